This design comes from an exercise in tuning for small area, a short achievable clock period and few clock cycles per item on the open sky130 flow, not from production work. RTL that was checked went through simulation tests only; none was proved equivalent to the original. Order is by start time. A run may have started before the one above it ended, and the first run may already hold edits. Some runs may be left out. An edit can pass the tests and still lose a function that they never use. Function not checked in runs 2 and 3: the RTL went through the layout flow alone. Power is estimated from default activity; no workload was simulated.

[flow/constraint.sdc]
create_clock -name core_clock -period 7.0 [get_ports {clock}]
set_input_delay 1.4000 -clock core_clock [delete_from_list [all_inputs] [get_ports {clock}]]
set_output_delay 1.4000 -clock core_clock [all_outputs]
set_load 0.01 [all_outputs]
[flow/design.v]
`default_nettype none
package pbu_pkg;
   localparam int unsigned ChanWidth = 8;
   localparam int unsigned ModeWidth = 3;
   localparam int unsigned NumWidth  = 16;
   localparam int unsigned NumChans  = 3;
   localparam logic [ModeWidth-1:0] MODE_MULTIPLY = 3'd0;
   localparam logic [ModeWidth-1:0] MODE_SUBTRACT = 3'd1;
   localparam logic [ModeWidth-1:0] MODE_ADD      = 3'd2;
   localparam logic [ModeWidth-1:0] MODE_SCREEN   = 3'd3;
   localparam logic [ModeWidth-1:0] MODE_OVERLAY  = 3'd4;
   localparam logic [ChanWidth-1:0] CHAN_MAX = 8'd255;
   typedef logic [ChanWidth-1:0] chan_type;
   typedef struct packed {
      logic [NumWidth-1:0] num;
      logic                use_div;
      logic                invert;
      chan_type            direct;
   } mid_type;
endpackage
`default_nettype wire
`default_nettype none
module pbu_prod (
   input  wire logic                             clock,
   input  wire logic [pbu_pkg::ModeWidth-1:0]    mode,
   input  wire pbu_pkg::chan_type                chan_a,
   input  wire pbu_pkg::chan_type                chan_b,
   output pbu_pkg::mid_type                      mid_ff
);
   pbu_pkg::chan_type                op_x;
   pbu_pkg::chan_type                op_y;
   logic [2*pbu_pkg::ChanWidth-1:0]  prod;
   logic [2*pbu_pkg::ChanWidth:0]    prod2;
   logic [pbu_pkg::ChanWidth:0]      sum;
   pbu_pkg::mid_type                 mid_in;
   always_comb begin
      op_x = chan_a;
      op_y = chan_b;
      unique case (mode)
         pbu_pkg::MODE_SCREEN: begin
            op_x = ~chan_a;
            op_y = ~chan_b;
         end
         pbu_pkg::MODE_OVERLAY: begin
            if (chan_b[pbu_pkg::ChanWidth-1]) begin
               op_x = ~chan_a;
               op_y = ~chan_b;
            end
         end
         default: begin
            op_x = chan_a;
            op_y = chan_b;
         end
      endcase
   end
   assign prod  = op_x * op_y;
   assign prod2 = {prod, 1'b0};
   assign sum   = {1'b0, chan_a} + {1'b0, chan_b};
   always_comb begin
      mid_in.num     = '0;
      mid_in.use_div = 1'b0;
      mid_in.invert  = 1'b0;
      mid_in.direct  = '0;
      unique case (mode)
         pbu_pkg::MODE_MULTIPLY: begin
            mid_in.num     = prod + pbu_pkg::NumWidth'(127);
            mid_in.use_div = 1'b1;
         end
         pbu_pkg::MODE_SCREEN: begin
            mid_in.num     = prod + pbu_pkg::NumWidth'(127);
            mid_in.use_div = 1'b1;
            mid_in.invert  = 1'b1;
         end
         pbu_pkg::MODE_OVERLAY: begin
            mid_in.use_div = 1'b1;
            if (chan_b[pbu_pkg::ChanWidth-1]) begin
               mid_in.num    = prod2[pbu_pkg::NumWidth-1:0] + pbu_pkg::NumWidth'(254);
               mid_in.invert = 1'b1;
            end else begin
               mid_in.num = prod2[pbu_pkg::NumWidth-1:0];
            end
         end
         pbu_pkg::MODE_SUBTRACT: begin
            mid_in.direct = (chan_a > chan_b) ? chan_a - chan_b : '0;
         end
         pbu_pkg::MODE_ADD: begin
            mid_in.direct = sum[pbu_pkg::ChanWidth] ? pbu_pkg::CHAN_MAX : sum[pbu_pkg::ChanWidth-1:0];
         end
         default: begin
            mid_in.direct = '0;
         end
      endcase
   end
   always_ff @(posedge clock) begin
      mid_ff <= mid_in;
   end
endmodule
`default_nettype wire
`default_nettype none
module pbu_scale (
   input  wire logic                 clock,
   input  wire pbu_pkg::mid_type     mid,
   output pbu_pkg::chan_type         res_ff
);
   logic [pbu_pkg::NumWidth:0]       num_inc;
   logic [pbu_pkg::NumWidth+8:0]     recip;
   pbu_pkg::chan_type                quot;
   pbu_pkg::chan_type                res_in;
   assign num_inc = {1'b0, mid.num} + (pbu_pkg::NumWidth+1)'(1);
   assign recip   = {num_inc, 8'd0} + {8'd0, num_inc};
   assign quot    = recip[pbu_pkg::NumWidth+pbu_pkg::ChanWidth-1:pbu_pkg::NumWidth];
   always_comb begin
      if (mid.use_div) begin
         res_in = mid.invert ? pbu_pkg::CHAN_MAX - quot : quot;
      end else begin
         res_in = mid.direct;
      end
   end
   always_ff @(posedge clock) begin
      res_ff <= res_in;
   end
endmodule
`default_nettype wire
`default_nettype none
module pixel_blend_unit_top (
   input  wire logic                          clock,
   input  wire logic                          reset,
   input  wire logic                          start,
   output      logic                          busy,
   input  wire logic [7:0]                    req_top_blue,
   input  wire logic [7:0]                    req_top_green,
   input  wire logic [7:0]                    req_top_red,
   input  wire logic [7:0]                    req_bottom_blue,
   input  wire logic [7:0]                    req_bottom_green,
   input  wire logic [7:0]                    req_bottom_red,
   input  wire logic                          csr_wr_en,
   input  wire logic [pbu_pkg::ModeWidth-1:0] csr_wr_data,
   output      logic                          rsp_strobe,
   output      logic [7:0]                    rsp_out_blue,
   output      logic [7:0]                    rsp_out_green,
   output      logic [7:0]                    rsp_out_red
);
   logic [pbu_pkg::ModeWidth-1:0] blend_mode_ff;
   logic [pbu_pkg::ModeWidth-1:0] stage_mode_ff;
   pbu_pkg::chan_type [pbu_pkg::NumChans-1:0]             top_ff;
   pbu_pkg::chan_type [pbu_pkg::NumChans-1:0]             bottom_ff;
   logic [pbu_pkg::NumChans*pbu_pkg::ChanWidth-1:0] res;
   logic                 in_vld_ff;
   logic                 mid_vld_ff;
   logic                 out_vld_ff;
   logic                 accept;
   assign busy   = 1'b0;
   assign accept = start & ~busy;
   always_ff @(posedge clock) begin
      if (reset) begin
         blend_mode_ff <= pbu_pkg::MODE_MULTIPLY;
         in_vld_ff     <= 1'b0;
         mid_vld_ff    <= 1'b0;
         out_vld_ff    <= 1'b0;
      end else begin
         if (csr_wr_en) begin
            blend_mode_ff <= csr_wr_data;
         end
         in_vld_ff  <= accept;
         mid_vld_ff <= in_vld_ff;
         out_vld_ff <= mid_vld_ff;
      end
   end
   always_ff @(posedge clock) begin
      if (accept) begin
         stage_mode_ff <= blend_mode_ff;
         top_ff[0]     <= req_top_blue;
         top_ff[1]     <= req_top_green;
         top_ff[2]     <= req_top_red;
         bottom_ff[0]  <= req_bottom_blue;
         bottom_ff[1]  <= req_bottom_green;
         bottom_ff[2]  <= req_bottom_red;
      end
   end
   for (genvar ch = 0; ch < pbu_pkg::NumChans; ch++) begin : g_lane
      pbu_pkg::mid_type  mid;
      pbu_pkg::chan_type res_l;
      pbu_prod u_prod (
         .clock  (clock),
         .mode   (stage_mode_ff),
         .chan_a (top_ff[ch]),
         .chan_b (bottom_ff[ch]),
         .mid_ff (mid)
      );
      pbu_scale u_scale (
         .clock  (clock),
         .mid    (mid),
         .res_ff (res_l)
      );
      assign res[ch*pbu_pkg::ChanWidth +: pbu_pkg::ChanWidth] = res_l;
   end
   assign rsp_strobe    = out_vld_ff;
   assign rsp_out_blue  = res[7:0];
   assign rsp_out_green = res[15:8];
   assign rsp_out_red   = res[23:16];
endmodule
`default_nettype wire
[flow/config.mk]
export PLATFORM = sky130hd
export DESIGN_NAME = pixel_blend_unit_top
export DESIGN_NICKNAME = pixel_blend_unit_top
export VERILOG_FILES = /design/flow/design.v
export SDC_FILE = /design/flow/constraint.sdc
export NUM_CORES = 4
export LEC_CHECK = 0
export CAP_MARGIN = 20
export CORE_MARGIN = 2
export CORE_UTILIZATION = 40
export SLEW_MARGIN = 20
[flow/run.sh]
#!/bin/bash
# synth_recipe.tcl (not shown) runs the flow's synth.tcl, then flattens the netlist and writes it again
# the make line also repeats each setting of config.mk as NAME=value (left out here)
make -C /OpenROAD-flow-scripts/flow DESIGN_CONFIG=/design/flow/config.mk WORK_HOME=/design/flow/orfs CLKGATE_MAP_FILE= SYNTH_SCRIPT=/design/flow/synth_recipe.tcl finish
==> key figures, run 1 <==
Synthesis
  – Main area contributors after synthesis: ha_1, fa_1, dfxtp_1
  – Compound-Gate Fraction of Synth Area: 17.9%
  – Synth area leader: ha_1
  – Mapped Cells: 2178
  – Synth top area share: 12.9%
  – Mapped Area: 0.0181 mm2
  – Xor-xnor portion of the synthesized cell area: 9.97%
  – Syn. warnings: 3
  – Post-synthesis mux area share: 1.97%
  – Post-synth EDFFs: 51
  – Synthesized net count: 2533
  – Post-synthesis async set-or-reset flop share: 0%
  – Synth top cells by count: inv_1, ha_1, o21ai_0
  – Mean Syn Cell Area: 8.31 um2
  – Seq/Total Area, Yosys: 20.2%
  – Post-synth cell types: 85
  – Ys flop type: dfxtp_1
  – Post-synthesis adder-cell area fraction: 25.5%
  – Largest family of logic cells by synthesized area: adder cells
  – Yosys reg bits: 157
  – Most common cell in the netlist: inv_1
  – Simple-gate share of the synthesized area: 17.1%

Timing
  – Tightest Pin Transition: 961 ps
  – Final Hold Fails: 0
  – RSZ-0062 raised after global routing: no
  – Minimum clock period: 6570 ps
  – Worst setup margin: 434 ps
  – Fin Setup TNS: 0 ps
  – Fmax: 0.152 GHz
  – Final setup viols: 0
  – Max-slew violations: 0
  – Worst Skew: 15.6 ps
  – Max_slew headroom: 35.9%
  – Post-route clock period utilization: 93.8%

GRT
  – All-Layer GR Usage: 20.5%
  – GR Overflow Total: 0
  – Vias in the first global route: 14700
  – First-pass GRT wire length: 77.3 mm
  – Antenna violations before repair: 0
  – Largest net degree at the start of global routing: 55

Routing
  – Via count: 15600
  – Drc violations: 0
  – First-pass iteration count of the detailed router: 5
  – Vias per cell: 5.56
  – 1st-iter DRT viols: 1338
  – Avg WL per Cell: 17.0 um
  – ANT nets after route: 0
  – DRT Wirelength: 47.8 mm

Placed design
  – DP HPWL: 38.1 mm
  – GPL Wtd Cong: 0.903
  – Setup WS pre-CTS: 368 ps
  – Port bufs: 79
  – Placed insts: 2772

Critical path
  – Slowest cell on crit path: fa_1
  – Crit start category: register
  – R2R depth: 22
  – R2R Setup Slk: 430 ps
  – Critical path's largest stage delay: 540 ps
  – Crit path max fanout: 10
  – WP data arrival: 6880 ps
  – Worst Path Buf+Inv: 5
  – Required @ worst endpoint: 7310 ps
  – R2R Path End: g_lane[0].u_prod.mid_ff[24]
  – R2R Path Start: stage_mode_ff[1]
  – Cell mode on critical path: fa_1
  – Critical Path End Type: register
  – Crit Path Category: reg2reg
  – Cell Chain, Critical Path: nor3b_2 > buf_4 > a21oi_4 > clkinv_1 > nand2_1 > mux2_2 > fa_1 > fa_1 > inv_1 > fa_1 > inv_1 > fa_1 > inv_1 > ha_1 > o21ai_0 > or3b_2 > nand3_1 > nand3_1 > nor3_2 > nand3_1 > xor2_1 > o22ai_1
  – Top delay family on crit path: adder cells

Pwr
  – Worst vdd ir: 0.363 mV
  – Leakage: 8.79 nW
  – Seq pwr share: 14.9%
  – Internal power: 4.61 mW
  – Clock power frac: 10.8%
  – Logic pwr share: 74.3%
  – Net switching power: 4.57 mW
  – Switching share of power: 49.8%
  – PwrDens: 456 mW/mm2

CTS
  – CTS buffer count: 17
  – Root buffer cell: clkbuf_16
  – CTS clock-pin slew for the worst setup and hold paths: 60 ps
  – Hold_buf cts: 0
  – Sink Count: 157
  – Skew-Pair Late Insertion Delay: 490 ps
  – CTS tree: built
  – H-tree depth: 4
  – CTS max path bufs: 2

Floorplan
  – Die area: 0.0470 mm2
  – # rows: 77
  – Initial core utilization: 40.7%
  – DIE HEIGHT: 217 um
  – Core ar.: 0.0444 mm2
  – I/O pin count: 81
  – DIE WIDTH: 217 um

Hold path
  – Hold Crit Depth: 1
  – Worst hold path type: reg2reg
  – Start point of the worst hold path: in_vld_ff
  – WHS Endpoint: mid_vld_ff

Finish
  – Final cell count without fillers: 2809
  – Layout area overhead: 11.2%
  – Final-stage net count: 2559
  – Diodes inserted: 0
  – Fillers: 4316
  – Share of cells above drive strength 1: 7.04%

Job
  – Max cap viols: 0

Outcome
  – Status: complete, no violations
power groups by stage:
| stage | Clock (mW) | Sequential (mW) | Combinational [mW] |
|---|---|---|---|
| 2_1_floorplan | 0 | 1.29 | 5.45 |
| 3_3_place_gp | 0 | 1.38 | 6.67 |
| 3_5_place_dp | 0 | 1.39 | 6.75 |
| 4_1_cts | 1.01 | 1.37 | 6.80 |
| 5_1_grt | 1.04 | 1.39 | 7.66 |
| 6_report | 0.989 | 1.37 | 6.82 |
flip-flops by register name, indices dropped and copies added, names as in the netlist:
signal / count
g_lane.u_prod.mid_ff: 76
bottom_ff: 24
g_lane.u_scale.res_ff: 24
top_ff: 24
blend_mode_ff: 3
stage_mode_ff: 3
in_vld_ff: 1
mid_vld_ff: 1
out_vld_ff: 1
placed cells by master (no fill, tap or decap), types with 12 or more instances in the layout:
cell type / instances
nand2b_1: 13
nand4_1: 24
nand3_1: 150
fa_1: 114
ha_1: 186
buf_4: 35
clkbuf_16: 18
nor2_1: 116
and2_1: 13
or2_2: 26
nand2_1: 153
a21oi_1: 134
inv_1: 233
and3_1: 21
xnor2_1: 119
o22ai_1: 55
edfxtp_1: 51
mux2_2: 21
o21ai_0: 160
nor3_1: 35
dfxtp_1: 106
a221oi_1: 20
o21ai_1: 14
clkdlybuf4s50_1: 78
o21bai_1: 28
a21o_1: 30
xor2_1: 85
mux2i_1: 12
how the worst max path moves through the flow:
stage                     depth (start not counted)                     endpoint  slack, ps        startpoint
after floorplan                                  24  g_lane[2].u_prod.mid_ff[25]        840  stage_mode_ff[0]
after global placement                           22  g_lane[0].u_prod.mid_ff[23]        540  stage_mode_ff[2]
after detailed placement                         22  g_lane[2].u_prod.mid_ff[25]        370  stage_mode_ff[2]
after CTS                                        22  g_lane[2].u_prod.mid_ff[25]        360  stage_mode_ff[2]
after global routing                             21  g_lane[2].u_prod.mid_ff[25]         20  stage_mode_ff[1]
final                                            22  g_lane[0].u_prod.mid_ff[24]        430  stage_mode_ff[1]
per-stage QoR:
| stage | power, mW | hold WS (ps) | util (%) | cell area [um2] |
|---|---|---|---|---|
| after floorplan | 6.74 | 408 | - | 18100 |
| after global placement | 8.05 | 433 | 43.8 | 19500 |
| after detailed placement | 8.14 | 437 | 43.8 | 19500 |
| after CTS | 9.18 | 458 | 45.2 | 20100 |
| after global routing | 10.1 | 472 | 45.3 | 20100 |
| final | 9.18 | 453 | 45.3 | 20100 |
routing by layer:
| metal | GRT usage (%) | vias to the layer above | routed length (um) |
|---|---|---|---|
| met1 | 27.4 | 7428 | 21500 |
| li1 | - | 7598 | - |
| met5 | 0 | - | 0 |
| met2 | 33.2 | 499 | 22300 |
| met3 | 3.33 | 84 | 2730 |
| met4 | 7.99 | 0 | 1340 |
logic make-up (layout without fill, tap and decap cells):
logic type / count (synthesis) / in the layout
AOI/OAI and AO/OA: 521 / 522
xor gates and xnor gates: 206 / 206
adders and majority gates: 300 / 300
buffers and inverters: 344 / 382
DFF: 157 / 157
muxes: 33 / 33
other: 1 / 1
and+or+nand+nor: 616 / 616
area by class of cell:
class,count,area (um2),area share (%)
clock buffers,21,483,2.40
clock inverters,11,126,0.628
inverters,236,890,4.42
multi-input cells,1678,13200,65.5
flip-flops and latches,157,3650,18.2
well taps,592,741,3.68
repair buffers,114,1050,5.21
worst reg2reg max path, cell delays in order, from the launching register on:
cell,delay (ps)
edfxtp_1,450
nor3b_2,430
buf_4,310
a21oi_4,90
clkinv_1,210
nand2_1,220
mux2_2,340
fa_1,460
fa_1,540
inv_1,50
fa_1,540
inv_1,60
fa_1,520
inv_1,40
ha_1,370
o21ai_0,150
or3b_2,450
nand3_1,250
nand3_1,140
nor3_2,330
nand3_1,140
xor2_1,190
o22ai_1,120
repair_timing:
action                                  in CTS  in global routing
gates resized for setup                      0                  5
setup buffers                                0                  4
hold endpoints to repair                     0                  0
endpoints found under the setup margin       0                  7
Testbench counts, summed over its fixed seeds: cycles 16,024, items 16,000.
==> run 2: too many edits to list; what changed since run 1 <==
flow/design.v: 202 -> 3656 lines; modules unchanged: 0
  pixel_blend_unit_top: edited, 77 -> 3654 lines, shown in part
  removed: pbu_prod, pbu_scale
  code outside the modules changed too, not shown
==> module pixel_blend_unit_top, changes in run 2, first 37 of 3722 lines <==
@@ -1,77 +1,3654 @@
 module pixel_blend_unit_top (
-   input  wire logic                          clock,
-   input  wire logic                          reset,
-   input  wire logic                          start,
-   output      logic                          busy,
-   input  wire logic [7:0]                    req_top_blue,
-   input  wire logic [7:0]                    req_top_green,
-   input  wire logic [7:0]                    req_top_red,
-   input  wire logic [7:0]                    req_bottom_blue,
-   input  wire logic [7:0]                    req_bottom_green,
-   input  wire logic [7:0]                    req_bottom_red,
-   input  wire logic                          csr_wr_en,
-   input  wire logic [pbu_pkg::ModeWidth-1:0] csr_wr_data,
-   output      logic                          rsp_strobe,
-   output      logic [7:0]                    rsp_out_blue,
-   output      logic [7:0]                    rsp_out_green,
-   output      logic [7:0]                    rsp_out_red
+   input  wire logic       clock,
+   input  wire logic       reset,
+   input  wire logic       start,
+   output      logic       busy,
+   input  wire logic [7:0] req_top_blue,
+   input  wire logic [7:0] req_top_green,
+   input  wire logic [7:0] req_top_red,
+   input  wire logic [7:0] req_bottom_blue,
+   input  wire logic [7:0] req_bottom_green,
+   input  wire logic [7:0] req_bottom_red,
+   input  wire logic       csr_wr_en,
+   input  wire logic [2:0] csr_wr_data,
+   output      logic       rsp_strobe,
+   output      logic [7:0] rsp_out_blue,
+   output      logic [7:0] rsp_out_green,
+   output      logic [7:0] rsp_out_red
 );
-   logic [pbu_pkg::ModeWidth-1:0] blend_mode_ff;
-   logic [pbu_pkg::ModeWidth-1:0] stage_mode_ff;
--- a/flow/config.mk
+++ b/flow/config.mk
@@ -7,5 +7,6 @@
 export LEC_CHECK = 0
 export CAP_MARGIN = 20
 export CORE_MARGIN = 2
-export CORE_UTILIZATION = 40
+export CORE_UTILIZATION = 60
+export SETUP_SLACK_MARGIN = 4.5
 export SLEW_MARGIN = 20
==> key figures, run 2 <==
Outcome
  – Status: complete, no violations

Synthesis
  – Post-synthesis async set-or-reset flop share: 0% (unchanged)
  – Simple-gate share of the synthesized area: 15.9% (-1.2 points)
  – Post-synth cell types: 64 (-25%)
  – Post-synthesis mux area share: 0.280% (-1.7 points)
  – Seq/Total Area, Yosys: 33.0% (+13 points)
  – Synth area leader: dfxtp_1
  – Yosys reg bits: 243 (+55%)
  – Largest family of logic cells by synthesized area: adder cells
  – Post-synthesis adder-cell area fraction: 24.7% (-0.72 points)
  – Syn. warnings: 1 (-2)
  – Compound-Gate Fraction of Synth Area: 12.7% (-5.3 points)
  – Most common cell in the netlist: dfxtp_1
  – Synth top area share: 33.0% (+20 points)
  – Post-synth EDFFs: 0 (-100%)
  – Xor-xnor portion of the synthesized cell area: 6.53% (-3.4 points)
  – Synth top cells by count: dfxtp_1, inv_1, fa_1
  – Mean Syn Cell Area: 9.65 um2 (+16%)
  – Main area contributors after synthesis: dfxtp_1, fa_1, ha_1
  – Ys flop type: dfxtp_1
  – Mapped Area: 0.0147 mm2 (-19%)
  – Mapped Cells: 1528 (-30%)
  – Synthesized net count: 1790 (-29%)

Critical path
  – Critical path's largest stage delay: 520 ps (-20 ps)
  – Required @ worst endpoint: 7470 ps (+160 ps)
  – Slowest cell on crit path: fa_1
  – Cell Chain, Critical Path: buf_6 > buf_16 > buf_16 > nor2b_4 > nand2_2 > fa_2 > fa_2 > fa_1 > inv_2 > fa_2
  – Worst Path Buf+Inv: 4 (-1)
  – Crit path max fanout: 7 (-3)
  – WP data arrival: 3370 ps (-3510 ps)
  – Crit start category: register
  – Cell mode on critical path: fa_2
  – Top delay family on crit path: adder cells
  – Critical Path End Type: register
  – Crit Path Category: reg2reg

Floorplan
  – Core ar.: 0.0242 mm2 (-45%)
  – I/O pin count: 81 (unchanged)
  – DIE HEIGHT: 161 um (-26%)
  – DIE WIDTH: 161 um (-26%)
  – Die area: 0.0258 mm2 (-45%)
  – Initial core utilization: 60.8% (+20 points)
  – # rows: 57 (-26%)

Timing
  – Fin Setup TNS: 0 ps (unchanged)
  – RSZ-0062 raised after global routing: yes
  – Max-slew violations: 0 (unchanged)
  – Worst Skew: 23.5 ps (+7.90 ps)
  – Final Hold Fails: 0 (unchanged)
  – WHS: 322 ps (-131 ps)
  – Post-route clock period utilization: 41.4% (-52 points)
  – Final setup viols: 0 (unchanged)
  – Minimum clock period: 2900 ps (-3670 ps)
  – Max_slew headroom: 25.4% (-11 points)
  – Fmax: 0.345 GHz (+130%)
  – Tightest Pin Transition: 1120 ps (+157 ps)

Finish
  – Share of cells above drive strength 1: 21.1% (+14 points)
  – Final-stage net count: 1882 (-26%)
  – Most flops, register: blend_mode_ff
  – Commonest non-fill, non-tap cell in the layout: dfxtp_1
  – Commonest non-fill, non-tap cells in the layout: dfxtp_1, inv_1, nand2_1
  – Max FFs per register: 3 (-96%)
  – Fin area: 0.0177 mm2 (-12%)
  – Final core occ: 72.9% (+28 points)
  – Fillers: 1803 (-58%)
  – Diodes inserted: 0 (unchanged)
  – Final cell count without fillers: 1965 (-30%)
  – Layout area overhead: 19.9%

Routing
  – Drc violations: 0 (unchanged)
  – 1st-iter DRT viols: 716 (-46%)
  – Via count: 10600 (-32%)
  – First-pass iteration count of the detailed router: 5 (unchanged)
  – DRT Wirelength: 32.2 mm (-33%)
  – ANT nets after route: 0 (unchanged)
  – Vias per cell: 5.38 (-3.1%)
  – Avg WL per Cell: 16.4 um (-3.8%)

CTS
  – CTS clock-pin slew for the worst setup and hold paths: 60 ps (about the same)
  – Root buffer cell: clkbuf_16
  – CTS max path bufs: 3 (+1)
  – CTS buffer count: 27 (+10)
  – H-tree depth: 1 (-3)
  – CTS tree: built
  – Sink Count: 243 (+55%)
  – Skew-Pair Late Insertion Delay: 540 ps (+50 ps)

Hold path
  – Worst hold path type: reg2reg

Pwr
  – Leakage: 8.03 nW (-8.7%)
  – PwrDens: 356 mW/mm2 (-22%)
  – Worst vdd ir: 0.202 mV (-44%)

Placed design
  – DP HPWL: 23.3 mm (-39%)
  – Placed insts: 1861 (-33%)
  – GPL Wtd Cong: 0.920 (+1.9%)
  – Port bufs: 79 (unchanged)
  – DP Area: 0.0158 mm2 (-19%)

GRT
  – All-Layer GR Usage: 24.9% (+4.4 points)
  – GR Overflow Total: 0 (unchanged)
  – Vias in the first global route: 10500 (-29%)
  – First-pass GRT wire length: 52.5 mm (-32%)
  – Antenna violations before repair: 0 (unchanged)
  – Largest net degree at the start of global routing: 39 (-29%)

Job
  – Max cap viols: 0 (unchanged)
-- run 2: changes by cell type after synthesis, sizes merged, moves of 51 or more --
cell,previous run,this run
dfxtp,106,243
nand3,150,16
o21ai,175,51
ha,186,66
and2,13,100
a21oi,137,55
inv,233,165
xnor2,120,54
nor2,118,62
edfxtp,51,0
-- run 2: per-stage QoR --
step / setup slack, ps / power [mW]
final: 4100 / 6.30
after detailed placement: 3580 / 4.77
after floorplan: 4290 / 4.13
after global placement: 3650 / 4.68
after global routing: 4060 / 6.80
after CTS: 4160 / 6.22
-- run 2: routing by layer --
metal / vias up / wire (um) / GRT usage, %
li1: 5177 / - / -
met1: 5056 / 15700 / 37.1
met2: 298 / 14300 / 38.9
met3: 45 / 1620 / 2.94
met4: 0 / 558 / 6.33
met5: - / 0 / 0
-- run 2: worst reg2reg max path, stage by stage, from the launching register on --
cell,delay [ps]
dfxtp_4,390
buf_6,140
buf_16,140
buf_16,140
nor2b_4,160
nand2_2,70
fa_2,380
fa_2,350
fa_1,520
inv_2,40
fa_2,500
-- run 2: final cells by class --
cell class | count | area [um2] | area share (%)
Sequential cell | 243 | 4870 | 27.5
Inverter | 165 | 622 | 3.52
Multi-Input combinational cell | 1046 | 9550 | 54.0
Tap cell | 324 | 405 | 2.29
Timing Repair Buffer | 137 | 1360 | 7.67
Clock buffer | 36 | 759 | 4.30
Clock inverter | 14 | 118 | 0.665
-- run 2: what timing repair did --
action | 4_1_cts | 5_1_grt
pin swaps | 24 | 35
hold buffers | 0 | 0
gates cloned | 2 | 0
setup buffers | 28 | 23
gates resized for setup | 137 | 124
endpoints found under the setup margin | 86 | 91
-- run 2: cells by family (layout without fill, tap and decap cells) --
| logic type | count (synthesis) | count (layout) |
|---|---|---|
| AOI/OAI and AO/OA | 273 | 273 |
| xor gates and xnor gates | 110 | 110 |
| adders and majority gates | 207 | 207 |
| buffers and inverters | 239 | 352 |
| DFF | 243 | 243 |
| muxes | 4 | 4 |
| other | 1 | 1 |
| and+or+nand+nor | 451 | 451 |
-- run 2: final timing paths --
check             depth (start not counted)  slack, ps    from      end
setup / recovery                         10       4100   p1_17  p2_1420
hold / removal                            0        320  p1_593   p2_593
setup reg to reg                         10       4100   p1_17  p2_1420
hold reg to reg                           0        320  p1_593   p2_593
-- run 2: report_power, final --
part	leakage, nW	total [mW]	switching, mW	internal (mW)
combinational	5.56	2.68	1.40	1.28
sequential	2.03	2.25	0.392	1.86
clock	0.434	1.36	0.559	0.803
total	8.03	6.30	2.35	3.95
==> run 3, diff against run 2 <==
--- a/flow/design.v
+++ b/flow/design.v
@@ -324,78 +324,91 @@
    logic n297;
    logic n298;
    logic n299;
+   logic p2_9;
+   logic p2_101;
    logic n300;
    logic n301;
+   logic p2_117;
+   logic p2_103;
    logic n302;
    logic n303;
+   logic p2_119;
+   logic p2_278;
+   logic p2_83;
    logic n304;
    logic n305;
+   logic p2_246;
+   logic p2_86;
    logic n306;
    logic n307;
+   logic p2_248;
+   logic p2_281;
+   logic p2_282;
    logic n308;
    logic n309;
+   logic p2_283;
+   logic p2_254;
+   logic p2_284;
    logic n310;
    logic n311;
+   logic p2_258;
+   logic p2_285;
+   logic p2_286;
    logic n312;
    logic n313;
+   logic p2_262;
+   logic p2_287;
+   logic p2_288;
    logic n314;
    logic n315;
+   logic p2_266;
+   logic p2_289;
+   logic p2_290;
    logic n316;
    logic n317;
+   logic p2_270;
+   logic p2_291;
+   logic p2_292;
    logic n318;
    logic n319;
+   logic p2_274;
+   logic p2_293;
+   logic p2_294;
    logic n320;
    logic n321;
+   logic p2_275;
+   logic p2_296;
+   logic p2_295;
    logic n322;
    logic n323;
+   logic p2_277;
+   logic p2_298;
+   logic p2_297;
    logic n324;
    logic n325;
+   logic p2_211;
+   logic p2_225;
+   logic p2_299;
    logic n326;
    logic n327;
    logic p2_77;
-   logic p2_300;
    logic n328;
    logic p2_80;
-   logic p2_302;
    logic n329;
-   logic p2_303;
-   logic p2_304;
    logic n330;
    logic p2_280;
-   logic p2_306;
    logic n331;
-   logic p2_307;
-   logic p2_308;
    logic n332;
-   logic p2_309;
-   logic p2_310;
    logic n333;
-   logic p2_311;
-   logic p2_312;
    logic n334;
-   logic p2_313;
-   logic p2_314;
    logic n335;
-   logic p2_315;
-   logic p2_316;
    logic n336;
-   logic p2_317;
-   logic p2_318;
    logic n337;
-   logic p2_319;
-   logic p2_320;
    logic n338;
-   logic p2_321;
-   logic p2_322;
    logic n339;
-   logic p2_323;
-   logic p2_324;
    logic n340;
-   logic p2_325;
-   logic p2_326;
    logic n341;
    logic p2_227;
-   logic p2_327;
    logic n342;
    logic n343;
    logic n344;
@@ -585,7 +598,6 @@
    logic p2_11;
    logic p3_11;
    logic n529;
-   logic p2_9;
    logic p3_9;
    logic n530;
    logic n531;
@@ -915,78 +927,90 @@
    logic n850;
    logic n851;
    logic n852;
+   logic p2_654;
    logic n853;
    logic n854;
+   logic p2_670;
+   logic p2_656;
    logic n855;
    logic n856;
+   logic p2_672;
+   logic p2_831;
+   logic p2_636;
    logic n857;
    logic n858;
+   logic p2_799;
+   logic p2_639;
    logic n859;
    logic n860;
+   logic p2_801;
+   logic p2_834;
+   logic p2_835;
    logic n861;
    logic n862;
+   logic p2_836;
+   logic p2_807;
+   logic p2_837;
    logic n863;
    logic n864;
+   logic p2_811;
+   logic p2_838;
+   logic p2_839;
    logic n865;
    logic n866;
+   logic p2_815;
+   logic p2_840;
+   logic p2_841;
    logic n867;
    logic n868;
+   logic p2_819;
+   logic p2_842;
+   logic p2_843;
    logic n869;
    logic n870;
+   logic p2_823;
+   logic p2_844;
+   logic p2_845;
    logic n871;
    logic n872;
+   logic p2_827;
+   logic p2_846;
+   logic p2_847;
    logic n873;
    logic n874;
+   logic p2_828;
+   logic p2_849;
+   logic p2_848;
    logic n875;
    logic n876;
+   logic p2_830;
+   logic p2_851;
+   logic p2_850;
    logic n877;
    logic n878;
+   logic p2_764;
+   logic p2_778;
+   logic p2_852;
    logic n879;
    logic n880;
    logic p2_630;
-   logic p2_853;
    logic n881;
    logic p2_633;
-   logic p2_855;
    logic n882;
-   logic p2_856;
-   logic p2_857;
    logic n883;
    logic p2_833;
-   logic p2_859;
    logic n884;
-   logic p2_860;
-   logic p2_861;
    logic n885;
-   logic p2_862;
-   logic p2_863;
    logic n886;
-   logic p2_864;
-   logic p2_865;
    logic n887;
-   logic p2_866;
-   logic p2_867;
    logic n888;
-   logic p2_868;
-   logic p2_869;
    logic n889;
-   logic p2_870;
-   logic p2_871;
    logic n890;
-   logic p2_872;
-   logic p2_873;
    logic n891;
-   logic p2_874;
-   logic p2_875;
    logic n892;
-   logic p2_876;
-   logic p2_877;
    logic n893;
-   logic p2_878;
-   logic p2_879;
    logic n894;
    logic p2_780;
-   logic p2_880;
    logic n895;
    logic n896;
    logic n897;
@@ -1498,78 +1522,90 @@
    logic n1403;
    logic n1404;
    logic n1405;
+   logic p2_1207;
    logic n1406;
    logic n1407;
+   logic p2_1223;
+   logic p2_1209;
    logic n1408;
    logic n1409;
+   logic p2_1225;
+   logic p2_1384;
+   logic p2_1189;
    logic n1410;
    logic n1411;
+   logic p2_1352;
+   logic p2_1192;
    logic n1412;
    logic n1413;
+   logic p2_1354;
+   logic p2_1387;
+   logic p2_1388;
    logic n1414;
    logic n1415;
+   logic p2_1389;
+   logic p2_1360;
+   logic p2_1390;
    logic n1416;
    logic n1417;
+   logic p2_1364;
+   logic p2_1391;
+   logic p2_1392;
    logic n1418;
    logic n1419;
+   logic p2_1368;
+   logic p2_1393;
+   logic p2_1394;
    logic n1420;
    logic n1421;
+   logic p2_1372;
+   logic p2_1395;
+   logic p2_1396;
    logic n1422;
    logic n1423;
+   logic p2_1376;
+   logic p2_1397;
+   logic p2_1398;
    logic n1424;
    logic n1425;
+   logic p2_1380;
+   logic p2_1399;
+   logic p2_1400;
    logic n1426;
    logic n1427;
+   logic p2_1381;
+   logic p2_1402;
+   logic p2_1401;
    logic n1428;
    logic n1429;
+   logic p2_1383;
+   logic p2_1404;
+   logic p2_1403;
    logic n1430;
    logic n1431;
+   logic p2_1317;
+   logic p2_1331;
+   logic p2_1405;
    logic n1432;
    logic n1433;
    logic p2_1183;
-   logic p2_1406;
    logic n1434;
    logic p2_1186;
-   logic p2_1408;
    logic n1435;
-   logic p2_1409;
-   logic p2_1410;
    logic n1436;
    logic p2_1386;
-   logic p2_1412;
    logic n1437;
-   logic p2_1413;
-   logic p2_1414;
    logic n1438;
-   logic p2_1415;
-   logic p2_1416;
    logic n1439;
-   logic p2_1417;
-   logic p2_1418;
    logic n1440;
-   logic p2_1419;
-   logic p2_1420;
    logic n1441;
-   logic p2_1421;
-   logic p2_1422;
    logic n1442;
-   logic p2_1423;
-   logic p2_1424;
    logic n1443;
-   logic p2_1425;
-   logic p2_1426;
    logic n1444;
-   logic p2_1427;
-   logic p2_1428;
    logic n1445;
-   logic p2_1429;
-   logic p2_1430;
    logic n1446;
-   logic p2_1431;
-   logic p2_1432;
    logic n1447;
    logic p2_1333;
-   logic p2_1433;
    logic n1448;
    logic n1449;
    logic n1450;
@@ -1864,36 +1900,49 @@
       p1_46 <= n46;
       p1_47 <= n47;
       p1_48 <= n48;
+      p2_9 <= p1_9;
+      p2_101 <= n101;
+      p2_117 <= n117;
+      p2_103 <= n103;
+      p2_119 <= n119;
+      p2_278 <= n278;
+      p2_83 <= n83;
+      p2_246 <= n246;
+      p2_86 <= n86;
+      p2_248 <= n248;
+      p2_281 <= n281;
+      p2_282 <= n282;
+      p2_283 <= n283;
+      p2_254 <= n254;
+      p2_284 <= n284;
+      p2_258 <= n258;
+      p2_285 <= n285;
+      p2_286 <= n286;
+      p2_262 <= n262;
+      p2_287 <= n287;
+      p2_288 <= n288;
+      p2_266 <= n266;
+      p2_289 <= n289;
+      p2_290 <= n290;
+      p2_270 <= n270;
+      p2_291 <= n291;
+      p2_292 <= n292;
+      p2_274 <= n274;
+      p2_293 <= n293;
+      p2_294 <= n294;
+      p2_275 <= n275;
+      p2_296 <= n296;
+      p2_295 <= n295;
+      p2_277 <= n277;
+      p2_298 <= n298;
+      p2_297 <= n297;
+      p2_211 <= n211;
+      p2_225 <= n225;
+      p2_299 <= n299;
       p2_77 <= n77;
-      p2_300 <= n300;
       p2_80 <= n80;
-      p2_302 <= n302;
-      p2_303 <= n303;
-      p2_304 <= n304;
       p2_280 <= n280;
-      p2_306 <= n306;
-      p2_307 <= n307;
-      p2_308 <= n308;
-      p2_309 <= n309;
-      p2_310 <= n310;
-      p2_311 <= n311;
-      p2_312 <= n312;
-      p2_313 <= n313;
-      p2_314 <= n314;
-      p2_315 <= n315;
-      p2_316 <= n316;
-      p2_317 <= n317;
-      p2_318 <= n318;
-      p2_319 <= n319;
-      p2_320 <= n320;
-      p2_321 <= n321;
-      p2_322 <= n322;
-      p2_323 <= n323;
-      p2_324 <= n324;
-      p2_325 <= n325;
-      p2_326 <= n326;
       p2_227 <= n227;
-      p2_327 <= n327;
       p3_343 <= n343;
       p3_449 <= n449;
       p3_442 <= n442;
@@ -1916,7 +1965,6 @@
       p1_11 <= n11;
       p2_11 <= p1_11;
       p3_11 <= p2_11;
-      p2_9 <= p1_9;
       p3_9 <= p2_9;
       p1_19 <= n19;
       p2_19 <= p1_19;
@@ -1939,36 +1987,48 @@
       p1_599 <= n599;
       p1_600 <= n600;
       p1_601 <= n601;
+      p2_654 <= n654;
+      p2_670 <= n670;
+      p2_656 <= n656;
+      p2_672 <= n672;
+      p2_831 <= n831;
+      p2_636 <= n636;
+      p2_799 <= n799;
+      p2_639 <= n639;
+      p2_801 <= n801;
+      p2_834 <= n834;
+      p2_835 <= n835;
+      p2_836 <= n836;
+      p2_807 <= n807;
+      p2_837 <= n837;
+      p2_811 <= n811;
+      p2_838 <= n838;
+      p2_839 <= n839;
+      p2_815 <= n815;
+      p2_840 <= n840;
+      p2_841 <= n841;
+      p2_819 <= n819;
+      p2_842 <= n842;
+      p2_843 <= n843;
+      p2_823 <= n823;
+      p2_844 <= n844;
+      p2_845 <= n845;
+      p2_827 <= n827;
+      p2_846 <= n846;
+      p2_847 <= n847;
+      p2_828 <= n828;
+      p2_849 <= n849;
+      p2_848 <= n848;
+      p2_830 <= n830;
+      p2_851 <= n851;
+      p2_850 <= n850;
+      p2_764 <= n764;
+      p2_778 <= n778;
+      p2_852 <= n852;
       p2_630 <= n630;
-      p2_853 <= n853;
       p2_633 <= n633;
-      p2_855 <= n855;
-      p2_856 <= n856;
-      p2_857 <= n857;
       p2_833 <= n833;
-      p2_859 <= n859;
-      p2_860 <= n860;
-      p2_861 <= n861;
-      p2_862 <= n862;
-      p2_863 <= n863;
-      p2_864 <= n864;
-      p2_865 <= n865;
-      p2_866 <= n866;
-      p2_867 <= n867;
-      p2_868 <= n868;
-      p2_869 <= n869;
-      p2_870 <= n870;
-      p2_871 <= n871;
-      p2_872 <= n872;
-      p2_873 <= n873;
-      p2_874 <= n874;
-      p2_875 <= n875;
-      p2_876 <= n876;
-      p2_877 <= n877;
-      p2_878 <= n878;
-      p2_879 <= n879;
       p2_780 <= n780;
-      p2_880 <= n880;
       p3_896 <= n896;
       p3_1002 <= n1002;
       p3_995 <= n995;
@@ -2006,36 +2066,48 @@
       p1_1152 <= n1152;
       p1_1153 <= n1153;
       p1_1154 <= n1154;
+      p2_1207 <= n1207;
+      p2_1223 <= n1223;
+      p2_1209 <= n1209;
+      p2_1225 <= n1225;
+      p2_1384 <= n1384;
+      p2_1189 <= n1189;
+      p2_1352 <= n1352;
+      p2_1192 <= n1192;
+      p2_1354 <= n1354;
+      p2_1387 <= n1387;
+      p2_1388 <= n1388;
+      p2_1389 <= n1389;
+      p2_1360 <= n1360;
+      p2_1390 <= n1390;
+      p2_1364 <= n1364;
+      p2_1391 <= n1391;
+      p2_1392 <= n1392;
+      p2_1368 <= n1368;
+      p2_1393 <= n1393;
+      p2_1394 <= n1394;
+      p2_1372 <= n1372;
+      p2_1395 <= n1395;
+      p2_1396 <= n1396;
+      p2_1376 <= n1376;
+      p2_1397 <= n1397;
+      p2_1398 <= n1398;
+      p2_1380 <= n1380;
+      p2_1399 <= n1399;
+      p2_1400 <= n1400;
+      p2_1381 <= n1381;
+      p2_1402 <= n1402;
+      p2_1401 <= n1401;
+      p2_1383 <= n1383;
+      p2_1404 <= n1404;
+      p2_1403 <= n1403;
+      p2_1317 <= n1317;
+      p2_1331 <= n1331;
+      p2_1405 <= n1405;
       p2_1183 <= n1183;
-      p2_1406 <= n1406;
       p2_1186 <= n1186;
-      p2_1408 <= n1408;
-      p2_1409 <= n1409;
-      p2_1410 <= n1410;
       p2_1386 <= n1386;
-      p2_1412 <= n1412;
-      p2_1413 <= n1413;
-      p2_1414 <= n1414;
-      p2_1415 <= n1415;
-      p2_1416 <= n1416;
-      p2_1417 <= n1417;
-      p2_1418 <= n1418;
-      p2_1419 <= n1419;
-      p2_1420 <= n1420;
-      p2_1421 <= n1421;
-      p2_1422 <= n1422;
-      p2_1423 <= n1423;
-      p2_1424 <= n1424;
-      p2_1425 <= n1425;
-      p2_1426 <= n1426;
-      p2_1427 <= n1427;
-      p2_1428 <= n1428;
-      p2_1429 <= n1429;
-      p2_1430 <= n1430;
-      p2_1431 <= n1431;
-      p2_1432 <= n1432;
       p2_1333 <= n1333;
-      p2_1433 <= n1433;
       p3_1449 <= n1449;
       p3_1555 <= n1555;
       p3_1548 <= n1548;
@@ -2361,64 +2433,64 @@
    assign n297 = (n221 & n273) | (n221 & n276) | (n273 & n276);
    assign n298 = n195 ^ n209 ^ n223;
    assign n299 = (n195 & n209) | (n195 & n223) | (n209 & n223);
-   assign n300 = p1_9 ^ n101;
-   assign n301 = p1_9 & n101;
-   assign n302 = n117 ^ n103 ^ n301;
-   assign n303 = (n117 & n103) | (n117 & n301) | (n103 & n301);
-   assign n304 = n119 ^ n278 ^ n83;
-   assign n305 = (n119 & n278) | (n119 & n83) | (n278 & n83);
-   assign n306 = n246 ^ n86 ^ n305;
-   assign n307 = (n246 & n86) | (n246 & n305) | (n86 & n305);
-   assign n308 = n248 ^ n281 ^ n282;
-   assign n309 = (n248 & n281) | (n248 & n282) | (n281 & n282);
-   assign n310 = n283 ^ n254 ^ n284;
-   assign n311 = (n283 & n254) | (n283 & n284) | (n254 & n284);
-   assign n312 = n258 ^ n285 ^ n286;
-   assign n313 = (n258 & n285) | (n258 & n286) | (n285 & n286);
-   assign n314 = n262 ^ n287 ^ n288;
-   assign n315 = (n262 & n287) | (n262 & n288) | (n287 & n288);
-   assign n316 = n266 ^ n289 ^ n290;
-   assign n317 = (n266 & n289) | (n266 & n290) | (n289 & n290);
-   assign n318 = n270 ^ n291 ^ n292;
-   assign n319 = (n270 & n291) | (n270 & n292) | (n291 & n292);
-   assign n320 = n274 ^ n293 ^ n294;
-   assign n321 = (n274 & n293) | (n274 & n294) | (n293 & n294);
-   assign n322 = n275 ^ n296 ^ n295;
-   assign n323 = (n275 & n296) | (n275 & n295) | (n296 & n295);
-   assign n324 = n277 ^ n298 ^ n297;
-   assign n325 = (n277 & n298) | (n277 & n297) | (n298 & n297);
-   assign n326 = n211 ^ n225 ^ n299;
-   assign n327 = (n211 & n225) | (n211 & n299) | (n225 & n299);
-   assign n328 = p2_77 & p2_300;
-   assign n329 = p2_80 & p2_302;
-   assign n330 = p2_303 & p2_304;
-   assign n331 = p2_280 & p2_306;
-   assign n332 = p2_307 & p2_308;
-   assign n333 = p2_309 & p2_310;
-   assign n334 = p2_311 & p2_312;
-   assign n335 = p2_313 & p2_314;
-   assign n336 = p2_315 & p2_316;
-   assign n337 = p2_317 & p2_318;
-   assign n338 = p2_319 & p2_320;
-   assign n339 = p2_321 & p2_322;
-   assign n340 = p2_323 & p2_324;
-   assign n341 = p2_325 & p2_326;
-   assign n342 = p2_227 & p2_327;
-   assign n343 = p2_77 ^ p2_300;
-   assign n344 = p2_80 ^ p2_302;
-   assign n345 = p2_303 ^ p2_304;
-   assign n346 = p2_280 ^ p2_306;
-   assign n347 = p2_307 ^ p2_308;
-   assign n348 = p2_309 ^ p2_310;
-   assign n349 = p2_311 ^ p2_312;
-   assign n350 = p2_313 ^ p2_314;
-   assign n351 = p2_315 ^ p2_316;
-   assign n352 = p2_317 ^ p2_318;
-   assign n353 = p2_319 ^ p2_320;
-   assign n354 = p2_321 ^ p2_322;
-   assign n355 = p2_323 ^ p2_324;
-   assign n356 = p2_325 ^ p2_326;
-   assign n357 = p2_227 ^ p2_327;
+   assign n300 = p2_9 ^ p2_101;
+   assign n301 = p2_9 & p2_101;
+   assign n302 = p2_117 ^ p2_103 ^ n301;
+   assign n303 = (p2_117 & p2_103) | (p2_117 & n301) | (p2_103 & n301);
+   assign n304 = p2_119 ^ p2_278 ^ p2_83;
+   assign n305 = (p2_119 & p2_278) | (p2_119 & p2_83) | (p2_278 & p2_83);
+   assign n306 = p2_246 ^ p2_86 ^ n305;
+   assign n307 = (p2_246 & p2_86) | (p2_246 & n305) | (p2_86 & n305);
+   assign n308 = p2_248 ^ p2_281 ^ p2_282;
+   assign n309 = (p2_248 & p2_281) | (p2_248 & p2_282) | (p2_281 & p2_282);
+   assign n310 = p2_283 ^ p2_254 ^ p2_284;
+   assign n311 = (p2_283 & p2_254) | (p2_283 & p2_284) | (p2_254 & p2_284);
+   assign n312 = p2_258 ^ p2_285 ^ p2_286;
+   assign n313 = (p2_258 & p2_285) | (p2_258 & p2_286) | (p2_285 & p2_286);
+   assign n314 = p2_262 ^ p2_287 ^ p2_288;
+   assign n315 = (p2_262 & p2_287) | (p2_262 & p2_288) | (p2_287 & p2_288);
+   assign n316 = p2_266 ^ p2_289 ^ p2_290;
+   assign n317 = (p2_266 & p2_289) | (p2_266 & p2_290) | (p2_289 & p2_290);
+   assign n318 = p2_270 ^ p2_291 ^ p2_292;
+   assign n319 = (p2_270 & p2_291) | (p2_270 & p2_292) | (p2_291 & p2_292);
+   assign n320 = p2_274 ^ p2_293 ^ p2_294;
+   assign n321 = (p2_274 & p2_293) | (p2_274 & p2_294) | (p2_293 & p2_294);
+   assign n322 = p2_275 ^ p2_296 ^ p2_295;
+   assign n323 = (p2_275 & p2_296) | (p2_275 & p2_295) | (p2_296 & p2_295);
+   assign n324 = p2_277 ^ p2_298 ^ p2_297;
+   assign n325 = (p2_277 & p2_298) | (p2_277 & p2_297) | (p2_298 & p2_297);
+   assign n326 = p2_211 ^ p2_225 ^ p2_299;
+   assign n327 = (p2_211 & p2_225) | (p2_211 & p2_299) | (p2_225 & p2_299);
+   assign n328 = p2_77 & n300;
+   assign n329 = p2_80 & n302;
+   assign n330 = n303 & n304;
+   assign n331 = p2_280 & n306;
+   assign n332 = n307 & n308;
+   assign n333 = n309 & n310;
+   assign n334 = n311 & n312;
+   assign n335 = n313 & n314;
+   assign n336 = n315 & n316;
+   assign n337 = n317 & n318;
+   assign n338 = n319 & n320;
+   assign n339 = n321 & n322;
+   assign n340 = n323 & n324;
+   assign n341 = n325 & n326;
+   assign n342 = p2_227 & n327;
+   assign n343 = p2_77 ^ n300;
+   assign n344 = p2_80 ^ n302;
+   assign n345 = n303 ^ n304;
+   assign n346 = p2_280 ^ n306;
+   assign n347 = n307 ^ n308;
+   assign n348 = n309 ^ n310;
+   assign n349 = n311 ^ n312;
+   assign n350 = n313 ^ n314;
+   assign n351 = n315 ^ n316;
+   assign n352 = n317 ^ n318;
+   assign n353 = n319 ^ n320;
+   assign n354 = n321 ^ n322;
+   assign n355 = n323 ^ n324;
+   assign n356 = n325 ^ n326;
+   assign n357 = p2_227 ^ n327;
    assign n358 = n344 & n328;
    assign n359 = n329 | n358;
    assign n361 = n346 & n330;
@@ -2877,64 +2949,64 @@
    assign n850 = (n774 & n826) | (n774 & n829) | (n826 & n829);
    assign n851 = n748 ^ n762 ^ n776;
    assign n852 = (n748 & n762) | (n748 & n776) | (n762 & n776);
-   assign n853 = p1_9 ^ n654;
-   assign n854 = p1_9 & n654;
-   assign n855 = n670 ^ n656 ^ n854;
-   assign n856 = (n670 & n656) | (n670 & n854) | (n656 & n854);
-   assign n857 = n672 ^ n831 ^ n636;
-   assign n858 = (n672 & n831) | (n672 & n636) | (n831 & n636);
-   assign n859 = n799 ^ n639 ^ n858;
-   assign n860 = (n799 & n639) | (n799 & n858) | (n639 & n858);
-   assign n861 = n801 ^ n834 ^ n835;
-   assign n862 = (n801 & n834) | (n801 & n835) | (n834 & n835);
-   assign n863 = n836 ^ n807 ^ n837;
-   assign n864 = (n836 & n807) | (n836 & n837) | (n807 & n837);
-   assign n865 = n811 ^ n838 ^ n839;
-   assign n866 = (n811 & n838) | (n811 & n839) | (n838 & n839);
-   assign n867 = n815 ^ n840 ^ n841;
-   assign n868 = (n815 & n840) | (n815 & n841) | (n840 & n841);
-   assign n869 = n819 ^ n842 ^ n843;
-   assign n870 = (n819 & n842) | (n819 & n843) | (n842 & n843);
-   assign n871 = n823 ^ n844 ^ n845;
-   assign n872 = (n823 & n844) | (n823 & n845) | (n844 & n845);
-   assign n873 = n827 ^ n846 ^ n847;
-   assign n874 = (n827 & n846) | (n827 & n847) | (n846 & n847);
-   assign n875 = n828 ^ n849 ^ n848;
-   assign n876 = (n828 & n849) | (n828 & n848) | (n849 & n848);
-   assign n877 = n830 ^ n851 ^ n850;
-   assign n878 = (n830 & n851) | (n830 & n850) | (n851 & n850);
-   assign n879 = n764 ^ n778 ^ n852;
-   assign n880 = (n764 & n778) | (n764 & n852) | (n778 & n852);
-   assign n881 = p2_630 & p2_853;
-   assign n882 = p2_633 & p2_855;
-   assign n883 = p2_856 & p2_857;
-   assign n884 = p2_833 & p2_859;
-   assign n885 = p2_860 & p2_861;
-   assign n886 = p2_862 & p2_863;
-   assign n887 = p2_864 & p2_865;
-   assign n888 = p2_866 & p2_867;
-   assign n889 = p2_868 & p2_869;
-   assign n890 = p2_870 & p2_871;
-   assign n891 = p2_872 & p2_873;
-   assign n892 = p2_874 & p2_875;
-   assign n893 = p2_876 & p2_877;
-   assign n894 = p2_878 & p2_879;
-   assign n895 = p2_780 & p2_880;
-   assign n896 = p2_630 ^ p2_853;
-   assign n897 = p2_633 ^ p2_855;
-   assign n898 = p2_856 ^ p2_857;
-   assign n899 = p2_833 ^ p2_859;
-   assign n900 = p2_860 ^ p2_861;
-   assign n901 = p2_862 ^ p2_863;
-   assign n902 = p2_864 ^ p2_865;
-   assign n903 = p2_866 ^ p2_867;
-   assign n904 = p2_868 ^ p2_869;
-   assign n905 = p2_870 ^ p2_871;
-   assign n906 = p2_872 ^ p2_873;
-   assign n907 = p2_874 ^ p2_875;
-   assign n908 = p2_876 ^ p2_877;
-   assign n909 = p2_878 ^ p2_879;
-   assign n910 = p2_780 ^ p2_880;
+   assign n853 = p2_9 ^ p2_654;
+   assign n854 = p2_9 & p2_654;
+   assign n855 = p2_670 ^ p2_656 ^ n854;
+   assign n856 = (p2_670 & p2_656) | (p2_670 & n854) | (p2_656 & n854);
+   assign n857 = p2_672 ^ p2_831 ^ p2_636;
+   assign n858 = (p2_672 & p2_831) | (p2_672 & p2_636) | (p2_831 & p2_636);
+   assign n859 = p2_799 ^ p2_639 ^ n858;
+   assign n860 = (p2_799 & p2_639) | (p2_799 & n858) | (p2_639 & n858);
+   assign n861 = p2_801 ^ p2_834 ^ p2_835;
+   assign n862 = (p2_801 & p2_834) | (p2_801 & p2_835) | (p2_834 & p2_835);
+   assign n863 = p2_836 ^ p2_807 ^ p2_837;
+   assign n864 = (p2_836 & p2_807) | (p2_836 & p2_837) | (p2_807 & p2_837);
+   assign n865 = p2_811 ^ p2_838 ^ p2_839;
+   assign n866 = (p2_811 & p2_838) | (p2_811 & p2_839) | (p2_838 & p2_839);
+   assign n867 = p2_815 ^ p2_840 ^ p2_841;
+   assign n868 = (p2_815 & p2_840) | (p2_815 & p2_841) | (p2_840 & p2_841);
+   assign n869 = p2_819 ^ p2_842 ^ p2_843;
+   assign n870 = (p2_819 & p2_842) | (p2_819 & p2_843) | (p2_842 & p2_843);
+   assign n871 = p2_823 ^ p2_844 ^ p2_845;
+   assign n872 = (p2_823 & p2_844) | (p2_823 & p2_845) | (p2_844 & p2_845);
+   assign n873 = p2_827 ^ p2_846 ^ p2_847;
+   assign n874 = (p2_827 & p2_846) | (p2_827 & p2_847) | (p2_846 & p2_847);
+   assign n875 = p2_828 ^ p2_849 ^ p2_848;
+   assign n876 = (p2_828 & p2_849) | (p2_828 & p2_848) | (p2_849 & p2_848);
+   assign n877 = p2_830 ^ p2_851 ^ p2_850;
+   assign n878 = (p2_830 & p2_851) | (p2_830 & p2_850) | (p2_851 & p2_850);
+   assign n879 = p2_764 ^ p2_778 ^ p2_852;
+   assign n880 = (p2_764 & p2_778) | (p2_764 & p2_852) | (p2_778 & p2_852);
+   assign n881 = p2_630 & n853;
+   assign n882 = p2_633 & n855;
+   assign n883 = n856 & n857;
+   assign n884 = p2_833 & n859;
+   assign n885 = n860 & n861;
+   assign n886 = n862 & n863;
+   assign n887 = n864 & n865;
+   assign n888 = n866 & n867;
+   assign n889 = n868 & n869;
+   assign n890 = n870 & n871;
+   assign n891 = n872 & n873;
+   assign n892 = n874 & n875;
+   assign n893 = n876 & n877;
+   assign n894 = n878 & n879;
+   assign n895 = p2_780 & n880;
+   assign n896 = p2_630 ^ n853;
+   assign n897 = p2_633 ^ n855;
+   assign n898 = n856 ^ n857;
+   assign n899 = p2_833 ^ n859;
+   assign n900 = n860 ^ n861;
+   assign n901 = n862 ^ n863;
+   assign n902 = n864 ^ n865;
+   assign n903 = n866 ^ n867;
+   assign n904 = n868 ^ n869;
+   assign n905 = n870 ^ n871;
+   assign n906 = n872 ^ n873;
+   assign n907 = n874 ^ n875;
+   assign n908 = n876 ^ n877;
+   assign n909 = n878 ^ n879;
+   assign n910 = p2_780 ^ n880;
    assign n911 = n897 & n881;
    assign n912 = n882 | n911;
    assign n914 = n899 & n883;
@@ -3393,64 +3465,64 @@
    assign n1403 = (n1327 & n1379) | (n1327 & n1382) | (n1379 & n1382);
    assign n1404 = n1301 ^ n1315 ^ n1329;
    assign n1405 = (n1301 & n1315) | (n1301 & n1329) | (n1315 & n1329);
-   assign n1406 = p1_9 ^ n1207;
-   assign n1407 = p1_9 & n1207;
-   assign n1408 = n1223 ^ n1209 ^ n1407;
-   assign n1409 = (n1223 & n1209) | (n1223 & n1407) | (n1209 & n1407);
-   assign n1410 = n1225 ^ n1384 ^ n1189;
-   assign n1411 = (n1225 & n1384) | (n1225 & n1189) | (n1384 & n1189);
-   assign n1412 = n1352 ^ n1192 ^ n1411;
-   assign n1413 = (n1352 & n1192) | (n1352 & n1411) | (n1192 & n1411);
-   assign n1414 = n1354 ^ n1387 ^ n1388;
-   assign n1415 = (n1354 & n1387) | (n1354 & n1388) | (n1387 & n1388);
-   assign n1416 = n1389 ^ n1360 ^ n1390;
-   assign n1417 = (n1389 & n1360) | (n1389 & n1390) | (n1360 & n1390);
-   assign n1418 = n1364 ^ n1391 ^ n1392;
-   assign n1419 = (n1364 & n1391) | (n1364 & n1392) | (n1391 & n1392);
-   assign n1420 = n1368 ^ n1393 ^ n1394;
-   assign n1421 = (n1368 & n1393) | (n1368 & n1394) | (n1393 & n1394);
-   assign n1422 = n1372 ^ n1395 ^ n1396;
-   assign n1423 = (n1372 & n1395) | (n1372 & n1396) | (n1395 & n1396);
-   assign n1424 = n1376 ^ n1397 ^ n1398;
-   assign n1425 = (n1376 & n1397) | (n1376 & n1398) | (n1397 & n1398);
-   assign n1426 = n1380 ^ n1399 ^ n1400;
-   assign n1427 = (n1380 & n1399) | (n1380 & n1400) | (n1399 & n1400);
-   assign n1428 = n1381 ^ n1402 ^ n1401;
-   assign n1429 = (n1381 & n1402) | (n1381 & n1401) | (n1402 & n1401);
-   assign n1430 = n1383 ^ n1404 ^ n1403;
-   assign n1431 = (n1383 & n1404) | (n1383 & n1403) | (n1404 & n1403);
-   assign n1432 = n1317 ^ n1331 ^ n1405;
-   assign n1433 = (n1317 & n1331) | (n1317 & n1405) | (n1331 & n1405);
-   assign n1434 = p2_1183 & p2_1406;
-   assign n1435 = p2_1186 & p2_1408;
-   assign n1436 = p2_1409 & p2_1410;
-   assign n1437 = p2_1386 & p2_1412;
-   assign n1438 = p2_1413 & p2_1414;
-   assign n1439 = p2_1415 & p2_1416;
-   assign n1440 = p2_1417 & p2_1418;
-   assign n1441 = p2_1419 & p2_1420;
-   assign n1442 = p2_1421 & p2_1422;
-   assign n1443 = p2_1423 & p2_1424;
-   assign n1444 = p2_1425 & p2_1426;
-   assign n1445 = p2_1427 & p2_1428;
-   assign n1446 = p2_1429 & p2_1430;
-   assign n1447 = p2_1431 & p2_1432;
-   assign n1448 = p2_1333 & p2_1433;
-   assign n1449 = p2_1183 ^ p2_1406;
-   assign n1450 = p2_1186 ^ p2_1408;
-   assign n1451 = p2_1409 ^ p2_1410;
-   assign n1452 = p2_1386 ^ p2_1412;
-   assign n1453 = p2_1413 ^ p2_1414;
-   assign n1454 = p2_1415 ^ p2_1416;
-   assign n1455 = p2_1417 ^ p2_1418;
-   assign n1456 = p2_1419 ^ p2_1420;
-   assign n1457 = p2_1421 ^ p2_1422;
-   assign n1458 = p2_1423 ^ p2_1424;
-   assign n1459 = p2_1425 ^ p2_1426;
-   assign n1460 = p2_1427 ^ p2_1428;
-   assign n1461 = p2_1429 ^ p2_1430;
-   assign n1462 = p2_1431 ^ p2_1432;
-   assign n1463 = p2_1333 ^ p2_1433;
+   assign n1406 = p2_9 ^ p2_1207;
+   assign n1407 = p2_9 & p2_1207;
+   assign n1408 = p2_1223 ^ p2_1209 ^ n1407;
+   assign n1409 = (p2_1223 & p2_1209) | (p2_1223 & n1407) | (p2_1209 & n1407);
+   assign n1410 = p2_1225 ^ p2_1384 ^ p2_1189;
+   assign n1411 = (p2_1225 & p2_1384) | (p2_1225 & p2_1189) | (p2_1384 & p2_1189);
+   assign n1412 = p2_1352 ^ p2_1192 ^ n1411;
+   assign n1413 = (p2_1352 & p2_1192) | (p2_1352 & n1411) | (p2_1192 & n1411);
+   assign n1414 = p2_1354 ^ p2_1387 ^ p2_1388;
+   assign n1415 = (p2_1354 & p2_1387) | (p2_1354 & p2_1388) | (p2_1387 & p2_1388);
+   assign n1416 = p2_1389 ^ p2_1360 ^ p2_1390;
+   assign n1417 = (p2_1389 & p2_1360) | (p2_1389 & p2_1390) | (p2_1360 & p2_1390);
+   assign n1418 = p2_1364 ^ p2_1391 ^ p2_1392;
+   assign n1419 = (p2_1364 & p2_1391) | (p2_1364 & p2_1392) | (p2_1391 & p2_1392);
+   assign n1420 = p2_1368 ^ p2_1393 ^ p2_1394;
+   assign n1421 = (p2_1368 & p2_1393) | (p2_1368 & p2_1394) | (p2_1393 & p2_1394);
+   assign n1422 = p2_1372 ^ p2_1395 ^ p2_1396;
+   assign n1423 = (p2_1372 & p2_1395) | (p2_1372 & p2_1396) | (p2_1395 & p2_1396);
+   assign n1424 = p2_1376 ^ p2_1397 ^ p2_1398;
+   assign n1425 = (p2_1376 & p2_1397) | (p2_1376 & p2_1398) | (p2_1397 & p2_1398);
+   assign n1426 = p2_1380 ^ p2_1399 ^ p2_1400;
+   assign n1427 = (p2_1380 & p2_1399) | (p2_1380 & p2_1400) | (p2_1399 & p2_1400);
+   assign n1428 = p2_1381 ^ p2_1402 ^ p2_1401;
+   assign n1429 = (p2_1381 & p2_1402) | (p2_1381 & p2_1401) | (p2_1402 & p2_1401);
+   assign n1430 = p2_1383 ^ p2_1404 ^ p2_1403;
+   assign n1431 = (p2_1383 & p2_1404) | (p2_1383 & p2_1403) | (p2_1404 & p2_1403);
+   assign n1432 = p2_1317 ^ p2_1331 ^ p2_1405;
+   assign n1433 = (p2_1317 & p2_1331) | (p2_1317 & p2_1405) | (p2_1331 & p2_1405);
+   assign n1434 = p2_1183 & n1406;
+   assign n1435 = p2_1186 & n1408;
+   assign n1436 = n1409 & n1410;
+   assign n1437 = p2_1386 & n1412;
+   assign n1438 = n1413 & n1414;
+   assign n1439 = n1415 & n1416;
+   assign n1440 = n1417 & n1418;
+   assign n1441 = n1419 & n1420;
+   assign n1442 = n1421 & n1422;
+   assign n1443 = n1423 & n1424;
+   assign n1444 = n1425 & n1426;
+   assign n1445 = n1427 & n1428;
+   assign n1446 = n1429 & n1430;
+   assign n1447 = n1431 & n1432;
+   assign n1448 = p2_1333 & n1433;
+   assign n1449 = p2_1183 ^ n1406;
+   assign n1450 = p2_1186 ^ n1408;
+   assign n1451 = n1409 ^ n1410;
+   assign n1452 = p2_1386 ^ n1412;
+   assign n1453 = n1413 ^ n1414;
+   assign n1454 = n1415 ^ n1416;
+   assign n1455 = n1417 ^ n1418;
+   assign n1456 = n1419 ^ n1420;
+   assign n1457 = n1421 ^ n1422;
+   assign n1458 = n1423 ^ n1424;
+   assign n1459 = n1425 ^ n1426;
+   assign n1460 = n1427 ^ n1428;
+   assign n1461 = n1429 ^ n1430;
+   assign n1462 = n1431 ^ n1432;
+   assign n1463 = p2_1333 ^ n1433;
    assign n1464 = n1450 & n1434;
    assign n1465 = n1435 | n1464;
    assign n1467 = n1452 & n1436;
==> key figures, run 3 <==
Finish
  – FF+latch area: 0.00560 mm2 (+15%)
  – Final cell count without fillers: 1958 (-0.36%)
  – Max FFs per register: 3 (unchanged)
  – Area occupied by multi-input gates: 0.00911 mm2 (-4.6%)
  – Most flops, register: blend_mode_ff
  – Diodes inserted: 0 (unchanged)
  – Commonest non-fill, non-tap cell in the layout: dfxtp_1
  – Layout area overhead: 17.5%
  – Fin area: 0.0179 mm2 (+1.3%)
  – Commonest non-fill, non-tap cells in the layout: dfxtp_1, inv_1, fa_1
  – Final-stage net count: 1869 (-0.69%)
  – Share of cells above drive strength 1: 15.6% (-5.5 points)
  – Fillers: 1870 (+3.7%)

Synthesis
  – Synth top area share: 36.6% (+3.6 points)
  – Synth area leader: dfxtp_1
  – Post-synth cell types: 65 (+1.6%)
  – Post-synthesis async set-or-reset flop share: 0% (unchanged)
  – Main area contributors after synthesis: dfxtp_1, fa_1, ha_1
  – Synthesized net count: 1774 (-0.89%)
  – Synth top cells by count: dfxtp_1, inv_1, fa_1
  – Mean Syn Cell Area: 10.1 um2 (+4.5%)
  – Mapped Cells: 1512 (-1.0%)
  – Post-synth EDFFs: 0 (unchanged)
  – Ys flop type: dfxtp_1
  – Yosys reg bits: 279 (+15%)
  – Syn. warnings: 1 (unchanged)
  – Seq/Total Area, Yosys: 36.6% (+3.6 points)
  – Mapped Area: 0.0152 mm2 (+3.4%)
  – Most common cell in the netlist: dfxtp_1

Pwr
  – Seq pwr share: 34.1% (-1.7 points)
  – Internal power: 4.62 mW (+17%)
  – Leakage: 8.24 nW (+2.7%)
  – Worst vdd ir: 0.226 mV (+12%)
  – Clock power frac: 21.5% (about the same)
  – PwrDens: 408 mW/mm2 (+14%)
  – Switching share of power: 36.7% (-0.64 points)
  – Logic pwr share: 44.4% (+1.8 points)
  – Pwr Total: 7.30 mW (+16%)
  – Net switching power: 2.68 mW (+14%)

Timing
  – Max-slew violations: 0 (unchanged)
  – Post-route clock period utilization: 38.0% (-3.4 points)
  – Final setup viols: 0 (unchanged)
  – Tightest Pin Transition: 1060 ps (-61.4 ps)
  – Max_slew headroom: 29.5% (+4.1 points)
  – Minimum clock period: 2660 ps (-240 ps)
  – RSZ-0062 raised after global routing: yes
  – Worst Skew: 23.6 ps (+0.0312 ps)
  – Final Hold Fails: 0 (unchanged)
  – Fmax: 0.376 GHz (+9.0%)
  – Fin Setup TNS: 0 ps (unchanged)

Critical path
  – Required @ worst endpoint: 7440 ps (-30 ps)
  – Crit Path Category: reg2reg
  – Crit start category: register
  – Critical path's largest stage delay: 500 ps (-20 ps)
  – Cell mode on critical path: fa_2
  – WP data arrival: 3100 ps (-270 ps)
  – Crit path max fanout: 4 (-3)
  – Slowest cell on crit path: fa_1
  – Critical Path End Type: register
  – Cell Chain, Critical Path: ha_2 > inv_2 > fa_2 > fa_2 > nor2b_2 > o2111ai_2 > and2_4 > nand2_1 > o21ai_1 > fa_1 > inv_1
  – R2R depth: 11 (+1)

Routing
  – DRT Wirelength: 31.2 mm (-3.1%)
  – Via count: 10200 (-3.5%)
  – 1st-iter DRT viols: 631 (-12%)
  – ANT nets after route: 0 (unchanged)
  – Vias per cell: 5.21 (-3.1%)
  – Drc violations: 0 (unchanged)
  – First-pass iteration count of the detailed router: 5 (unchanged)
  – Avg WL per Cell: 15.9 um (-2.7%)

CTS
  – CTS max path bufs: 3 (unchanged)
  – Hold_buf cts: 0 (unchanged)
  – Skew-Pair Late Insertion Delay: 550 ps (about the same)
  – CTS clock-pin slew for the worst setup and hold paths: 60 ps (about the same)
  – CTS buffer count: 30 (+11%)
  – H-tree depth: 1 (unchanged)
  – Sink Count: 279 (+15%)
  – CTS tree: built
  – Root buffer cell: clkbuf_16

Placed design
  – DP Area: 0.0162 mm2 (+2.3%)
  – DP HPWL: 22.9 mm (-1.9%)
  – Port bufs: 79 (unchanged)
  – Placed insts: 1861 (unchanged)
  – GPL Wtd Cong: 0.857 (-6.9%)

Floorplan
  – # rows: 58 (+1.8%)
  – Core ar.: 0.0250 mm2 (+3.3%)
  – DIE WIDTH: 163 um (+1.6%)
  – Die area: 0.0267 mm2 (+3.3%)
  – Initial core utilization: 60.9% (+0.085 points)
  – I/O pin count: 81 (unchanged)
  – DIE HEIGHT: 163 um (+1.6%)

GRT
  – All-Layer GR Usage: 23.7% (-1.2 points)
  – First-pass GRT wire length: 50.9 mm (-3.1%)
  – Largest net degree at the start of global routing: 43 (+10%)
  – GR Overflow Total: 0 (unchanged)
  – Met1 GRT Util: 35.8% (-1.3 points)
  – M2 GR Usage: 35.9% (-3.0 points)
  – Peak-usage layer in the global routing report: met2
  – Antenna violations before repair: 1 (+1)
  – Met3 usage: 3.33% (+0.38 points)
  – Vias in the first global route: 10000 (-3.9%)

Job
  – Max cap viols: 0 (unchanged)

Hold path
  – Worst hold path type: reg2reg
  – Hold Crit Depth: 0 (unchanged)

Outcome
  – Status: complete, no violations
-- run 3: changes by cell type after synthesis, sizes merged, moves of 10 or more --
cell    change
dfxtp      +36
xnor2      +24
a21oi      +21
a31oi      -17
nand2      -17
inv        +15
clkbuf     -13
nor3       -13
nand3b     -12
nand3      -10
-- run 3: logic make-up after synthesis --
group	share of synthesized area, %
simple gates	12.7
flops	36.6
compound gates	12.1
buf+inv	6.78
fa+ha+maj	23.9
xor+xnor	7.41
mux	0.394
other cells	0.0246
-- run 3: cell type report --
type                            instances  area share (%)
Timing Repair Buffer                  125            6.24
Inverter                              180            3.77
Multi-Input combinational cell        991            50.9
Clock inverter                         12           0.796
Sequential cell                       279            31.3
Clock buffer                           41            4.76
Tap cell                              330            2.30
-- run 3: per-layer routing --
metal  vias up  part of all wire (%)
met5         -                 0.042
met4         2                   1.8
met3        42                   5.0
met2       248                    44
met1      4905                    49
li1       5013                     -
-- run 3: power groups by stage --
stage	sequential (mW)	clock, mW	combinational (mW)
finish	2.49	1.57	3.25
global route	2.55	1.67	3.68
global placement	2.50	0	2.81
floorplan	2.35	0	2.31
detailed placement	2.51	0	2.88
CTS	2.48	1.60	3.10
-- run 3: final timing paths --
kind                            startpoint      end  slack [ps]
worst max register to register        p2_9  p3_1002        4340
worst min-delay path                 p2_40    p3_40         320
worst min register to register       p2_40    p3_40         320
worst max-delay path                  p2_9  p3_1002        4340
-- run 3: worst max-delay path, delay by kind of cell (launching register included) --
| family | cells | cell delay [ps] |
|---|---|---|
| flip-flops | 1 | 410 |
| buffers and inverters | 2 | 80 |
| AO/OA/AOI/OAI | 2 | 210 |
| AND/OR/NAND/NOR | 3 | 370 |
| adder cells (fa/ha/maj) | 4 | 1490 |
-- run 3: stage by stage --
step / util, % / hold slack [ps] / worst slack (ps)
6_report: 71.6 / 320 / 4340
5_1_grt: 71.6 / 322 / 4230
4_1_cts: 70.1 / 322 / 4300
3_5_place_dp: 64.6 / 313 / 3950
3_3_place_gp: 64.6 / 310 / 4020
2_1_floorplan: - / 310 / 4450
-- run 3: what timing repair did --
| item | in CTS | in global routing |
|---|---|---|
| pin swaps | 30 | 31 |
| setup buffers | 16 | 24 |
| gates resized for setup | 133 | 87 |
| endpoints found under the setup margin | 88 | 77 |
| hold endpoints to repair | 0 | 0 |
| cloned | 1 | 3 |

## separate check: timing with driven ports
No port has a modelled driver above. Below, the same layouts with a new extraction and two added sets of constraints. Step 1 (the two cells are an assumption about what drives the block):
set clk [get_ports {clock}]
set_driving_cell -lib_cell sky130_fd_sc_hd__clkbuf_16 $clk
set_driving_cell -lib_cell sky130_fd_sc_hd__buf_2 [delete_from_list [all_inputs] $clk]
Step 2 also shifts input and output timing later by t, the mid clock arrival at the registers, as if the neighbouring blocks saw the same clock. a / b / c = no drivers / after step 1 / after step 2; a / b = the first two.
| run | t (ns) | setup slack, ns | pins driven straight from the clock port |
|---|---|---|---|
| run 1 | 0.534 | 0.434 / 0.434 / 0.434 | 1 |
| run 2 | 0.581 | 4.101 / 4.101 / 3.987 | 1 |
| run 3 | 0.589 | 4.341 / 4.341 / 4.065 | 1 |
After both steps setup and hold are still met in every run listed. For run 3, which loses most, drivers alone change the setup slack by 0.000 ns; drivers and shift together by -0.276 ns.
